Context: an optimization exercise on an open-source flow, tuned for small area and a short achievable clock period. The choices shown serve that exercise and are no tape-out recipe. Only simulation tests tie the RTL to the original design; equivalence was not proved. Order is by start time. A run may have started before the one above it ended, and the first run may already hold edits. The series may have gaps, and a smaller design here may also do less where the tests do not look. Power figures rest on the tool's default switching activity, not on a simulated workload.

==> config.mk <==
export PLATFORM = sky130hd
export DESIGN_NAME = wifire_rx_queue
export DESIGN_NICKNAME = wifire_rx_queue
export VERILOG_FILES = /design/flow/design.v
export SDC_FILE = /design/flow/constraint.sdc
export NUM_CORES = 4
export LEC_CHECK = 0
export CAP_MARGIN = 20
export CORE_MARGIN = 2
export CORE_UTILIZATION = 40
export SLEW_MARGIN = 20
==> constraint.sdc <==
create_clock -name core_clock -period 7.0 [get_ports {dsp_clk}]
set_input_delay 1.4000 -clock core_clock [delete_from_list [all_inputs] [get_ports {dsp_clk}]]
set_output_delay 1.4000 -clock core_clock [all_outputs]
set_load 0.01 [all_outputs]
==> design.v <==
package wifire_pkg;
  localparam logic [8:0] WF_W_LEN     = 9'd0;
  localparam logic [8:0] WF_W_FCTRL   = 9'd1;
  localparam logic [8:0] WF_W_SEQNO   = 9'd2;
  localparam logic [8:0] WF_W_DST_PAN = 9'd3;
  localparam logic [8:0] WF_W_DST_HI  = 9'd4;
  localparam logic [8:0] WF_W_DST_LO  = 9'd5;
  localparam logic [8:0] WF_W_SRC_PAN = 9'd6;
  localparam logic [8:0] WF_W_SRC_HI  = 9'd7;
  localparam logic [8:0] WF_W_SRC_LO  = 9'd8;
  localparam logic [8:0] WF_W_SFD_HI  = 9'd9;
  localparam logic [8:0] WF_W_SFD_LO  = 9'd10;
  localparam logic [8:0] WF_W_NBYTES  = 9'd11;
  localparam logic [8:0] WF_W_TIME_HI = 9'd12;
  localparam logic [8:0] WF_W_TIME_LO = 9'd13;
  localparam logic [8:0] WF_W_STATUS  = 9'd14;
  localparam int WF_S_CTRL    = 0;
  localparam int WF_S_POP     = 1;
  localparam int WF_S_OVF_CLR = 2;
  localparam int WF_S_TIME_HI = 3;
  localparam int WF_S_TIME_LO = 4;
  typedef logic [1:0] wf_state_t;
  localparam wf_state_t ST_IDLE     = 2'd0;
  localparam wf_state_t ST_WAIT_HDR = 2'd1;
  localparam wf_state_t ST_CAPTURE  = 2'd2;
  localparam wf_state_t ST_DROP     = 2'd3;
  typedef struct packed {
    logic [6:0]  len;
    logic [15:0] frame_ctrl;
    logic [7:0]  seqno;
    logic [15:0] dst_pan;
    logic [63:0] dst_addr;
    logic [15:0] src_pan;
    logic [63:0] src_addr;
    logic [63:0] sfd_tics;
    logic [15:0] nbytes;
    logic        trunc;
  } wf_hdr_t;
  localparam int WF_HDR_W = 7 + 16 + 8 + 16 + 64 + 16 + 64 + 64 + 16 + 1;
endpackage
module wifire_msdu_ram #(
  parameter int NSLOTS     = 4,
  parameter int MSDU_DEPTH = 128,
  parameter int TW         = $clog2(NSLOTS * MSDU_DEPTH)
) (
  input  logic          dsp_clk,
  input  logic          we_i,
  input  logic [TW-1:0] waddr_i,
  input  logic [7:0]    wdata_i,
  input  logic [TW-3:0] raddr_i,
  output logic [31:0]   rdata_o
);
  localparam int ROWS = NSLOTS * MSDU_DEPTH / 4;
  for (genvar b = 0; b < 4; b++) begin : g_bank
    logic [7:0] mem_q [ROWS];
    logic [7:0] rd_q;
    always_ff @(posedge dsp_clk) begin
      if (we_i && waddr_i[1:0] == 2'(b)) mem_q[waddr_i[TW-1:2]] <= wdata_i;
      rd_q <= mem_q[raddr_i];
    end
    assign rdata_o[8*b +: 8] = rd_q;
  end
endmodule
module wifire_rx_queue #(
  parameter int BASE       = 0,
  parameter int NSLOTS     = 4,
  parameter int MSDU_DEPTH = 128
) (
  input  logic        dsp_clk,
  input  logic        reset,
  input  logic        set_stb,
  input  logic [7:0]  set_addr,
  input  logic [31:0] set_data,
  input  logic        sfd_i,
  input  logic        hdr_valid_i,
  input  logic        msdu_valid_i,
  input  logic [6:0]  len_i,
  input  logic [15:0] frame_ctrl_i,
  input  logic [7:0]  seqno_i,
  input  logic [15:0] dst_pan_i,
  input  logic [15:0] src_pan_i,
  input  logic [63:0] dst_addr_i,
  input  logic [63:0] src_addr_i,
  input  logic [7:0]  msdu_i,
  input  logic [7:0]  msdu_pos_i,
  input  logic        msdu_stb_i,
  input  logic        wb_stb_i,
  input  logic        wb_we_i,
  input  logic [15:0] wb_adr_i,
  output logic [31:0] wb_dat_o,
  output logic        wb_ack_o,
  output logic        irq_o,
  output logic        irq_ovf_o
);
  localparam int PW = $clog2(NSLOTS);
  localparam int CW = $clog2(NSLOTS) + 1;
  localparam int AW = $clog2(MSDU_DEPTH);
  localparam int TW = PW + AW;
  localparam logic [31:0] DEPTH32 = 32'(MSDU_DEPTH);
  localparam logic [7:0] A_CTRL = 8'(BASE + wifire_pkg::WF_S_CTRL);
  localparam logic [7:0] A_POP  = 8'(BASE + wifire_pkg::WF_S_POP);
  localparam logic [7:0] A_OVF  = 8'(BASE + wifire_pkg::WF_S_OVF_CLR);
  localparam logic [7:0] A_THI  = 8'(BASE + wifire_pkg::WF_S_TIME_HI);
  localparam logic [7:0] A_TLO  = 8'(BASE + wifire_pkg::WF_S_TIME_LO);
  wifire_pkg::wf_state_t   state_q, state_d;
  logic        enable_q, enable_d, filter_en_q, filter_en_d;
  logic [15:0] my_pan_q, my_pan_d, ovf_cnt_q, ovf_cnt_d, nbytes_q, nbytes_d;
  logic [63:0] time_q, time_d, sfd_tics_q, sfd_tics_d;
  logic        hdr_valid_q, msdu_valid_q, irq_ovf_q, irq_ovf_d, trunc_q, trunc_d;
  logic [PW-1:0] wr_ptr_q, wr_ptr_d, rd_ptr_q, rd_ptr_d;
  logic [CW-1:0] count_q, count_d;
  localparam int HW = wifire_pkg::WF_HDR_W;
  logic [NSLOTS-1:0][HW-1:0] slots_q, slots_d;
  logic        ack_q, ack_d, msdu_sel_q, msdu_sel_d;
  logic [31:0] hdr_dat_q, hdr_dat_d, hdr_word, ram_rdata;
  logic        hdr_we, fin_we;
  logic        hdr_rise, msdu_fall, full, empty, pop, commit, ovf_inc, ram_we;
  logic [15:0] pos1;
  logic [8:0]  wb_word;
  logic [TW-1:0] waddr, byte_ra;
  wifire_pkg::wf_hdr_t     head;
  logic        unused_bits;
  assign hdr_rise  = hdr_valid_i & ~hdr_valid_q;
  assign msdu_fall = msdu_valid_q & ~msdu_valid_i;
  assign full      = count_q == CW'(NSLOTS);
  assign empty     = count_q == '0;
  assign pop       = set_stb && set_addr == A_POP && !empty;
  assign pos1      = 16'(msdu_pos_i) + 16'd1;
  assign waddr     = {wr_ptr_q, AW'(msdu_pos_i)};
  assign wb_word   = wb_adr_i[10:2];
  assign byte_ra   = {rd_ptr_q, AW'({wb_word, 2'b00})};
  assign unused_bits = ^{wb_adr_i[15:12], wb_adr_i[1:0], byte_ra[1:0]};
  always_comb begin
    state_d     = state_q;
    enable_d    = enable_q;
    filter_en_d = filter_en_q;
    my_pan_d    = my_pan_q;
    time_d      = time_q + 64'd1;
    if (set_stb && set_addr == A_THI) time_d[63:32] = set_data;
    if (set_stb && set_addr == A_TLO) time_d[31:0] = set_data;
    sfd_tics_d  = sfd_i ? time_q : sfd_tics_q;
    irq_ovf_d   = 1'b0;
    trunc_d     = trunc_q;
    nbytes_d    = nbytes_q;
    slots_d     = slots_q;
    commit      = 1'b0;
    ovf_inc     = 1'b0;
    ram_we      = 1'b0;
    hdr_we      = 1'b0;
    fin_we      = 1'b0;
    if (set_stb && set_addr == A_CTRL) begin
      enable_d    = set_data[0];
      filter_en_d = set_data[1];
      my_pan_d    = set_data[31:16];
    end
    if (!enable_q) state_d = wifire_pkg::ST_IDLE;
    else if (sfd_i) state_d = wifire_pkg::ST_WAIT_HDR;
    else begin
      case (state_q)
        wifire_pkg::ST_WAIT_HDR: if (hdr_rise) begin
          if (full || (filter_en_q && dst_pan_i != my_pan_q && dst_pan_i != 16'hFFFF)) begin
            state_d   = wifire_pkg::ST_DROP;
            irq_ovf_d = 1'b1;
            ovf_inc   = full;
          end else begin
            state_d  = wifire_pkg::ST_CAPTURE;
            trunc_d  = 1'b0;
            nbytes_d = '0;
            hdr_we   = 1'b1;
          end
        end
        wifire_pkg::ST_CAPTURE: begin
          if (msdu_stb_i) begin
            if ({24'b0, msdu_pos_i} < DEPTH32) begin
              ram_we = 1'b1;
              if (pos1 > nbytes_q) nbytes_d = pos1;
            end else trunc_d = 1'b1;
          end
          if (msdu_fall) begin
            commit  = 1'b1;
            state_d = wifire_pkg::ST_IDLE;
            fin_we  = 1'b1;
          end
        end
        wifire_pkg::ST_DROP: if (msdu_fall) state_d = wifire_pkg::ST_IDLE;
        default: ;
      endcase
    end
    for (int i = 0; i < NSLOTS; i++) begin
      if (wr_ptr_q == PW'(i)) begin
        if (hdr_we) slots_d[i] = {len_i, frame_ctrl_i, seqno_i, dst_pan_i, dst_addr_i, src_pan_i,
                                  src_addr_i, sfd_tics_q, 16'd0, 1'b0};
        if (fin_we) slots_d[i][16:0] = {nbytes_d, trunc_d};
      end
    end
    wr_ptr_d = wr_ptr_q + PW'(commit);
    rd_ptr_d = rd_ptr_q + PW'(pop);
    count_d  = count_q + CW'(commit) - CW'(pop);
    if (set_stb && set_addr == A_OVF) ovf_cnt_d = '0;
    else if (ovf_inc && ovf_cnt_q != 16'hFFFF) ovf_cnt_d = ovf_cnt_q + 16'd1;
    else ovf_cnt_d = ovf_cnt_q;
  end
  always_comb begin
    head     = slots_q[rd_ptr_q];
    hdr_word = '0;
    case (wb_word)
      wifire_pkg::WF_W_LEN:     hdr_word = 32'(head.len);
      wifire_pkg::WF_W_FCTRL:   hdr_word = 32'(head.frame_ctrl);
      wifire_pkg::WF_W_SEQNO:   hdr_word = 32'(head.seqno);
      wifire_pkg::WF_W_DST_PAN: hdr_word = 32'(head.dst_pan);
      wifire_pkg::WF_W_DST_HI:  hdr_word = head.dst_addr[63:32];
      wifire_pkg::WF_W_DST_LO:  hdr_word = head.dst_addr[31:0];
      wifire_pkg::WF_W_SRC_PAN: hdr_word = 32'(head.src_pan);
      wifire_pkg::WF_W_SRC_HI:  hdr_word = head.src_addr[63:32];
      wifire_pkg::WF_W_SRC_LO:  hdr_word = head.src_addr[31:0];
      wifire_pkg::WF_W_SFD_HI:  hdr_word = head.sfd_tics[63:32];
      wifire_pkg::WF_W_SFD_LO:  hdr_word = head.sfd_tics[31:0];
      wifire_pkg::WF_W_NBYTES:  hdr_word = {15'b0, head.trunc, head.nbytes};
      wifire_pkg::WF_W_TIME_HI: hdr_word = time_q[63:32];
      wifire_pkg::WF_W_TIME_LO: hdr_word = time_q[31:0];
      wifire_pkg::WF_W_STATUS:  hdr_word = {ovf_cnt_q, 3'b0, 5'(count_q), 6'b0, full, empty};
      default:      ;
    endcase
    if (empty && wb_word <= wifire_pkg::WF_W_NBYTES) hdr_word = '0;
    ack_d      = wb_stb_i & ~ack_q;
    hdr_dat_d  = (wb_stb_i && !wb_we_i) ? hdr_word : '0;
    msdu_sel_d = wb_stb_i & ~wb_we_i & wb_adr_i[11];
  end
  always_ff @(posedge dsp_clk) begin
    if (reset) begin
      state_q      <= wifire_pkg::ST_IDLE;
      enable_q     <= 1'b0;
      filter_en_q  <= 1'b0;
      my_pan_q     <= '0;
      time_q       <= '0;
      sfd_tics_q   <= '0;
      hdr_valid_q  <= 1'b0;
      msdu_valid_q <= 1'b0;
      irq_ovf_q    <= 1'b0;
      trunc_q      <= 1'b0;
      nbytes_q     <= '0;
      wr_ptr_q     <= '0;
      rd_ptr_q     <= '0;
      count_q      <= '0;
      ovf_cnt_q    <= '0;
      slots_q      <= '0;
      ack_q        <= 1'b0;
      msdu_sel_q   <= 1'b0;
      hdr_dat_q    <= '0;
    end else begin
      state_q      <= state_d;
      enable_q     <= enable_d;
      filter_en_q  <= filter_en_d;
      my_pan_q     <= my_pan_d;
      time_q       <= time_d;
      sfd_tics_q   <= sfd_tics_d;
      hdr_valid_q  <= hdr_valid_i;
      msdu_valid_q <= msdu_valid_i;
      irq_ovf_q    <= irq_ovf_d;
      trunc_q      <= trunc_d;
      nbytes_q     <= nbytes_d;
      wr_ptr_q     <= wr_ptr_d;
      rd_ptr_q     <= rd_ptr_d;
      count_q      <= count_d;
      ovf_cnt_q    <= ovf_cnt_d;
      slots_q      <= slots_d;
      ack_q        <= ack_d;
      msdu_sel_q   <= msdu_sel_d;
      hdr_dat_q    <= hdr_dat_d;
    end
  end
  wifire_msdu_ram #(.NSLOTS(NSLOTS), .MSDU_DEPTH(MSDU_DEPTH), .TW(TW)) u_ram (
    .dsp_clk (dsp_clk),
    .we_i    (ram_we),
    .waddr_i (waddr),
    .wdata_i (msdu_i),
    .raddr_i (byte_ra[TW-1:2]),
    .rdata_o (ram_rdata)
  );
  assign wb_dat_o  = ack_q ? (msdu_sel_q ? ram_rdata : hdr_dat_q) : '0;
  assign wb_ack_o  = ack_q;
  assign irq_o     = !empty;
  assign irq_ovf_o = irq_ovf_q;
endmodule
==> run.sh <==
#!/bin/bash
# synth_recipe.tcl (not shown) runs the flow's synth.tcl, then flattens the netlist and writes it again
# the make line also repeats each setting of config.mk as NAME=value (left out here)
make -C /OpenROAD-flow-scripts/flow DESIGN_CONFIG=/design/flow/config.mk WORK_HOME=/design/flow/orfs CLKGATE_MAP_FILE= SYNTH_SCRIPT=/design/flow/synth_recipe.tcl finish
==> flow_summary.json, run 1 <==
{
  "status": "finished clean",
  "leakagePower_nw": 75.01,
  "area_growth_pct": 13.67,
  "ios": 307,
  "route.vias.total": 124100,
  "cts-root-buf": "clkbuf_16",
  "h-tree-depth": 6,
  "port_buffers": 300,
  "routed_wirelength_um": 616600,
  "whs_endpoint": "slots_q[1038]$_SDFFE_PP0P_",
  "cts.sinks": 5441,
  "criticalPathCategory": "reg2out",
  "grt_util_met1_pct": 30.51,
  "drv_cap": 0,
  "top_usage_layer": "met2",
  "firstDrtPassIters": 6,
  "finClkSkew_ns": 0.1022,
  "async_reset_ff_share_pct": 0,
  "worstSetupStartpointType": "flop",
  "hold_violations": 0,
  "min_period_ns": 5.557,
  "met2_usage_pct": 34.82,
  "die_area_um2": 541600,
  "wl_per_cell_um": 28.67,
  "crit_path_end_kind": "output pin",
  "grt_start_max_net_pins": 213,
  "die_y_um": 736.0,
  "final_cell_area_um2": 243600,
  "cts_setup_buffers": 0,
  "hold_depth": 2,
  "setup_viol": 0,
  "postLayoutCoreUtil_pct": 45.69,
  "path_clk_slew_ns": 0.06,
  "cp_max_fo": 18,
  "synth_cells": 13820,
  "synth_ff_type": "edfxtp_1",
  "reg2reg_from": "rd_ptr_q[1]$_SDFF_PP0_",
  "cts_tree": "done",
  "holdCritStartpoint": "slots_q[1038]$_SDFFE_PP0P_",
  "grt_pass1_vias": 120000,
  "cts_resized": 0,
  "drt.antenna.violating_nets": 0,
  "place.gp.congestion": 0.8624,
  "fp.coreArea_um2": 533200,
  "globalRouteMet3Util_pct": 4.542,
  "syn-mean-instance-area_um2": 15.51,
  "rsz0062_at_grt": "false",
  "syn_area_um2": 214300,
  "post_dp_cell_area_um2": 225300,
  "worst_pin_slew_ns": 1.249,
  "initial_core_util_pct": 40.20,
  "insertion_delay_ns": 1.12,
  "cp.arrival_ns": 4.16,
  "track_usage_pct": 22.06,
  "timing.fmax_ghz": 0.1800,
  "power_density_nw_per_um2": 275.0,
  "syn_nets": 14110,
  "hold_class": "reg2reg",
  "cts.hold.buffers_added": 0,
  "setup_tns_ns": 0,
  "yosysWarnings": 2,
  "peakVddDrop_uv": 270.7,
  "drc": 0,
  "synth_edf_count": 4096,
  "cp.required_ns": 5.60,
  "grt_pass1_wl_um": 877100,
  "ys_seq_area_share_pct": 69.96,
  "worstRegToRegCells": 9,
  "ys_ff_latch": 5441,
  "synth_cell_types": 72,
  "die_x_um": 736.0,
  "reg2reg_to": "u_ram.g_bank[0].rd_q[4]$_DFF_P_",
  "layout-drive-gt1-share_pct": 16.57,
  "maxSlewHeadroom_pct": 16.70,
  "dpl.hpwl_um": 391000,
  "rows": 268,
  "grt_antenna_before_repair": 59,
  "clk_path_buf_depth": 4,
  "first_iter_violations": 13960,
  "r2r_slack_ns": 2.95,
  "grt_remaining_overflow": 0,
  "drv_slew": 0,
  "fin_crit_sh_pct": 79.38,
  "cts_buffers": 568,
  "viasPerCell": 5.768,
  "num-nets-final": 14290
}
-- how the worst max path moves through the flow --
stage / from / end / slack (ns) / depth (start not counted)
floorplan: msdu_pos_i[2] / slots_q[553]$_SDFFE_PP0P_ / 2.47 / 13
global placement: msdu_pos_i[0] / slots_q[832]$_SDFFE_PP0P_ / 1.11 / 12
detailed placement: msdu_pos_i[3] / slots_q[554]$_SDFFE_PP0P_ / 1.11 / 12
CTS: msdu_sel_q$_SDFF_PP0_ / wb_dat_o[19] / 1.40 / 4
global route: msdu_sel_q$_SDFF_PP0_ / wb_dat_o[14] / 1.32 / 4
finish: msdu_sel_q$_SDFF_PP0_ / wb_dat_o[18] / 1.44 / 4
-- area by class of cell --
class	count	area [um^2]
Sequential cell	5441	149900
Tap cell	7020	8783
Clock inverter	277	2759
Timing Repair Buffer	565	6071
Fill cell	45990	289600
Antenna cell	36	90.09
Clock buffer	746	15460
Multi-Input combinational cell	7384	60370
Inverter	37	143.9
-- state kept, by name, indices dropped and copies added, names as in the netlist --
signal              flops
nbytes_q               16
count_q                 3
hdr_valid_q             1
trunc_q                 1
msdu_sel_q              1
my_pan_q               16
ack_q                   1
enable_q                1
filter_en_q             1
wr_ptr_q                2
msdu_valid_q            1
sfd_tics_q             64
slots_q              1088
time_q                 64
hdr_dat_q              32
irq_ovf_q               1
state_q                 2
rd_ptr_q                2
ovf_cnt_q              16
u_ram.g_bank.mem_q   4096
u_ram.g_bank.rd_q      32
-- routing by layer --
metal	part of all wire [%]	vias up	routed length (um)
met5	0.023	-	140
met4	3.7	22	22790
met3	8.4	895	51740
met2	47	5157	288200
met1	41	64560	253700
li1	-	53420	-
-- cells by family after synthesis --
family	after synthesis	synth area share (%)
and+or+nand+nor	3641	6.910
AOI/OAI and AO/OA	1993	5.734
adders and majority gates	24	0.1436
DFF	5441	69.96
buffers and inverters	990	2.053
muxes	1635	14.83
xor gates and xnor gates	91	0.3719
-- report_power, final --
part,internal [W],total [W],switching (W)
clock network,0.0169,0.0297,0.0128
registers,0.0347,0.0347,0.0000305
logic,0.000904,0.00256,0.00165
total,0.0525,0.0670,0.0145
-- cell usage after synthesis (all sizes together) (33+ instances only) --
cell       n  share of area, %
nor3      64              0.16
nand2   2335               4.1
mux4    1232                13
nand3    171              0.40
a21oi   1088               2.5
a22o     101              0.41
edfxtp  4096                57
nor2b     66              0.19
mux2i    403               1.9
o21ai     78              0.18
nand4     93              0.27
xor2      60              0.25
buf      387               1.0
a22oi    473               1.7
a211oi    70              0.25
a31oi     34             0.099
o211ai    33              0.12
clkbuf   566              0.99
nor2     790               1.4
inv       36             0.063
dfxtp   1345                13
-- through the flow --
stage	std cells	power, W	hold slack [ns]	setup slack, ns
CTS	21470	0.06740	0.4513	1.397
global placement	20440	0.03791	0.4313	1.113
global route	21480	0.06877	0.4638	1.322
detailed placement	20450	0.03794	0.4427	1.112
floorplan	13820	0.03661	0.4205	2.474
finish	21510	0.06700	0.4483	1.443
-- worst max-delay path: stages (launching register included) --
cell	delay, ns
dfxtp_2	0.70
buf_4	0.58
mux2i_1	0.15
nor2b_1	0.88
clkdlybuf4s50_1	0.72
-- cells in the final DEF, fill, tap and decap left out, drive strengths merged, types with 31 or more instances in the layout --
| cell | instances |
|---|---|
| a211oi | 70 |
| a21oi | 1088 |
| a22o | 101 |
| a22oi | 473 |
| a31oi | 34 |
| buf | 280 |
| bufinv | 33 |
| clkbuf | 746 |
| clkdlybuf4s50 | 285 |
| clkinv | 208 |
| dfxtp | 1345 |
| diode | 36 |
| edfxtp | 4096 |
| inv | 65 |
| mux2i | 403 |
| mux4 | 1232 |
| nand2 | 2335 |
| nand3 | 171 |
| nand4 | 93 |
| nor2 | 790 |
| nor2b | 66 |
| nor3 | 64 |
| o211ai | 33 |
| o21ai | 78 |
| o311ai | 32 |
| xnor2 | 31 |
| xor2 | 60 |
==> run 2, diff against run 1 <==
==> design.v (replaced) <==
package wifire_pkg;
  localparam logic [8:0] WF_W_LEN     = 9'd0;
  localparam logic [8:0] WF_W_FCTRL   = 9'd1;
  localparam logic [8:0] WF_W_SEQNO   = 9'd2;
  localparam logic [8:0] WF_W_DST_PAN = 9'd3;
  localparam logic [8:0] WF_W_DST_HI  = 9'd4;
  localparam logic [8:0] WF_W_DST_LO  = 9'd5;
  localparam logic [8:0] WF_W_SRC_PAN = 9'd6;
  localparam logic [8:0] WF_W_SRC_HI  = 9'd7;
  localparam logic [8:0] WF_W_SRC_LO  = 9'd8;
  localparam logic [8:0] WF_W_SFD_HI  = 9'd9;
  localparam logic [8:0] WF_W_SFD_LO  = 9'd10;
  localparam logic [8:0] WF_W_NBYTES  = 9'd11;
  localparam logic [8:0] WF_W_TIME_HI = 9'd12;
  localparam logic [8:0] WF_W_TIME_LO = 9'd13;
  localparam logic [8:0] WF_W_STATUS  = 9'd14;
  localparam int WF_S_CTRL    = 0;
  localparam int WF_S_POP     = 1;
  localparam int WF_S_OVF_CLR = 2;
  localparam int WF_S_TIME_HI = 3;
  localparam int WF_S_TIME_LO = 4;
  typedef logic [1:0] wf_state_t;
  localparam wf_state_t ST_IDLE     = 2'd0;
  localparam wf_state_t ST_WAIT_HDR = 2'd1;
  localparam wf_state_t ST_CAPTURE  = 2'd2;
  localparam wf_state_t ST_DROP     = 2'd3;
  typedef struct packed {
    logic [6:0]  len;
    logic [15:0] frame_ctrl;
    logic [7:0]  seqno;
    logic [15:0] dst_pan;
    logic [63:0] dst_addr;
    logic [15:0] src_pan;
    logic [63:0] src_addr;
    logic [63:0] sfd_tics;
    logic [15:0] nbytes;
    logic        trunc;
  } wf_hdr_t;
  localparam int WF_HDR_W = 7 + 16 + 8 + 16 + 64 + 16 + 64 + 64 + 16 + 1;
endpackage
module wifire_msdu_ram #(
  parameter int NSLOTS     = 4,
  parameter int MSDU_DEPTH = 128,
  parameter int TW         = $clog2(NSLOTS * MSDU_DEPTH)
) (
  input  logic                    dsp_clk,
  input  logic                    we_i,
  input  logic [TW-1:0]           waddr_i,
  input  logic [7:0]              wdata_i,
  input  logic [NSLOTS-1:0]       ssel_i,
  input  logic [MSDU_DEPTH/4-1:0] wsel_i,
  output logic [31:0]             rdata_o
);
  localparam int ROWS = NSLOTS * MSDU_DEPTH / 4;
  localparam int WPS  = MSDU_DEPTH / 4;
  logic [ROWS*32-1:0] mem_q;
  logic [WPS*32-1:0]  slot_w;
  for (genvar r = 0; r < ROWS; r++) begin : g_row
    for (genvar b = 0; b < 4; b++) begin : g_lane
      always_ff @(posedge dsp_clk) begin
        if (we_i && waddr_i == TW'(r * 4 + b)) mem_q[32*r + 8*b +: 8] <= wdata_i;
      end
    end
  end
  always_comb begin
    slot_w = '0;
    for (int s = 0; s < NSLOTS; s++)
      slot_w = slot_w | ({(WPS*32){ssel_i[s]}} & mem_q[WPS*32*s +: WPS*32]);
    rdata_o = '0;
    for (int k = 0; k < WPS; k++) rdata_o = rdata_o | ({32{wsel_i[k]}} & slot_w[32*k +: 32]);
  end
endmodule
module wifire_rx_queue #(
  parameter int BASE       = 0,
  parameter int NSLOTS     = 4,
  parameter int MSDU_DEPTH = 128
) (
  input  logic        dsp_clk,
  input  logic        reset,
  input  logic        set_stb,
  input  logic [7:0]  set_addr,
  input  logic [31:0] set_data,
  input  logic        sfd_i,
  input  logic        hdr_valid_i,
  input  logic        msdu_valid_i,
  input  logic [6:0]  len_i,
  input  logic [15:0] frame_ctrl_i,
  input  logic [7:0]  seqno_i,
  input  logic [15:0] dst_pan_i,
  input  logic [15:0] src_pan_i,
  input  logic [63:0] dst_addr_i,
  input  logic [63:0] src_addr_i,
  input  logic [7:0]  msdu_i,
  input  logic [7:0]  msdu_pos_i,
  input  logic        msdu_stb_i,
  input  logic        wb_stb_i,
  input  logic        wb_we_i,
  input  logic [15:0] wb_adr_i,
  output logic [31:0] wb_dat_o,
  output logic        wb_ack_o,
  output logic        irq_o,
  output logic        irq_ovf_o
);
  localparam int PW = $clog2(NSLOTS);
  localparam int CW = $clog2(NSLOTS) + 1;
  localparam int AW = $clog2(MSDU_DEPTH);
  localparam int TW = PW + AW;
  localparam int NW = $clog2(MSDU_DEPTH + 1);    
  localparam int FW = 7 + 16 + 8 + 16 + 64 + 16 + 64 + 64;   
  localparam logic [7:0] A_CTRL = 8'(BASE + wifire_pkg::WF_S_CTRL);
  localparam logic [7:0] A_POP  = 8'(BASE + wifire_pkg::WF_S_POP);
  localparam logic [7:0] A_OVF  = 8'(BASE + wifire_pkg::WF_S_OVF_CLR);
  localparam logic [7:0] A_THI  = 8'(BASE + wifire_pkg::WF_S_TIME_HI);
  localparam logic [7:0] A_TLO  = 8'(BASE + wifire_pkg::WF_S_TIME_LO);
  wifire_pkg::wf_state_t state_q, state_d;
  logic          enable_q, enable_d, filter_en_q, filter_en_d;
  logic [15:0]   my_pan_q, my_pan_d, ovf_cnt_q, ovf_cnt_d;
  logic [NW-1:0] nbytes_q, nbytes_d;
  logic [63:0]   time_q, time_d, sfd_tics_q;
  logic          hdr_valid_q, msdu_valid_q, irq_ovf_q, irq_ovf_d, trunc_q, trunc_d;
  logic [PW-1:0] wr_ptr_q, wr_ptr_d, rd_ptr_q, rd_ptr_d;
  logic [CW-1:0] count_q, count_d;
  logic          ack_q, ack_o_q, irq_q;   
  logic [31:0]   dat_q, dat_d, hdr_word, ram_rdata;
  logic [NSLOTS-1:0][FW-1:0]   fld_q;    
  logic [NSLOTS-1:0][NW:0]     cnt_q;    
  logic [FW-1:0]   head_f;
  logic [NW:0]     head_c;
  logic            rd_go;
  logic [15:0]     wsel;
  logic [NSLOTS-1:0] rd_oh;
  logic [MSDU_DEPTH/4-1:0] msel;
  logic        hdr_rise, msdu_fall, full, empty, pop, commit, ovf_inc, ram_we, st_wait, st_cap;
  logic [NW-1:0] pos1;
  logic [8:0]  wb_word;
  logic [TW-1:0] waddr;
  assign hdr_rise  = hdr_valid_i & ~hdr_valid_q;
  assign msdu_fall = msdu_valid_q & ~msdu_valid_i;
  assign full      = count_q[CW-1];
  assign empty     = count_q == '0;
  assign pop       = set_stb && set_addr == A_POP && !empty;
  assign pos1      = NW'(msdu_pos_i[AW-1:0]) + NW'(1);
  assign waddr     = {wr_ptr_q, msdu_pos_i[AW-1:0]};
  assign wb_word   = wb_adr_i[10:2];
  assign st_wait   = state_q == wifire_pkg::ST_WAIT_HDR;
  assign st_cap    = state_q == wifire_pkg::ST_CAPTURE;
  always_comb begin
    state_d     = state_q;
    enable_d    = enable_q;
    filter_en_d = filter_en_q;
    my_pan_d    = my_pan_q;
    time_d      = time_q + 64'd1;
    if (set_stb && set_addr == A_THI) time_d[63:32] = set_data;
    if (set_stb && set_addr == A_TLO) time_d[31:0] = set_data;
    irq_ovf_d   = 1'b0;
    trunc_d     = trunc_q;
    nbytes_d    = nbytes_q;
    commit      = 1'b0;
    ovf_inc     = 1'b0;
    ram_we      = 1'b0;
    if (set_stb && set_addr == A_CTRL) begin
      enable_d    = set_data[0];
      filter_en_d = set_data[1];
      my_pan_d    = set_data[31:16];
    end
    if (!enable_q) state_d = wifire_pkg::ST_IDLE;
    else if (sfd_i) state_d = wifire_pkg::ST_WAIT_HDR;
    else begin
      case (state_q)
        wifire_pkg::ST_WAIT_HDR: if (hdr_rise) begin
          if (full || (filter_en_q && dst_pan_i != my_pan_q && dst_pan_i != 16'hFFFF)) begin
            state_d   = wifire_pkg::ST_DROP;
            irq_ovf_d = 1'b1;
            ovf_inc   = full;
          end else begin
            state_d  = wifire_pkg::ST_CAPTURE;
            trunc_d  = 1'b0;
            nbytes_d = '0;
          end
        end
        wifire_pkg::ST_CAPTURE: begin
          if (msdu_stb_i) begin
            if (!msdu_pos_i[7]) begin
              ram_we = 1'b1;
              if (pos1 > nbytes_q) nbytes_d = pos1;
            end else trunc_d = 1'b1;
          end
          if (msdu_fall) begin
            commit  = 1'b1;
            state_d = wifire_pkg::ST_IDLE;
          end
        end
        wifire_pkg::ST_DROP: if (msdu_fall) state_d = wifire_pkg::ST_IDLE;
        default: ;
      endcase
    end
    wr_ptr_d = wr_ptr_q + PW'(commit);
    rd_ptr_d = rd_ptr_q + PW'(pop);
    count_d  = count_q + CW'(commit) - CW'(pop);
    if (set_stb && set_addr == A_OVF) ovf_cnt_d = '0;
    else if (ovf_inc && ovf_cnt_q != 16'hFFFF) ovf_cnt_d = ovf_cnt_q + 16'd1;
    else ovf_cnt_d = ovf_cnt_q;
  end
  for (genvar i = 0; i < NSLOTS; i++) begin : g_slot
    always_ff @(posedge dsp_clk) begin
      if (st_wait && !hdr_valid_q && !full && wr_ptr_q == PW'(i))
        fld_q[i] <= {len_i, frame_ctrl_i, seqno_i, dst_pan_i, dst_addr_i, src_pan_i, src_addr_i,
                     sfd_tics_q};
      if (st_cap && wr_ptr_q == PW'(i))
        cnt_q[i] <= {nbytes_d, trunc_d};
    end
  end
  always_comb begin
    rd_go = wb_stb_i & ~ack_q & ~wb_we_i;
    for (int w = 0; w < 16; w++) wsel[w] = rd_go && !wb_adr_i[11] && wb_word == 9'(w);
    for (int s = 0; s < NSLOTS; s++) rd_oh[s] = rd_ptr_q == PW'(s);
    for (int k = 0; k < MSDU_DEPTH/4; k++)
      msel[k] = rd_go && wb_adr_i[11] && wb_adr_i[AW-1:2] == (AW-2)'(k);
    head_f = '0;
    head_c = '0;
    for (int s = 0; s < NSLOTS; s++) begin
      head_f = head_f | ({FW{rd_oh[s]}} & fld_q[s]);
      head_c = head_c | ({(NW+1){rd_oh[s]}} & cnt_q[s]);
    end
    hdr_word = '0;
    if (!empty) begin
      hdr_word = hdr_word | ({32{wsel[wifire_pkg::WF_W_LEN]}}     & 32'(head_f[FW-1 -: 7]));
      hdr_word = hdr_word | ({32{wsel[wifire_pkg::WF_W_FCTRL]}}   & 32'(head_f[FW-8 -: 16]));
      hdr_word = hdr_word | ({32{wsel[wifire_pkg::WF_W_SEQNO]}}   & 32'(head_f[FW-24 -: 8]));
      hdr_word = hdr_word | ({32{wsel[wifire_pkg::WF_W_DST_PAN]}} & 32'(head_f[FW-32 -: 16]));
      hdr_word = hdr_word | ({32{wsel[wifire_pkg::WF_W_DST_HI]}}  & head_f[FW-48 -: 32]);
      hdr_word = hdr_word | ({32{wsel[wifire_pkg::WF_W_DST_LO]}}  & head_f[FW-80 -: 32]);
      hdr_word = hdr_word | ({32{wsel[wifire_pkg::WF_W_SRC_PAN]}} & 32'(head_f[FW-112 -: 16]));
      hdr_word = hdr_word | ({32{wsel[wifire_pkg::WF_W_SRC_HI]}}  & head_f[FW-128 -: 32]);
      hdr_word = hdr_word | ({32{wsel[wifire_pkg::WF_W_SRC_LO]}}  & head_f[FW-160 -: 32]);
      hdr_word = hdr_word | ({32{wsel[wifire_pkg::WF_W_SFD_HI]}}  & head_f[63:32]);
      hdr_word = hdr_word | ({32{wsel[wifire_pkg::WF_W_SFD_LO]}}  & head_f[31:0]);
      hdr_word = hdr_word | ({32{wsel[wifire_pkg::WF_W_NBYTES]}}  &
                             {15'b0, head_c[0], 16'(head_c[NW:1])});
    end
    hdr_word = hdr_word | ({32{wsel[wifire_pkg::WF_W_TIME_HI]}} & time_q[63:32]);
    hdr_word = hdr_word | ({32{wsel[wifire_pkg::WF_W_TIME_LO]}} & time_q[31:0]);
    hdr_word = hdr_word | ({32{wsel[wifire_pkg::WF_W_STATUS]}}  &
                           {ovf_cnt_q, 3'b0, 5'(count_q), 6'b0, full, empty});
    dat_d = hdr_word | ram_rdata;
  end
  always_ff @(posedge dsp_clk) begin
    if (sfd_i) sfd_tics_q <= time_q;
    filter_en_q  <= filter_en_d;
    my_pan_q     <= my_pan_d;
    hdr_valid_q  <= hdr_valid_i;
    msdu_valid_q <= msdu_valid_i;
    trunc_q      <= trunc_d;
    nbytes_q     <= nbytes_d;
    if (reset) begin
      state_q      <= wifire_pkg::ST_IDLE;
      enable_q     <= 1'b0;
      time_q       <= '0;
      irq_ovf_q    <= 1'b0;
      wr_ptr_q     <= '0;
      rd_ptr_q     <= '0;
      count_q      <= '0;
      ovf_cnt_q    <= '0;
      ack_q        <= 1'b0;
      irq_q        <= 1'b0;
      ack_o_q      <= 1'b0;
      dat_q        <= '0;
    end else begin
      state_q      <= state_d;
      enable_q     <= enable_d;
      time_q       <= time_d;
      irq_ovf_q    <= irq_ovf_d;
      wr_ptr_q     <= wr_ptr_d;
      rd_ptr_q     <= rd_ptr_d;
      count_q      <= count_d;
      ovf_cnt_q    <= ovf_cnt_d;
      ack_q        <= wb_stb_i & ~ack_q;
      irq_q        <= count_d != '0;
      ack_o_q      <= wb_stb_i & ~ack_o_q;
      dat_q        <= dat_d;
    end
  end
  wifire_msdu_ram #(.NSLOTS(NSLOTS), .MSDU_DEPTH(MSDU_DEPTH), .TW(TW)) u_ram (
    .dsp_clk (dsp_clk),
    .we_i    (ram_we),
    .waddr_i (waddr),
    .wdata_i (msdu_i),
    .ssel_i  (rd_oh),
    .wsel_i  (msel),
    .rdata_o (ram_rdata)
  );
  assign wb_dat_o  = dat_q;
  assign wb_ack_o  = ack_o_q;
  assign irq_o     = irq_q;
  assign irq_ovf_o = irq_ovf_q;
endmodule
--- a/config.mk
+++ b/config.mk
@@ -8,4 +8,6 @@
 export CAP_MARGIN = 20
 export CORE_MARGIN = 2
-export CORE_UTILIZATION = 40
+export CORE_UTILIZATION = 50
+export SETUP_SLACK_MARGIN = 3.8
 export SLEW_MARGIN = 20
+export TNS_END_PERCENT = 10
==> run 2 against run 1 <==
- now fails the layout checks on max-capacitance violations, max-slew violations
- critical path depth is 3 lower
- sequential power up 2%
- critical endpoint is now wb_dat_o[10]
- highest routed layer unchanged
- die area decreased by 24%
- non-clock buffer count is 333 higher
- cell area fell by 1.6%
==> flow_summary.json, run 2 <==
{
  "yosysWarnings": 2,
  "fin_crit_sh_pct": 51.49,
  "drc": 0,
  "ios": 307,
  "place.gp.congestion": 0.9556,
  "drt.antenna.violating_nets": 0,
  "synth_comb_area_leader": "multiplexers",
  "setup_viol": 0,
  "rows": 234,
  "ys_seq_area_share_pct": 78.17,
  "fp.coreArea_um2": 406700,
  "final_cell_mix": "edfxtp_1 (5233), mux4_2 (1288), a22oi_1 (579)",
  "worst-path-buf-inv": 1,
  "wl_per_cell_um": 41.29,
  "grt_util_met1_pct": 42.54,
  "rsz0062_at_grt": "true",
  "routed_wirelength_um": 671800,
  "slowest_stage": "clkdlybuf4s50_1",
  "criticalPathCategory": "reg2out",
  "met2_usage_pct": 48.73,
  "combPwrFrac_pct": 1.6,
  "grt_start_max_net_pins": 193,
  "num-nets-final": 10670,
  "drv_slew": 33,
  "syn_nets": 9764,
  "path_clk_slew_ns": 0.06,
  "worstSetupStartpointType": "flop",
  "synth_top_area_share_pct": 76.83,
  "synthXorXnorAreaFrac_pct": 0.3212,
  "synth-compound-area-share_pct": 3.262,
  "p_switching_w": 0.01315,
  "leakagePower_nw": 71.53,
  "timing.fmax_ghz": 0.2775,
  "yosys.area_share.simple_pct": 2.722,
  "cts.sinks": 5370,
  "globalRouteMet3Util_pct": 9.112,
  "async_reset_ff_share_pct": 0,
  "finClkSkew_ns": 0.05520,
  "cp.arrival_ns": 2.20,
  "synth_cell_types": 72,
  "die_y_um": 643.6,
  "grt_pass1_vias": 106300,
  "dpl.hpwl_um": 423400,
  "firstDrtPassIters": 14,
  "ys_ff_latch": 5370,
  "first_iter_violations": 17090,
  "grt_antenna_before_repair": 65,
  "crit_path_end_kind": "output pin",
  "path_depth": 1,
  "total_power_w": 0.06494,
  "multi_input_area_um2": 45240,
  "synth_area_leader_cell": "edfxtp_1",
  "critPathMaxStageDelay_ns": 0.61,
  "intPower_w": 0.05179,
  "yosysMostFrequentCell": "edfxtp_1",
  "yosys-top-cells-area": "edfxtp_1 (77%), mux4_2 (14%), a22oi_1 (2.3%)",
  "status": "failed layout checks",
  "syn_area_um2": 204500,
  "seq_area_um2": 159900,
  "syn-mean-instance-area_um2": 21.60,
  "port_buffers": 300,
  "cp_max_fo": 1,
  "crit_family": "buffers and inverters",
  "top_usage_layer": "met2",
  "layout-drive-gt1-share_pct": 29.92,
  "muxShareOfSynthArea_pct": 14.20,
  "cts-root-buf": "clkbuf_16",
  "track_usage_pct": 32.06,
  "hold_depth": 1,
  "cts_tree": "done",
  "cts.hold.buffers_added": 0,
  "worst_pin_slew_ns": 1.522,
  "min_period_ns": 3.604,
  "worstPathCellList": "clkdlybuf4s50_1",
  "power_frac_seq_pct": 54.4,
  "hold_violations": 0,
  "synth_edf_count": 5233,
  "violations": "max-capacitance violations, max-slew violations",
  "grt_pass1_wl_um": 901900,
  "clk_path_buf_depth": 4,
  "pwr-share-clk_pct": 44.0,
  "grt_remaining_overflow": 0,
  "die_x_um": 643.6,
  "fin_cells": 16270,
  "route.vias.total": 109600,
  "switching_share_pct": 20.25,
  "die_area_um2": 414200,
  "h-tree-depth": 6,
  "hold_class": "reg2reg",
  "fill_cells": 28800,
  "synth_fa_ha_area_share_pct": 0.1444,
  "area_growth_pct": 17.25,
  "peakVddDrop_uv": 194.5,
  "synth_common_cells": "edfxtp_1 (5233), mux4_2 (1288), nor2_1 (680)",
  "insertion_delay_ns": 1.09,
  "synth_ff_type": "edfxtp_1",
  "viasPerCell": 6.734,
  "cts_buffers": 557,
  "synth_cells": 9469,
  "cp.required_ns": 5.60,
  "initial_core_util_pct": 50.30,
  "power_density_nw_per_um2": 270.8,
  "worstRegToRegCells": 6,
  "placedCellCount": 15030,
  "drv_cap": 1,
  "maxSlewHeadroom_pct": -1.472,
  "layout.cells.most_common": "edfxtp_1",
  "largest_register_ffs": 4096
}
## run 2: cell count changes in the layout (fill, tap and decap cells not counted), sizes merged, moves of 146 or more
| cell | delta |
|---|---|
| a21oi | -1019 |
| a22oi | +146 |
| buf | +317 |
| dfxtp | -1208 |
| edfxtp | +1137 |
| mux2i | -400 |
| nand2 | -2195 |
## run 2: repair_timing
item	4_1_cts	5_1_grt
resized for setup	463	349
pin swaps	73	17
endpoints found under the setup margin	4151	3970
setup buffers	161	19
cloned	26	0
## run 2: metrics by stage
stage | worst slack [ns] | setup TNS, ns | util, % | hold slack [ns] | instance area [um^2]
global route | 3.406 | 0 | 58.95 | 0.4669 | 239700
finish | 3.396 | 0 | 58.97 | 0.4412 | 239800
floorplan | -0.5394 | -302.47 | - | 0.4064 | 204700
CTS | 3.069 | 0 | 58.58 | 0.4409 | 238200
detailed placement | 0.9958 | 0 | 53.29 | 0.4324 | 216700
global placement | 0.8158 | 0 | 53.24 | 0.4249 | 216500
## run 2: final cells by class
type	count	area share, %
Inverter	35	0.05791
Tap cell	5428	2.832
Clock inverter	267	0.9427
Sequential cell	5370	66.68
Antenna cell	52	0.05426
Multi-Input combinational cell	3508	18.86
Clock buffer	712	6.265
Timing Repair Buffer	898	4.306
## run 2: final timing paths
kind	startpoint	slack [ns]	to
worst max-delay path	dat_q[10]$_SDFF_PP0_	3.40	wb_dat_o[10]
worst min-delay path	ack_o_q$_SDFF_PP0_	0.44	ack_o_q$_SDFF_PP0_
worst max register to register	wr_ptr_q[0]$_SDFF_PP0_	3.41	u_ram.mem_q[1457]$_DFFE_PP_
worst min register to register	ack_o_q$_SDFF_PP0_	0.44	ack_o_q$_SDFF_PP0_
## run 2: cells by family (layout without fill, tap and decap cells)
kind of cell | Yosys count | in the layout
AOI/OAI and AO/OA | 915 | 915
xor gates and xnor gates | 75 | 75
adders and majority gates | 23 | 23
buffers and inverters | 592 | 1912
DFF | 5370 | 5370
muxes | 1291 | 1291
other | 0 | 52
and+or+nand+nor | 1203 | 1204
## run 2: routing by layer
layer	part of all wire, %	vias up
met2	46	7421
li1	-	42080
met5	0.029	-
met4	6.3	30
met1	36	58510
met3	12	1514
## run 2: power by group through the flow
| stage | combinational (W) | clock [W] | sequential (W) |
|---|---|---|---|
| global placement | 0.000942 | 0 | 0.0360 |
| global route | 0.00110 | 0.0299 | 0.0353 |
| finish | 0.00106 | 0.0286 | 0.0353 |
| CTS | 0.00103 | 0.0288 | 0.0353 |
| floorplan | 0.000126 | 0 | 0.0360 |
| detailed placement | 0.000994 | 0 | 0.0360 |
==> run 3, diff against run 2 <==
--- a/design.v
+++ b/design.v
@@ -54,10 +54,21 @@
   localparam int ROWS = NSLOTS * MSDU_DEPTH / 4;
   localparam int WPS  = MSDU_DEPTH / 4;
+  localparam int WW   = $clog2(WPS);
+  logic               we_q;
+  logic [TW-1:0]      wa_q;
+  logic [7:0]         wd_q;
   logic [ROWS*32-1:0] mem_q;
   logic [WPS*32-1:0]  slot_w;
+  logic [WPS*4-1:0]   hit;        
+  logic [3:0]         fwd;
+  always_ff @(posedge dsp_clk) begin
+    we_q <= we_i;
+    wa_q <= waddr_i;
+    wd_q <= wdata_i;
+  end
   for (genvar r = 0; r < ROWS; r++) begin : g_row
     for (genvar b = 0; b < 4; b++) begin : g_lane
       always_ff @(posedge dsp_clk) begin
-        if (we_i && waddr_i == TW'(r * 4 + b)) mem_q[32*r + 8*b +: 8] <= wdata_i;
+        if (we_q && wa_q == TW'(r * 4 + b)) mem_q[32*r + 8*b +: 8] <= wd_q;
       end
     end
@@ -67,6 +78,16 @@
     for (int s = 0; s < NSLOTS; s++)
       slot_w = slot_w | ({(WPS*32){ssel_i[s]}} & mem_q[WPS*32*s +: WPS*32]);
+    for (int k = 0; k < WPS; k++)
+      for (int b = 0; b < 4; b++)
+        hit[4*k + b] = we_q && ssel_i[wa_q[TW-1:WW+2]] && wa_q[WW+1:2] == WW'(k) && wa_q[1:0] == 2'(b);
     rdata_o = '0;
-    for (int k = 0; k < WPS; k++) rdata_o = rdata_o | ({32{wsel_i[k]}} & slot_w[32*k +: 32]);
+    fwd     = '0;
+    for (int k = 0; k < WPS; k++)
+      for (int b = 0; b < 4; b++) begin
+        rdata_o[8*b +: 8] = rdata_o[8*b +: 8] |
+                            ({8{wsel_i[k] & ~hit[4*k + b]}} & slot_w[32*k + 8*b +: 8]);
+        fwd[b] = fwd[b] | (wsel_i[k] & hit[4*k + b]);
+      end
+    for (int b = 0; b < 4; b++) rdata_o[8*b +: 8] = rdata_o[8*b +: 8] | ({8{fwd[b]}} & wd_q);
   end
 endmodule
--- a/config.mk
+++ b/config.mk
@@ -9,4 +9,6 @@
 export CORE_MARGIN = 2
 export CORE_UTILIZATION = 50
+export CTS_CLUSTER_DIAMETER = 100
+export CTS_CLUSTER_SIZE = 20
 export SETUP_SLACK_MARGIN = 3.8
 export SLEW_MARGIN = 20
==> run 3 against run 2 <==
- the run now finishes clean
- clock skew down 0.0077 ns
- first-iteration DRC count decreased by 5.9%
- synthesized cell count grew 2.6%
- core utilization shrank 2.0 points
- non-clock buffer count rose by 130
- critical path type is now in2reg
- largest cell class unchanged
- sequential cell count rose by 18
- sequential share of layout area increased by 1.5 points
- count of clock-buffer cells in the layout shrank 300
- critical path depth rose by 10
- register-to-register slack lost 0.08 ns
- via count fell by 1.3%
- worst setup slack got worse by 0.082 ns
==> flow_summary.json, run 3 <==
{
  "slowest_stage": "a222oi_1",
  "power_density_nw_per_um2": 234.3,
  "leakagePower_nw": 70.31,
  "yosys-top-cells-area": "edfxtp_1 (76%), mux4_2 (14%), a22oi_1 (1.7%)",
  "finClkSkew_ns": 0.04750,
  "die_y_um": 647.3,
  "fin_crit_sh_pct": 52.65,
  "cts.sinks": 5388,
  "worst_pin_slew_ns": 1.313,
  "placedCellCount": 15330,
  "syn_nets": 10010,
  "cp_max_fo": 22,
  "min_period_ns": 3.686,
  "hold_class": "reg2reg",
  "synth_top_area_share_pct": 75.95,
  "synth_common_cells": "edfxtp_1 (5233), mux4_2 (1288), nor2_1 (650)",
  "synth_cell_types": 86,
  "syn-mean-instance-area_um2": 21.30,
  "insertion_delay_ns": 0.99,
  "synth_area_leader_cell": "edfxtp_1",
  "ios": 307,
  "total_power_w": 0.05510,
  "viasPerCell": 6.679,
  "worstRegToRegCells": 10,
  "criticalPathCategory": "in2reg",
  "cp.required_ns": 7.88,
  "maxSlewHeadroom_pct": 12.44,
  "drt.antenna.violating_nets": 0,
  "worstPathCellList": "buf_2, buf_12, clkinvlp_4, nand3_4, a21oi_1, buf_4, a222oi_1, nand4_1, nor4_2, a21oi_1, a21o_1",
  "hold_depth": 1,
  "reg2reg_from": "rd_ptr_q[0]$_SDFF_PP0_",
  "first_iter_violations": 16080,
  "cp.arrival_ns": 4.57,
  "largest_register_ffs": 4096,
  "timing.hold.ws_ns": 0.4282,
  "ys_seq_area_share_pct": 77.45,
  "fill_cells": 30020,
  "final_cell_mix": "edfxtp_1 (5233), mux4_2 (1288), nor2_1 (585)",
  "area_growth_pct": 13.66,
  "hold_violations": 0,
  "cp_common_cell": "a21oi_1",
  "layout-drive-gt1-share_pct": 26.80,
  "yosysWarnings": 2,
  "die_x_um": 647.3,
  "syn_area_um2": 206900,
  "cts_tree": "done",
  "crit_path_end_kind": "flop",
  "async_reset_ff_share_pct": 0,
  "setup_viol": 0,
  "reg2reg_to": "dat_q[12]$_SDFF_PP0_",
  "drv_cap": 0,
  "holdCritStartpoint": "ack_o_q$_SDFF_PP0_",
  "initial_core_util_pct": 50.15,
  "critPathMaxStageDelay_ns": 0.91,
  "rows": 236,
  "fp.coreArea_um2": 412500,
  "path_clk_slew_ns": 0.08,
  "r2r_slack_ns": 3.33,
  "wl_per_cell_um": 39.06,
  "cts.hold.buffers_added": 0,
  "firstDrtPassIters": 8,
  "track_usage_pct": 29.79,
  "synth_ff_type": "edfxtp_1",
  "cts_buffers": 310,
  "timing.fmax_ghz": 0.2713,
  "clk_path_buf_depth": 4,
  "grt_antenna_before_repair": 69,
  "synth_cells": 9715,
  "grt_start_max_net_pins": 208,
  "grt_pass1_vias": 104900,
  "route.vias.total": 108100,
  "rsz0062_at_grt": "true",
  "place.gp.congestion": 0.9163,
  "peakVddDrop_uv": 181.9,
  "num-nets-final": 10850,
  "h-tree-depth": 5,
  "routed_wirelength_um": 632400,
  "whs_endpoint": "ack_o_q$_SDFF_PP0_",
  "drv_slew": 0,
  "ys_ff_latch": 5388,
  "dpl.hpwl_um": 388500,
  "drc": 0,
  "synth_edf_count": 5233,
  "port_buffers": 300,
  "worstSetupStartpointType": "primary input",
  "yosysMostFrequentCell": "edfxtp_1",
  "die_area_um2": 418900,
  "grt_remaining_overflow": 0,
  "layout.cells.most_common": "edfxtp_1",
  "grt_pass1_wl_um": 860800,
  "status": "finished clean",
  "cts-root-buf": "clkbuf_16",
  "fin_cells": 16190
}
[run 3: cell types whose count changed in the layout (fill, tap and decap cells not counted), sizes merged, moves of 32 or more]
cell,before,now
a22oi,619,455
a21oi,69,141
nand3,52,101
a211oi,41,73
clkinv,199,5
clkbuf,712,432
nand2,140,220
a22o,21,71
buf,597,689
[run 3: layout make-up]
cell class | count | area, um^2 | area share (%)
Sequential cell | 5388 | 160300 | 68.19
Multi-Input combinational cell | 3792 | 46790 | 19.90
Timing Repair Buffer | 1028 | 12270 | 5.216
Clock buffer | 412 | 8417 | 3.579
Tap cell | 5474 | 6849 | 2.913
Clock inverter | 18 | 236.5 | 0.1006
Inverter | 32 | 123.9 | 0.05267
Antenna cell | 47 | 117.6 | 0.05001
Timing Repair inverter | 1 | 5.005 | 0.002128
[run 3: power breakdown]
part / switching (W) / leakage [nW] / internal (W) / total [W]
clock: 0.0103 / 4.19 / 0.00850 / 0.0188
combinational: 0.000682 / 17.8 / 0.000256 / 0.000937
sequential: 0.0000944 / 48.3 / 0.0353 / 0.0354
total: 0.0110 / 70.3 / 0.0441 / 0.0551
[run 3: repair_timing]
action | 4_1_cts | 5_1_grt
pin swaps | 101 | 66
setup buffers | 220 | 97
setup endpoints to repair | 3335 | 2011
resized for setup | 591 | 201
cloned | 55 | 10
[run 3: per-layer routing]
layer | global-route usage (%) | vias up | wire length [um]
li1 | - | 42600 | -
met1 | 41.56 | 58250 | 242300
met2 | 46.45 | 6276 | 297600
met3 | 7.296 | 966 | 68440
met4 | 9.967 | 54 | 23580
met5 | 0 | - | 568
[run 3: cells by family (layout without fill, tap and decap cells)]
group | count (synthesis) | count (layout) | share of synthesized area (%)
flip-flops | 5388 | 5388 | 77.45
AND/OR/NAND/NOR | 1402 | 1402 | 3.310
multiplexers | 1295 | 1295 | 14.06
AO/OA/AOI/OAI | 976 | 976 | 3.459
buffers and inverters | 535 | 1491 | 1.171
XOR/XNOR | 99 | 99 | 0.4264
adder cells (fa/ha/maj) | 20 | 20 | 0.1246
other | 0 | 47 | 0
[run 3: how the worst max path moves through the flow]
stage | startpoint | endpoint | slack, ns | depth (start not counted)
2_1_floorplan | state_q[1]$_SDFFE_PP0P_ | fld_q[510]$_DFFE_PP_ | -0.55 | 4
3_3_place_gp | wb_adr_i[5] | dat_q[8]$_SDFF_PP0_ | 1.34 | 10
3_5_place_dp | wb_adr_i[5] | dat_q[8]$_SDFF_PP0_ | 1.14 | 10
4_1_cts | dat_q[22]$_SDFF_PP0_ | wb_dat_o[22] | 3.20 | 1
5_1_grt | rd_ptr_q[0]$_SDFF_PP0_ | dat_q[12]$_SDFF_PP0_ | 3.35 | 10
6_report | wb_adr_i[6] | dat_q[12]$_SDFF_PP0_ | 3.31 | 11
[run 3: through the flow]
step           setup slack, ns  util [%]  setup TNS, ns  instance area (um^2)
6_report                 3.314     57.01              0                235200
5_1_grt                  3.350     56.99              0                235100
4_1_cts                  3.196     56.56              0                233300
3_5_place_dp             1.144     52.90              0                218200
3_3_place_gp             1.336     52.89              0                218200
2_1_floorplan          -0.5490         -        -309.13                207000
[run 3: critical path: cells and delay by family]
kind / cells / cell delay, ns
AO/OA/AOI/OAI: 4 / 1.27
buffers and inverters: 4 / 0.77
AND/OR/NAND/NOR: 3 / 1.07
==> run 4, diff against run 3 <==
--- a/config.mk
+++ b/config.mk
@@ -6,5 +6,5 @@
 export NUM_CORES = 4
 export LEC_CHECK = 0
-export CAP_MARGIN = 20
+export CAP_MARGIN = 45
 export CORE_MARGIN = 2
 export CORE_UTILIZATION = 50
@@ -12,4 +12,4 @@
 export CTS_CLUSTER_SIZE = 20
 export SETUP_SLACK_MARGIN = 3.8
-export SLEW_MARGIN = 20
-export TNS_END_PERCENT = 10
+export SLEW_MARGIN = 45
+export TNS_END_PERCENT = 100
==> run 4 against run 3 <==
- clock power about the same
- critical path type is now reg2reg
- cell area up 0.59%
- hold slack worse by 0.0034 ns
- global-route usage down 0.12 points
- fmax grew 2.1%
- total power is essentially flat
- area after synthesis unchanged
==> flow_summary.json, run 4 <==
{
  "syn_area_um2": 206900,
  "criticalPathCategory": "reg2reg",
  "num-nets-final": 10810,
  "grt_antenna_before_repair": 54,
  "fp.coreArea_um2": 412500,
  "cts-root-buf": "clkbuf_16",
  "firstDrtPassIters": 8,
  "slowest_stage": "a222oi_1",
  "syn-mean-instance-area_um2": 21.30,
  "seq_area_um2": 160400,
  "layout-drive-gt1-share_pct": 30.28,
  "crit_start": "rd_ptr_q[1]$_SDFF_PP0_",
  "worstSetupStartpointType": "flop",
  "holdCritStartpoint": "ack_o_q$_SDFF_PP0_",
  "synth-compound-area-share_pct": 3.459,
  "crit_path_end_kind": "flop",
  "leakagePower_nw": 70.24,
  "synth_area_leader_cell": "edfxtp_1",
  "worstPathCellList": "buf_12, xnor2_1, and2_4, a21oi_1, a222oi_1, nand4_1, nor4_2, a31oi_1, a21o_1",
  "drc": 0,
  "drt.antenna.violating_nets": 0,
  "cts.hold.buffers_added": 0,
  "ios": 307,
  "setup_viol": 0,
  "insertion_delay_ns": 1.00,
  "setup_tns_ns": 0,
  "peakVddDrop_uv": 207.9,
  "area_growth_pct": 14.33,
  "clk_path_buf_depth": 4,
  "routed_wirelength_um": 631900,
  "critPathMaxStageDelay_ns": 0.78,
  "route.vias.total": 108300,
  "layout.cells.most_common": "edfxtp_1",
  "die_x_um": 647.3,
  "port_buffers": 300,
  "initial_core_util_pct": 50.15,
  "synth_fa_ha_area_share_pct": 0.1246,
  "ys_seq_area_share_pct": 77.45,
  "grt_start_max_net_pins": 183,
  "async_reset_ff_share_pct": 0,
  "grt_pass1_vias": 104500,
  "rsz0062_at_grt": "true",
  "cts.sinks": 5388,
  "min_period_ns": 3.609,
  "cp_max_fo": 13,
  "worst_pin_slew_ns": 0.9123,
  "synth_common_cells": "edfxtp_1 (5233), mux4_2 (1288), nor2_1 (650)",
  "cts_buffers": 309,
  "fill_cells": 29890,
  "postLayoutCoreUtil_pct": 57.34,
  "fin_crit_sh_pct": 51.56,
  "multi_input_area_um2": 47980,
  "timing.fmax_ghz": 0.2771,
  "rows": 236,
  "cp.required_ns": 7.89,
  "muxShareOfSynthArea_pct": 14.06,
  "path_clk_slew_ns": 0.09,
  "dpl.hpwl_um": 394100,
  "cp.arrival_ns": 4.50,
  "power_density_nw_per_um2": 232.9,
  "syn_nets": 10010,
  "synth_ff_type": "edfxtp_1",
  "largest_register_ffs": 4096,
  "grt_pass1_wl_um": 856900,
  "die_area_um2": 418900,
  "synth_top_area_share_pct": 75.95,
  "finClkSkew_ns": 0.04358,
  "place.gp.congestion": 0.9285,
  "synth_cell_types": 86,
  "die_y_um": 647.3,
  "synthXorXnorAreaFrac_pct": 0.4264,
  "h-tree-depth": 5,
  "hold_violations": 0,
  "yosys-top-cells-area": "edfxtp_1 (76%), mux4_2 (14%), a22oi_1 (1.7%)",
  "synth_cells": 9715,
  "track_usage_pct": 29.66,
  "drv_cap": 0,
  "synth_comb_area_leader": "multiplexers",
  "wl_per_cell_um": 39.11,
  "drv_slew": 0,
  "first_iter_violations": 16980,
  "status": "finished clean",
  "yosysWarnings": 2,
  "ys_ff_latch": 5388,
  "timing.hold.ws_ns": 0.4248,
  "reg2reg_from": "rd_ptr_q[1]$_SDFF_PP0_",
  "maxSlewHeadroom_pct": 39.18,
  "final_cell_mix": "edfxtp_1 (5233), mux4_2 (1288), nor2_2 (454)",
  "viasPerCell": 6.702,
  "yosys.area_share.simple_pct": 3.310,
  "cts_tree": "done",
  "yosysMostFrequentCell": "edfxtp_1",
  "grt_remaining_overflow": 0,
  "hold_class": "reg2reg",
  "synth_edf_count": 5233
}
-- run 4: changes by cell type in the layout (fill, tap and decap cells not counted), moves of 19 or more --
cell / previous run / this run
buf_16: 56 / 83
buf_4: 462 / 370
buf_6: 46 / 80
clkdlybuf4s50_1: 257 / 232
dfxtp_1: 119 / 100
dlygate4sd2_1: 2 / 34
nor2_1: 585 / 183
nor2_2: 51 / 454
-- run 4: cells by family (layout without fill, tap and decap cells) --
family / Yosys count / count (layout)
adders and majority gates: 20 / 20
xor gates and xnor gates: 99 / 99
buffers and inverters: 535 / 1469
AOI/OAI and AO/OA: 976 / 976
muxes: 1295 / 1295
DFF: 5388 / 5388
other: 0 / 35
and+or+nand+nor: 1402 / 1402
-- run 4: worst max-delay path: cells and delay by family (launching register included) --
kind,cells,cell delay [ns]
DFF,1,0.36
and+or+nand+nor,3,1.26
xor gates and xnor gates,1,0.38
AOI/OAI and AO/OA,4,1.32
buffers and inverters,1,0.17
-- run 4: area by class of cell --
class	count	area share [%]
flip-flops and latches	5388	67.81
diodes	35	0.03703
clock buffers	420	3.517
inverters	32	0.05395
multi-input cells	3792	20.28
well taps	5474	2.896
clock inverters	22	0.1259
repair buffers	995	5.278
-- run 4: per-layer routing --
metal | routed length [um] | GRT usage, % | share of wire [%]
met1 | 244100 | 42.80 | 39
met2 | 291900 | 45.16 | 46
met3 | 70920 | 6.938 | 11
met4 | 24600 | 9.586 | 3.9
met5 | 402 | 0 | 0.064
-- run 4: metrics by stage --
step	area [um^2]	power [W]	cells	setup WS, ns
2_1_floorplan	207000	0.03642	9715	-0.5484
3_3_place_gp	218100	0.03696	15330	1.029
3_5_place_dp	219600	0.03704	15360	1.291
4_1_cts	234000	0.05523	16040	3.495
5_1_grt	236500	0.05635	16130	3.430
6_report	236500	0.05509	16160	3.391
-- run 4: timing repair --
item,CTS,global route
hold endpoints to repair,0,0
setup buffers,187,58
setup endpoints to repair,1380,455
resized for setup,699,168
pin swaps,97,69
gates cloned,48,8
-- run 4: where the power goes --
group | switching (W) | internal, W | total [W]
sequential | 0.0000814 | 0.0353 | 0.0354
clock | 0.0103 | 0.00843 | 0.0187
combinational | 0.000734 | 0.000290 | 0.00102
-- run 4: path summary, 6_finish.rpt --
| path | end | slack [ns] | cells after the start |
|---|---|---|---|
| max | dat_q[13]$_SDFF_PP0_ | 3.39 | 9 |
| max reg2reg | dat_q[13]$_SDFF_PP0_ | 3.39 | 9 |
| min reg2reg | ack_o_q$_SDFF_PP0_ | 0.42 | 1 |
| min | ack_o_q$_SDFF_PP0_ | 0.42 | 1 |
==> run 5, diff against run 4 <==
--- a/design.v
+++ b/design.v
@@ -49,5 +49,6 @@
   input  logic [7:0]              wdata_i,
   input  logic [NSLOTS-1:0]       ssel_i,
-  input  logic [MSDU_DEPTH/4-1:0] wsel_i,
+  input  logic                    rd_i,
+  input  logic [$clog2(MSDU_DEPTH/4)-1:0] raddr_i,
   output logic [31:0]             rdata_o
 );
@@ -60,6 +61,6 @@
   logic [ROWS*32-1:0] mem_q;
   logic [WPS*32-1:0]  slot_w;
-  logic [WPS*4-1:0]   hit;        
-  logic [3:0]         fwd;
+  logic [31:0]        word;
+  logic               fwd_a;      
   always_ff @(posedge dsp_clk) begin
     we_q <= we_i;
@@ -78,16 +79,8 @@
     for (int s = 0; s < NSLOTS; s++)
       slot_w = slot_w | ({(WPS*32){ssel_i[s]}} & mem_q[WPS*32*s +: WPS*32]);
-    for (int k = 0; k < WPS; k++)
-      for (int b = 0; b < 4; b++)
-        hit[4*k + b] = we_q && ssel_i[wa_q[TW-1:WW+2]] && wa_q[WW+1:2] == WW'(k) && wa_q[1:0] == 2'(b);
-    rdata_o = '0;
-    fwd     = '0;
-    for (int k = 0; k < WPS; k++)
-      for (int b = 0; b < 4; b++) begin
-        rdata_o[8*b +: 8] = rdata_o[8*b +: 8] |
-                            ({8{wsel_i[k] & ~hit[4*k + b]}} & slot_w[32*k + 8*b +: 8]);
-        fwd[b] = fwd[b] | (wsel_i[k] & hit[4*k + b]);
-      end
-    for (int b = 0; b < 4; b++) rdata_o[8*b +: 8] = rdata_o[8*b +: 8] | ({8{fwd[b]}} & wd_q);
+    word   = slot_w[32*raddr_i +: 32];
+    fwd_a  = we_q && ssel_i[wa_q[TW-1:WW+2]] && wa_q[WW+1:2] == raddr_i;
+    for (int b = 0; b < 4; b++)
+      rdata_o[8*b +: 8] = !rd_i ? 8'd0 : (fwd_a && wa_q[1:0] == 2'(b)) ? wd_q : word[8*b +: 8];
   end
 endmodule
@@ -151,5 +144,5 @@
   logic [15:0]     wsel;
   logic [NSLOTS-1:0] rd_oh;
-  logic [MSDU_DEPTH/4-1:0] msel;
+  logic            mrd;
   logic        hdr_rise, msdu_fall, full, empty, pop, commit, ovf_inc, ram_we, st_wait, st_cap;
   logic [NW-1:0] pos1;
@@ -236,6 +229,5 @@
     for (int w = 0; w < 16; w++) wsel[w] = rd_go && !wb_adr_i[11] && wb_word == 9'(w);
     for (int s = 0; s < NSLOTS; s++) rd_oh[s] = rd_ptr_q == PW'(s);
-    for (int k = 0; k < MSDU_DEPTH/4; k++)
-      msel[k] = rd_go && wb_adr_i[11] && wb_adr_i[AW-1:2] == (AW-2)'(k);
+    mrd = rd_go && wb_adr_i[11];
     head_f = '0;
     head_c = '0;
@@ -308,5 +300,6 @@
     .wdata_i (msdu_i),
     .ssel_i  (rd_oh),
-    .wsel_i  (msel),
+    .rd_i    (mrd),
+    .raddr_i (wb_adr_i[AW-1:2]),
     .rdata_o (ram_rdata)
   );
--- a/config.mk
+++ b/config.mk
@@ -13,3 +13,3 @@
 export SETUP_SLACK_MARGIN = 3.8
 export SLEW_MARGIN = 45
-export TNS_END_PERCENT = 100
+export TNS_END_PERCENT = 10
==> run 5 against run 4 <==
- still clean on timing, DRC and antenna
- via count decreased by 2.9%
- routed wire length decreased by 7.0%
- fmax decreased by 0.93%
- first-iteration DRC count decreased by 19%
- non-clock buffer count decreased by 88
- combinational power increased by 64%
- hold slack improved by 0.036 ns
- total power increased by 0.92%
- highest routed layer unchanged
==> flow_summary.json, run 5 <==
{
  "status": "finished clean",
  "power_density_nw_per_um2": 235.9,
  "h-tree-depth": 5,
  "yosysMostFrequentCell": "edfxtp_1",
  "hold_violations": 0,
  "cp_common_cell": "buf_6",
  "synth_edf_count": 5233,
  "reg2reg_to": "dat_q[15]$_SDFF_PP0_",
  "drv_slew": 0,
  "wl_per_cell_um": 36.48,
  "grt_remaining_overflow": 0,
  "crit_path_end_kind": "flop",
  "synth_ff_type": "edfxtp_1",
  "worstPathCellList": "buf_2, buf_12, buf_6, and3b_4, nand2_2, buf_4, a21oi_1, a31oi_1, nand4b_1, a41oi_2, buf_6, o22ai_2",
  "yosys-top-cells-area": "edfxtp_1 (76%), mux4_2 (13%), dfxtp_1 (1.5%)",
  "area_growth_pct": 13.29,
  "final_cell_mix": "edfxtp_1 (5233), mux4_2 (1231), nor2_2 (426)",
  "r2r_slack_ns": 3.37,
  "grt_start_max_net_pins": 187,
  "place.gp.congestion": 0.8750,
  "drv_cap": 0,
  "multi_input_area_um2": 47820,
  "rsz0062_at_grt": "true",
  "die_x_um": 649.0,
  "port_buffers": 300,
  "reg2reg_from": "rd_ptr_q[0]$_SDFF_PP0_",
  "first_iter_violations": 13750,
  "die_y_um": 649.0,
  "ios": 307,
  "firstDrtPassIters": 9,
  "leakagePower_nw": 69.62,
  "insertion_delay_ns": 0.98,
  "syn_area_um2": 208000,
  "setup_tns_ns": 0,
  "worst_pin_slew_ns": 0.8469,
  "route.vias.total": 105200,
  "rows": 236,
  "viasPerCell": 6.529,
  "cp_max_fo": 25,
  "die_area_um2": 421200,
  "holdCritStartpoint": "ack_o_q$_SDFF_PP0_",
  "track_usage_pct": 27.44,
  "cp.required_ns": 7.84,
  "ys_ff_latch": 5388,
  "cts-root-buf": "clkbuf_16",
  "async_reset_ff_share_pct": 0,
  "layout.cells.most_common": "edfxtp_1",
  "finClkSkew_ns": 0.04861,
  "criticalPathCategory": "in2reg",
  "fp.coreArea_um2": 413700,
  "drc": 0,
  "synth_top_area_share_pct": 75.55,
  "clk_path_buf_depth": 4,
  "synth_cell_types": 80,
  "min_period_ns": 3.643,
  "initial_core_util_pct": 50.28,
  "num-nets-final": 10800,
  "setup_viol": 0,
  "slowest_stage": "nand4b_1",
  "grt_pass1_wl_um": 815900,
  "cp.arrival_ns": 4.48,
  "synth_area_leader_cell": "edfxtp_1",
  "synth_common_cells": "edfxtp_1 (5233), mux4_2 (1229), nor2_1 (686)",
  "grt_pass1_vias": 103700,
  "maxSlewHeadroom_pct": 43.23,
  "layout-drive-gt1-share_pct": 28.30,
  "timing.fmax_ghz": 0.2745,
  "synth_cells": 9883,
  "largest_register_ffs": 4096,
  "hold_class": "reg2reg",
  "worstRegToRegCells": 14,
  "seq_area_um2": 160300,
  "path_clk_slew_ns": 0.08,
  "cts_tree": "done",
  "routed_wirelength_um": 587600,
  "fin_crit_sh_pct": 52.05,
  "whs_endpoint": "ack_o_q$_SDFF_PP0_",
  "syn_nets": 10180,
  "cts_buffers": 310,
  "hold_depth": 1,
  "drt.antenna.violating_nets": 0,
  "cts.sinks": 5388,
  "grt_antenna_before_repair": 52,
  "ys_seq_area_share_pct": 77.04,
  "peakVddDrop_uv": 200.5,
  "dpl.hpwl_um": 362800,
  "critPathMaxStageDelay_ns": 0.40,
  "post_dp_cell_area_um2": 219000,
  "setup_ws_ns": 3.357,
  "final_cell_area_um2": 235600,
  "yosysWarnings": 2,
  "pre_cts_slack_ns": 1.700,
  "worstSetupStartpointType": "primary input",
  "fill_cells": 30010,
  "syn-mean-instance-area_um2": 21.05
}
-- run 5: power by group --
part | internal, W | total [W] | switching, W
logic | 0.000430 | 0.00167 | 0.00124
clock network | 0.00834 | 0.0186 | 0.0102
registers | 0.0353 | 0.0354 | 0.0000641
total | 0.0441 | 0.0556 | 0.0115
-- run 5: worst max path at each step --
stage,startpoint,end,slack [ns],cells after the start
CTS,set_addr[4],irq_q$_SDFF_PP0_,3.29,14
global route,rd_ptr_q[0]$_SDFF_PP0_,dat_q[15]$_SDFF_PP0_,3.36,14
finish,wb_adr_i[6],dat_q[7]$_SDFF_PP0_,3.36,12
detailed placement,wb_adr_i[6],dat_q[15]$_SDFF_PP0_,1.70,11
global placement,wb_adr_i[2],dat_q[9]$_SDFF_PP0_,1.43,8
floorplan,state_q[1]$_SDFFE_PP0P_,fld_q[510]$_DFFE_PP_,-0.71,5
-- run 5: critical path: cells and delay by family --
kind | cells | cell delay [ns]
compound gates | 4 | 0.68
buf+inv | 5 | 1.36
simple gates | 3 | 0.96
-- run 5: cell families (layout without fill, tap and decap cells) --
kind of cell	count (synthesis)	after routing	share of synthesized area [%]
compound gates	933	933	3.196
xor+xnor	100	100	0.4211
fa+ha+maj	20	20	0.1239
buf+inv	646	1369	1.656
flops	5388	5388	77.04
mux	1508	1508	14.71
other cells	0	25	0
simple gates	1288	1288	2.857
-- run 5: through the flow --
step / std cells / utilization (%) / hold slack (ns) / total power [W]
detailed placement: 15370 / 52.93 / 0.4465 / 0.03761
global route: 16080 / 56.95 / 0.4661 / 0.05699
floorplan: 9883 / - / 0.3290 / 0.03667
CTS: 15990 / 56.37 / 0.4585 / 0.05582
global placement: 15350 / 52.67 / 0.4067 / 0.03753
finish: 16110 / 56.96 / 0.4610 / 0.05560
-- run 5: cell type report --
type	instances	area share, %
antenna	25	0.02655
clock inverter	27	0.1667
timing repair buffer	907	5.021
clock buffer	380	3.467
multi-input combinational	3849	20.29
inverter	55	0.09876
sequential	5388	68.02
tap	5474	2.907
-- run 5: repair_timing --
| item | 4_1_cts | 5_1_grt |
|---|---|---|
| hold buffers | 0 | 0 |
| resized for setup | 496 | 153 |
| setup buffers | 165 | 71 |
| pin swaps | 116 | 73 |
| gates cloned | 51 | 5 |
| endpoints found under the setup margin | 2477 | 1321 |
-- run 5: metal layers --
metal	routed length, um	track usage, %	up-vias
met5	254	0	-
met4	21560	8.685	36
met3	55450	5.493	816
met2	279400	43.43	5289
met1	230900	38.81	56600
li1	-	-	42420
==> run 6, diff against run 5 <==
--- a/design.v
+++ b/design.v
@@ -211,5 +211,5 @@
     wr_ptr_d = wr_ptr_q + PW'(commit);
     rd_ptr_d = rd_ptr_q + PW'(pop);
-    count_d  = count_q + CW'(commit) - CW'(pop);
+    count_d  = (commit == pop) ? count_q : commit ? count_q + CW'(1) : count_q - CW'(1);
     if (set_stb && set_addr == A_OVF) ovf_cnt_d = '0;
     else if (ovf_inc && ovf_cnt_q != 16'hFFFF) ovf_cnt_d = ovf_cnt_q + 16'd1;
@@ -289,5 +289,5 @@
       ovf_cnt_q    <= ovf_cnt_d;
       ack_q        <= wb_stb_i & ~ack_q;
-      irq_q        <= count_d != '0;
+      irq_q        <= commit || count_q > CW'(1) || (count_q == CW'(1) && !pop);   
       ack_o_q      <= wb_stb_i & ~ack_o_q;
       dat_q        <= dat_d;
--- a/config.mk
+++ b/config.mk
@@ -13,3 +13,3 @@
 export SETUP_SLACK_MARGIN = 3.8
 export SLEW_MARGIN = 45
-export TNS_END_PERCENT = 10
+export TNS_END_PERCENT = 100
==> run 6 against run 5 <==
- still clean
- count of clock-buffer cells in the layout rose by 30
- clock skew shrank 0.0019 ns
- clock power hardly changed
- first-iteration DRC count increased by 7.0%
- cell area up 0.59%
- non-clock buffer count rose by 61
- die area grew 0.17%
- via count increased by 2.4%
- routed wire length rose by 5.9%
- critical path depth down 1
==> flow_summary.json, run 6 <==
{
  "status": "finished clean",
  "power_frac_seq_pct": 63.4,
  "hold_violations": 0,
  "setup_tns_ns": 0,
  "fin_crit_sh_pct": 49.42,
  "clk_path_buf_depth": 4,
  "worstSetupStartpointType": "flop",
  "rsz0062_at_grt": "true",
  "wl_per_cell_um": 37.97,
  "synth_top_area_share_pct": 75.42,
  "criticalPathCategory": "reg2reg",
  "insertion_delay_ns": 1.00,
  "syn-mean-instance-area_um2": 20.72,
  "grt_pass1_wl_um": 851300,
  "fin_cells": 16380,
  "synth_area_leader_cell": "edfxtp_1",
  "slowest_stage": "mux4_2",
  "hold_depth": 1,
  "maxSlewHeadroom_pct": 38.27,
  "drt.antenna.violating_nets": 0,
  "finClkSkew_ns": 0.04669,
  "port_buffers": 300,
  "holdCritStartpoint": "ack_o_q$_SDFF_PP0_",
  "path_clk_slew_ns": 0.09,
  "leakagePower_nw": 69.98,
  "ys_ff_latch": 5388,
  "die_area_um2": 421900,
  "hold_class": "reg2reg",
  "p_switching_w": 0.01163,
  "switching_share_pct": 20.86,
  "cts-root-buf": "clkbuf_16",
  "worstPathCellList": "buf_12, buf_16, buf_4, buf_6, bufbuf_16, mux4_2, a22o_1, a221oi_2, a31oi_4, nor4_2, nor2_1",
  "layout-drive-gt1-share_pct": 28.60,
  "ys_seq_area_share_pct": 76.91,
  "r2r_slack_ns": 3.54,
  "async_reset_ff_share_pct": 0,
  "worst_pin_slew_ns": 0.9260,
  "num-nets-final": 11030,
  "grt_start_max_net_pins": 175,
  "yosysMostFrequentCell": "edfxtp_1",
  "first_iter_violations": 14720,
  "firstDrtPassIters": 6,
  "reg2reg_from": "rd_ptr_q[0]$_SDFF_PP0_",
  "intPower_w": 0.04413,
  "reg2reg_to": "dat_q[17]$_SDFF_PP0_",
  "setup_ws_ns": 3.540,
  "initial_core_util_pct": 50.12,
  "pre_cts_slack_ns": 1.597,
  "ios": 307,
  "track_usage_pct": 28.88,
  "h-tree-depth": 5,
  "peakVddDrop_uv": 183.7,
  "postLayoutCoreUtil_pct": 57.01,
  "power_density_nw_per_um2": 235.3,
  "total_power_w": 0.05576,
  "combPwrFrac_pct": 3.2,
  "cts_tree": "done",
  "yosys-top-cells-area": "edfxtp_1 (75%), mux4_2 (13%), mux2i_1 (1.6%)",
  "seq_area_um2": 160400,
  "placedCellCount": 15610,
  "fill_cells": 30490,
  "syn_nets": 10350,
  "synth_cells": 10060,
  "die_y_um": 649.5,
  "cts.sinks": 5388,
  "largest_register_ffs": 4096,
  "dpl.hpwl_um": 390900,
  "multi_input_area_um2": 48820,
  "synth_common_cells": "edfxtp_1 (5233), mux4_2 (1173), nor2_1 (703)",
  "synth_edf_count": 5233,
  "synth_cell_types": 87,
  "drc": 0,
  "crit_path_end_kind": "flop",
  "die_x_um": 649.5,
  "timing.fmax_ghz": 0.2890,
  "layout.cells.most_common": "edfxtp_1",
  "syn_area_um2": 208400,
  "critPathMaxStageDelay_ns": 0.49,
  "drv_slew": 0,
  "routed_wirelength_um": 621900,
  "rows": 237,
  "fp.coreArea_um2": 415700,
  "grt_pass1_vias": 106100,
  "route.vias.total": 107700,
  "cts_buffers": 311,
  "worstRegToRegCells": 11,
  "setup_viol": 0,
  "viasPerCell": 6.576,
  "drv_cap": 0,
  "area_growth_pct": 13.76,
  "cp_max_fo": 6,
  "synth_ff_type": "edfxtp_1",
  "final_cell_mix": "edfxtp_1 (5233), mux4_2 (1173), nor2_2 (475)",
  "place.gp.congestion": 0.9147,
  "grt_antenna_before_repair": 53,
  "yosysWarnings": 2,
  "cp.required_ns": 7.87,
  "whs_endpoint": "ack_o_q$_SDFF_PP0_",
  "cp.arrival_ns": 4.33,
  "pwr-share-clk_pct": 33.4,
  "grt_remaining_overflow": 0,
  "min_period_ns": 3.460
}
-- run 6: stage by stage --
stage | area (um^2) | hold WS [ns]
final | 237000 | 0.4293
after global routing | 237000 | 0.4573
after CTS | 234400 | 0.4215
after global placement | 218700 | 0.4133
after detailed placement | 220000 | 0.4117
after floorplan | 208600 | 0.3294
-- run 6: area by class of cell --
| cell class | count | area share [%] |
|---|---|---|
| sequential | 5388 | 67.65 |
| timing repair buffer | 968 | 5.150 |
| antenna | 29 | 0.03062 |
| clock inverter | 23 | 0.1325 |
| tap | 5497 | 2.902 |
| multi-input combinational | 4039 | 20.60 |
| clock buffer | 410 | 3.485 |
| inverter | 25 | 0.04962 |
-- run 6: timing repair --
action                                  CTS  global route
setup buffers                           176            58
gates resized for setup                 617           198
hold endpoints to repair                  0             0
hold buffers                              0             0
cloned                                   48            16
endpoints found under the setup margin  726           104
pin swaps                                72            74
-- run 6: cells by family (layout without fill, tap and decap cells) --
kind of cell	after synthesis	in the layout	share of synthesized area, %
compound gates	1019	1019	3.560
xor+xnor	104	104	0.4372
fa+ha+maj	22	22	0.1309
buf+inv	631	1426	1.535
flops	5388	5388	76.91
mux	1530	1530	14.40
other cells	0	29	0
simple gates	1364	1364	3.028
-- run 6: worst max path at each step --
stage | startpoint | cells after the start | endpoint | slack [ns]
3_3_place_gp | wb_adr_i[9] | 9 | dat_q[17]$_SDFF_PP0_ | 1.40
6_report | rd_ptr_q[0]$_SDFF_PP0_ | 11 | dat_q[17]$_SDFF_PP0_ | 3.54
5_1_grt | rd_ptr_q[0]$_SDFF_PP0_ | 11 | dat_q[17]$_SDFF_PP0_ | 3.57
3_5_place_dp | wb_stb_i | 10 | dat_q[10]$_SDFF_PP0_ | 1.60
4_1_cts | wb_adr_i[4] | 10 | dat_q[4]$_SDFF_PP0_ | 3.54
2_1_floorplan | state_q[1]$_SDFFE_PP0P_ | 4 | fld_q[510]$_DFFE_PP_ | -0.55
-- run 6: worst max-delay path, delay by kind of cell (launching register included) --
kind                   cells  cell delay [ns]
DFF                        1             0.38
muxes                      1             0.49
buffers and inverters      5             0.98
and+or+nand+nor            2             0.45
AOI/OAI and AO/OA          3             0.98
-- run 6: layer usage --
metal,wire [um],vias to the layer above,track usage (%)
li1,-,43160,-
met5,109,-,0
met1,235000,57790,39.44
met3,56830,1034,5.009
met2,297200,5700,46.26
met4,32810,16,12.48
-- run 6: power by group through the flow --
| stage | registers, W | clock network (W) | logic (W) |
|---|---|---|---|
| floorplan | 0.0363 | 0 | 0.000410 |
| global placement | 0.0361 | 0 | 0.00150 |
| detailed placement | 0.0361 | 0 | 0.00158 |
| CTS | 0.0354 | 0.0188 | 0.00168 |
| global route | 0.0354 | 0.0199 | 0.00182 |
| finish | 0.0354 | 0.0186 | 0.00178 |

-- afterwards: timing with drivers on the ports --
No port has a modelled driver above. Below, the same layouts with a new extraction and two added sets of constraints.
Step 1 (the two cells are an assumption about what drives the block):
set clk [get_ports {dsp_clk}]
set_driving_cell -lib_cell sky130_fd_sc_hd__clkbuf_16 $clk
set_driving_cell -lib_cell sky130_fd_sc_hd__buf_2 [delete_from_list [all_inputs] $clk]
Step 2 moves the port delays by t, midway between the first and last clock arrival at a register: inputs arrive t later, outputs are due t later. That takes back most of the time a late clock gives input paths.
Slacks: no drivers / after step 1 / after step 2; pairs: no drivers / after step 1.
run	t, ns	setup WS [ns]	hold WS [ns]	worst setup path after step 2	latest minus earliest clock arrival (ns)
run 1	1.196	1.443 / 1.322 / 0.815	0.448 / 0.448 / 0.448	input to register	0.110 / 0.109
run 2	1.168	3.396 / 3.227 / 2.059	0.441 / 0.441 / 0.441	input to register	0.062 / 0.062
run 3	1.093	3.314 / 3.312 / 2.219	0.428 / 0.428 / 0.428	input to register	0.052 / 0.052
run 4	1.101	3.391 / 3.391 / 2.320	0.425 / 0.425 / 0.425	input to register	0.050 / 0.049
run 5	1.068	3.357 / 3.370 / 2.332	0.461 / 0.461 / 0.461	input to register	0.066 / 0.066
run 6	1.079	3.540 / 3.492 / 2.413	0.429 / 0.429 / 0.429	input to register	0.062 / 0.062
The setup slack of run 2, which loses most, moves by -0.169 ns with the drivers and by -1.337 ns with both steps.
